What follows belongs to an exercise in optimizing a design on an open flow for small area, a short achievable clock period and few clock cycles per item; a production flow would make more cautious choices.
At most, simulation tests tie the RTL to the original design; equivalence was not proved.
The runs stand in the order in which they began. Some may have run side by side, so a run need not build on the results above it, and the first need not be the original design.
Some runs may be left out. An edit can pass the tests and still lose a function that they never use.
No functional check of the RTL was part of run 1.
Power figures rest on the tool's default switching activity, not on a simulated workload.

`flow/design.v`:
```
package cpu_pkg;
   typedef logic [31:0] word_t;
   typedef logic [4:0]  reg_idx_t;
   typedef enum logic [2:0] {
      FETCH,
      DECODE,
      EXECUTE,
      MEMORY,
      WRITEBACK
   } stage_e;
   typedef enum logic [3:0] {
      RTYPE, ITYPE, STYPE, BTYPE, UTYPE, UPCTYPE, LTYPE, JTYPE, JRTYPE, NONE
   } itype_e;
   typedef enum logic [4:0] {
      ADD, SUB, SLL, SLT, SLTU, XOR, SRL, SRA, OR, AND, PASS_B,
      EQ, NE, LT, GE, LTU, GEU
   } alu_op_e;
   typedef struct packed {
      itype_e   itype;
      alu_op_e  op;
      reg_idx_t rd;
      reg_idx_t rs1;
      reg_idx_t rs2;
      word_t    imm;
   } decode_t;
   typedef struct packed {
      logic ir_load;
      logic readin_a;
      logic readin_b;
      logic readin_pass;
      logic wd_q_readin;
      logic wd_q;
      logic mem_we;
      logic pc_load;
   } ctrl_t;
   typedef struct packed {
      word_t addr;
      word_t wdata;
      logic  we;
   } mem_req_t;
   typedef struct packed {
      logic     valid;
      word_t    pc;
      reg_idx_t rd;
      word_t    wdata;
   } retire_t;
endpackage
module stage_counter
(
   input  logic   clk,
   input  logic   reset,
   output cpu_pkg::stage_e stage_o
);
   logic [2:0] cnt;
   always_ff @(posedge clk) begin
      if (!reset) begin
         cnt <= 3'(cpu_pkg::FETCH);
      end else if (cnt == 3'(5 - 1)) begin
         cnt <= 3'(cpu_pkg::FETCH);
      end else begin
         cnt <= cnt + 3'd1;
      end
   end
   assign stage_o = cpu_pkg::stage_e'(cnt);
endmodule
module control
(
   input  logic   clk,
   input  logic   reset,
   input  cpu_pkg::stage_e stage_i,
   input  cpu_pkg::word_t  rdata_i,
   input  cpu_pkg::itype_e itype_i,
   output cpu_pkg::word_t  ir_o,
   output cpu_pkg::ctrl_t  ctrl_o
);
   cpu_pkg::word_t  ir_q;
   cpu_pkg::ctrl_t  ctrl_q;
   cpu_pkg::ctrl_t  ctrl_d;
   cpu_pkg::stage_e stage_nxt;
   assign ir_o = ctrl_q.ir_load ? rdata_i : ir_q;
   always_ff @(posedge clk) begin
      if (ctrl_q.ir_load) begin
         ir_q <= rdata_i;
      end
   end
   assign stage_nxt = (stage_i == cpu_pkg::WRITEBACK) ? cpu_pkg::FETCH : cpu_pkg::stage_e'(stage_i + 3'd1);
   always_comb begin
      ctrl_d = '0;
      case (stage_nxt)
         cpu_pkg::FETCH: begin
            ctrl_d.ir_load = 1'b1;
         end
         cpu_pkg::DECODE: begin
            case (itype_i)
               cpu_pkg::RTYPE, cpu_pkg::ITYPE, cpu_pkg::LTYPE, cpu_pkg::UPCTYPE: begin
                  ctrl_d.readin_a = 1'b1;
                  ctrl_d.readin_b = 1'b1;
               end
               cpu_pkg::STYPE, cpu_pkg::BTYPE: begin
                  ctrl_d.readin_a    = 1'b1;
                  ctrl_d.readin_b    = 1'b1;
                  ctrl_d.readin_pass = 1'b1;
               end
               cpu_pkg::UTYPE, cpu_pkg::JRTYPE: begin
                  ctrl_d.readin_a = 1'b1;
               end
               default: begin
               end
            endcase
         end
         cpu_pkg::EXECUTE: begin
            ctrl_d.wd_q_readin = (itype_i == cpu_pkg::RTYPE || itype_i == cpu_pkg::ITYPE || itype_i == cpu_pkg::UPCTYPE || itype_i == cpu_pkg::STYPE || itype_i == cpu_pkg::LTYPE);
         end
         cpu_pkg::MEMORY: begin
            ctrl_d.mem_we      = (itype_i == cpu_pkg::STYPE);
            ctrl_d.wd_q_readin = (itype_i == cpu_pkg::LTYPE);
         end
         cpu_pkg::WRITEBACK: begin
            ctrl_d.pc_load = 1'b1;
            ctrl_d.wd_q    = (itype_i == cpu_pkg::RTYPE || itype_i == cpu_pkg::ITYPE || itype_i == cpu_pkg::UTYPE || itype_i == cpu_pkg::UPCTYPE || itype_i == cpu_pkg::LTYPE || itype_i == cpu_pkg::JTYPE || itype_i == cpu_pkg::JRTYPE);
         end
         default: begin
         end
      endcase
   end
   always_ff @(posedge clk) begin
      if (!reset) begin
         ctrl_q         <= '0;
         ctrl_q.ir_load <= 1'b1;
      end else begin
         ctrl_q <= ctrl_d;
      end
   end
   assign ctrl_o = ctrl_q;
endmodule
module decoder
(
   input  cpu_pkg::word_t   ir_i,
   output cpu_pkg::decode_t dec_o
);
   logic [6:0] opcode;
   logic [2:0] funct3;
   logic       alt;
   cpu_pkg::word_t      imm_i;
   cpu_pkg::word_t      imm_s;
   cpu_pkg::word_t      imm_b;
   cpu_pkg::word_t      imm_u;
   cpu_pkg::word_t      imm_j;
   cpu_pkg::alu_op_e    arith_op;
   assign opcode = ir_i[6:0];
   assign funct3 = ir_i[14:12];
   assign alt    = ir_i[30];
   assign imm_i = {{20{ir_i[31]}}, ir_i[31:20]};
   assign imm_s = {{20{ir_i[31]}}, ir_i[31:25], ir_i[11:7]};
   assign imm_b = {{19{ir_i[31]}}, ir_i[31], ir_i[7], ir_i[30:25], ir_i[11:8], 1'b0};
   assign imm_u = {ir_i[31:12], 12'd0};
   assign imm_j = {{11{ir_i[31]}}, ir_i[31], ir_i[19:12], ir_i[20], ir_i[30:21], 1'b0};
   always_comb begin
      case (funct3)
         3'b000:  arith_op = cpu_pkg::ADD;
         3'b001:  arith_op = cpu_pkg::SLL;
         3'b010:  arith_op = cpu_pkg::SLT;
         3'b011:  arith_op = cpu_pkg::SLTU;
         3'b100:  arith_op = cpu_pkg::XOR;
         3'b101:  arith_op = alt ? cpu_pkg::SRA : cpu_pkg::SRL;
         3'b110:  arith_op = cpu_pkg::OR;
         default: arith_op = cpu_pkg::AND;
      endcase
   end
   always_comb begin
      dec_o.rd    = ir_i[11:7];
      dec_o.rs1   = ir_i[19:15];
      dec_o.rs2   = ir_i[24:20];
      dec_o.itype = cpu_pkg::NONE;
      dec_o.op    = cpu_pkg::ADD;
      dec_o.imm   = '0;
      case (opcode)
         7'b0110011: begin
            dec_o.itype = cpu_pkg::RTYPE;
            dec_o.op    = (funct3 == 3'b000 && alt) ? cpu_pkg::SUB : arith_op;
         end
         7'b0010011: begin
            dec_o.itype = cpu_pkg::ITYPE;
            dec_o.op    = arith_op;
            dec_o.imm   = imm_i;
         end
         7'b0100011: begin
            dec_o.itype = cpu_pkg::STYPE;
            dec_o.imm   = imm_s;
         end
         7'b1100011: begin
            dec_o.itype = cpu_pkg::BTYPE;
            dec_o.imm   = imm_b;
            case (funct3)
               3'b001:  dec_o.op = cpu_pkg::NE;
               3'b100:  dec_o.op = cpu_pkg::LT;
               3'b101:  dec_o.op = cpu_pkg::GE;
               3'b110:  dec_o.op = cpu_pkg::LTU;
               3'b111:  dec_o.op = cpu_pkg::GEU;
               default: dec_o.op = cpu_pkg::EQ;
            endcase
         end
         7'b0110111: begin
            dec_o.itype = cpu_pkg::UTYPE;
            dec_o.op    = cpu_pkg::PASS_B;
            dec_o.imm   = imm_u;
         end
         7'b0010111: begin
            dec_o.itype = cpu_pkg::UPCTYPE;
            dec_o.imm   = imm_u;
         end
         7'b0000011: begin
            dec_o.itype = cpu_pkg::LTYPE;
            dec_o.imm   = imm_i;
         end
         7'b1101111: begin
            dec_o.itype = cpu_pkg::JTYPE;
            dec_o.imm   = imm_j;
         end
         7'b1100111: begin
            dec_o.itype = cpu_pkg::JRTYPE;
            dec_o.imm   = imm_i;
         end
         default: begin
         end
      endcase
   end
endmodule
module alu
(
   input  cpu_pkg::alu_op_e op_i,
   input  cpu_pkg::word_t   a_i,
   input  cpu_pkg::word_t   b_i,
   output cpu_pkg::word_t   result_o,
   output logic    taken_o
);
   logic       lt_s;
   logic       lt_u;
   logic       eq;
   logic [4:0] shamt;
   assign lt_s  = $signed(a_i) < $signed(b_i);
   assign lt_u  = a_i < b_i;
   assign eq    = (a_i == b_i);
   assign shamt = b_i[4:0];
   always_comb begin
      case (op_i)
         cpu_pkg::ADD:     result_o = a_i + b_i;
         cpu_pkg::SUB:     result_o = a_i - b_i;
         cpu_pkg::SLL:     result_o = a_i << shamt;
         cpu_pkg::SLT:     result_o = {31'd0, lt_s};
         cpu_pkg::SLTU:    result_o = {31'd0, lt_u};
         cpu_pkg::XOR:     result_o = a_i ^ b_i;
         cpu_pkg::SRL:     result_o = a_i >> shamt;
         cpu_pkg::SRA:     result_o = cpu_pkg::word_t'($signed(a_i) >>> shamt);
         cpu_pkg::OR:      result_o = a_i | b_i;
         cpu_pkg::AND:     result_o = a_i & b_i;
         cpu_pkg::PASS_B:  result_o = b_i;
         default: result_o = '0;
      endcase
   end
   always_comb begin
      case (op_i)
         cpu_pkg::EQ:      taken_o = eq;
         cpu_pkg::NE:      taken_o = !eq;
         cpu_pkg::LT:      taken_o = lt_s;
         cpu_pkg::GE:      taken_o = !lt_s;
         cpu_pkg::LTU:     taken_o = lt_u;
         cpu_pkg::GEU:     taken_o = !lt_u;
         default: taken_o = 1'b0;
      endcase
   end
endmodule
module reg_file
(
   input  logic     clk,
   input  logic     reset,
   input  cpu_pkg::reg_idx_t rs1_i,
   input  cpu_pkg::reg_idx_t rs2_i,
   input  cpu_pkg::reg_idx_t rd_i,
   input  logic     we_i,
   input  cpu_pkg::word_t    wdata_i,
   output cpu_pkg::word_t    rdata1_o,
   output cpu_pkg::word_t    rdata2_o
);
   cpu_pkg::word_t regs [32];
   always_ff @(posedge clk) begin
      if (!reset) begin
         regs[0] <= '0;
      end else if (we_i && rd_i != '0) begin
         regs[rd_i] <= wdata_i;
      end
   end
   assign rdata1_o = regs[rs1_i];
   assign rdata2_o = regs[rs2_i];
endmodule
module datapath
(
   input  logic     clk,
   input  logic     reset,
   input  cpu_pkg::ctrl_t    ctrl_i,
   input  cpu_pkg::decode_t  dec_i,
   input  cpu_pkg::stage_e   stage_i,
   input  cpu_pkg::word_t    rdata_i,
   output cpu_pkg::mem_req_t mem_o,
   output cpu_pkg::retire_t  retire_o
);
   cpu_pkg::word_t pc_q;
   cpu_pkg::word_t a_q;
   cpu_pkg::word_t b_q;
   cpu_pkg::word_t pass_q;
   cpu_pkg::word_t res_q;
   cpu_pkg::word_t rs1_data;
   cpu_pkg::word_t rs2_data;
   cpu_pkg::word_t alu_b;
   cpu_pkg::word_t alu_res;
   logic  taken;
   cpu_pkg::word_t pc_plus4;
   cpu_pkg::word_t jump_base;
   cpu_pkg::word_t jump_target;
   cpu_pkg::word_t pc_next;
   cpu_pkg::word_t wb_data;
   reg_file i_reg_file (
      .clk      (clk),
      .reset    (reset),
      .rs1_i    (dec_i.rs1),
      .rs2_i    (dec_i.rs2),
      .rd_i     (dec_i.rd),
      .we_i     (ctrl_i.wd_q),
      .wdata_i  (wb_data),
      .rdata1_o (rs1_data),
      .rdata2_o (rs2_data)
   );
   assign alu_b = (dec_i.itype == cpu_pkg::BTYPE) ? pass_q : b_q;
   alu i_alu (
      .op_i     (dec_i.op),
      .a_i      (a_q),
      .b_i      (alu_b),
      .result_o (alu_res),
      .taken_o  (taken)
   );
   always_ff @(posedge clk) begin
      if (ctrl_i.readin_a) begin
         a_q <= (dec_i.itype == cpu_pkg::UPCTYPE) ? pc_q : rs1_data;
      end
      if (ctrl_i.readin_b) begin
         b_q <= (dec_i.itype == cpu_pkg::RTYPE) ? rs2_data : dec_i.imm;
      end
      if (ctrl_i.readin_pass) begin
         pass_q <= rs2_data;
      end
   end
   always_ff @(posedge clk) begin
      if (!reset) begin
         res_q <= '0;
      end else if (ctrl_i.wd_q_readin) begin
         res_q <= (stage_i == cpu_pkg::MEMORY) ? rdata_i : alu_res;
      end
   end
   assign pc_plus4    = pc_q + 32'd4;
   assign jump_base   = (dec_i.itype == cpu_pkg::JRTYPE) ? a_q : pc_q;
   assign jump_target = (jump_base + dec_i.imm) & ~32'd1;
   always_comb begin
      case (dec_i.itype)
         cpu_pkg::JTYPE, cpu_pkg::JRTYPE: pc_next = jump_target;
         cpu_pkg::BTYPE:         pc_next = taken ? jump_target : pc_plus4;
         default:       pc_next = pc_plus4;
      endcase
      case (dec_i.itype)
         cpu_pkg::JTYPE, cpu_pkg::JRTYPE: wb_data = pc_plus4;
         cpu_pkg::UTYPE:         wb_data = dec_i.imm;
         default:       wb_data = res_q;
      endcase
   end
   always_ff @(posedge clk) begin
      if (!reset) begin
         pc_q <= 32'h0000_0000;
      end else if (ctrl_i.pc_load) begin
         pc_q <= pc_next;
      end
   end
   assign mem_o.addr  = (stage_i == cpu_pkg::MEMORY) ? res_q : pc_q;
   assign mem_o.wdata = pass_q;
   assign mem_o.we    = ctrl_i.mem_we;
   assign retire_o.valid = ctrl_i.pc_load;
   assign retire_o.pc    = pc_q;
   assign retire_o.rd    = ctrl_i.wd_q ? dec_i.rd : '0;
   assign retire_o.wdata = (ctrl_i.wd_q && dec_i.rd != '0) ? wb_data : '0;
endmodule
module cpu_top
(
   input  logic     clk,
   input  logic     reset,
   input  cpu_pkg::word_t    rdata_i,
   output cpu_pkg::mem_req_t mem_o,
   output cpu_pkg::retire_t  retire_o
);
   cpu_pkg::stage_e  stage;
   cpu_pkg::word_t   ir;
   cpu_pkg::ctrl_t   ctrl;
   cpu_pkg::decode_t dec;
   stage_counter i_stage_counter (
      .clk     (clk),
      .reset   (reset),
      .stage_o (stage)
   );
   control i_control (
      .clk     (clk),
      .reset   (reset),
      .stage_i (stage),
      .rdata_i (rdata_i),
      .itype_i (dec.itype),
      .ir_o    (ir),
      .ctrl_o  (ctrl)
   );
   decoder i_decoder (
      .ir_i  (ir),
      .dec_o (dec)
   );
   datapath i_datapath (
      .clk      (clk),
      .reset    (reset),
      .ctrl_i   (ctrl),
      .dec_i    (dec),
      .stage_i  (stage),
      .rdata_i  (rdata_i),
      .mem_o    (mem_o),
      .retire_o (retire_o)
   );
endmodule
```
`flow/run.sh`:
```
#!/bin/bash
# synth_recipe.tcl (not shown) runs the flow's synth.tcl, then flattens the netlist and writes it again
# the make line also repeats each setting of config.mk as NAME=value (left out here)
make -C /OpenROAD-flow-scripts/flow DESIGN_CONFIG=/design/flow/config.mk WORK_HOME=/design/flow/orfs CLKGATE_MAP_FILE= SYNTH_SCRIPT=/design/flow/synth_recipe.tcl finish
```
`flow/config.mk`:
```
export PLATFORM = sky130hd
export DESIGN_NAME = cpu_top
export DESIGN_NICKNAME = cpu_top
export VERILOG_FILES = /design/flow/design.v
export SDC_FILE = /design/flow/constraint.sdc
export NUM_CORES = 4
export LEC_CHECK = 0
export CAP_MARGIN = 20
export CORE_MARGIN = 2
export CORE_UTILIZATION = 40
export SLEW_MARGIN = 20
```
`flow/constraint.sdc`:
```
create_clock -name core_clock -period 10.0 [get_ports {clk}]
set_input_delay 2.0000 -clock core_clock [delete_from_list [all_inputs] [get_ports {clk}]]
set_output_delay 2.0000 -clock core_clock [all_outputs]
set_load 0.01 [all_outputs]
```
==> results.txt, run 1 <==
run status=complete, no violations; post-synthesis cell type count=119; flop and latch count out of synthesis=1226; worst path arrival time=about 9.8 ns; Initial Util=40.16%; vias per inst=6.588; CORE AREA=180200 um^2; post-DR wirelength/cell=around 33 um; initial antenna violation count=19; Post-Syn Instances=8196; flop2flop setup slack=2.00 ns; Clock Latency Late Sink=approximately 0.85 ns; grt ovf=0; CP Launch Type=input pin; Mapped Avg Cell Area=8.829 um^2; Synth Flop Type=edfxtp_1; Antenna Nets Post-Route=0; root buffer cell=clkbuf_16; Seq/Total Area, Yosys=between 40% and 50%; sw frac=38.30%; drt drc=0; largest net degree at the start of global routing=166; area share of the largest cell type after synthesis=46.48%; Tot GR Track Use=36.09%; Yosys warnings=6; placed insts=approximately 10000; Worst Path Buf+Inv=6; TNS Setup=0 ns; combinational power share=approximately a third; HPWL Detailed=216900 um; # hold bufs at CTS=0; post-layout util=roughly 45%; Post-Syn Area=72360 um^2; Layout Skew=approximately 0.070 ns; vias in the first global route=64427; Slowest cell on crit path=mux2i_1; area leader, netlist=edfxtp_1; Top delay family on crit path=simple AND/OR/NAND/NOR gates; slew margin rel.=around 16%; non-filler instance count after layout=10560; Worst Setup End Kind=flop; vias=around 70000; Finish-stage setup viols=0; WL final=~340000 um; Slew @ Worst Pin=1.265 ns; 1st-iter DRT viols=10242; Tmin final=9.098 ns; Net Sw Power=~0.0062 W; Die H=429.3 um; Hold WC Path Type=reg2reg; DP Area=76920 um^2; asr flop ratio synth=0%; reg-to-reg endpoint=i_datapath.pc_q[14]; crit path launch=rdata_i[5]; EDFF count, synth=~1100; num ports=between 150 and 200; Reg-to-Reg Start=i_control.ctrl_q[7]; RSZ-0062 raised after global routing=no; TritonCTS Buffers=140; end of the worst hold path=i_control.ir_q[28]; Final nets=8235; hold path start=i_control.ir_q[28]; first-pass GRT wire length=481400 um; internal power=~0.010 W; Tcrit/Tclk final=about 91%; drt pass-1 iters=8; Setup CP Type=in2reg; count of pins over their slew limit=0; syn_nets=8361; Leak=30.74 nW; worst hold stages=1; ranking of synthesized cells by area=edfxtp_1 46%, nand2_1 12%, nand3_1 9.1%; post-route cell area=approximately 81000 um^2; f_max=around 0.11 GHz; port buffer count=between 150 and 200; CP most frequent cell=mux2i_1; Sink Count=1226; maximum vdd drop=205.1 uV; Post-CTS Setup Repair Bufs=0; register share of total power=between 30% and 40%; Pwr Density=199.2 nW/um^2; gpl congestion=1.091; most frequent cell after synthesis=nand2_1; Critical Path Fanout Max=25; share of layout cells above drive strength 1=9.094%; required time of the critical path=10.74 ns; post-CTS sizing=0; die area=184300 um^2; max-capacitance violation count=0; Cell Rows=156; most common library cells after synthesis=2353 x nand2_1, 1310 x nand3_1, 1120 x edfxtp_1, 547 x clkbuf_1, 329 x nor2_1; die width=429.3 um; Area Overhead vs Synth=12.60%; CP max stage delay=about 0.82 ns; clock power share=31.9%; clock transition at the registers of the reported paths=0.06 ns; final hold viol count=0; TritonCTS clock tree=built; Clock Path Buffers=3; CTS HTree Levels=4; Reg2Reg Depth=25
[state kept, by name, summed over array words and instances (netlist names)]
signal	flops
i_control.ctrl_q	8
i_datapath.pc_q	31
i_datapath.b_q	32
i_datapath.pass_q	32
i_datapath.i_reg_file.regs	1024
i_datapath.a_q	32
i_control.ir_q	32
i_stage_counter.cnt	3
i_datapath.res_q	32
[placed cells by master (no fill, tap or decap), types with 57 or more instances in the layout]
cell             netlist  final
ha_1                 129    128
and3_1               120    118
edfxtp_1            1120   1120
a21oi_1              281    280
inv_1                150    148
clkbuf_16              0    141
o21ai_0              231    230
clkdlybuf4s50_1        0    166
mux2i_1              115    104
dfxtp_1              106    100
mux2_2                96     96
nor2_1               329    280
nand2_1             2353   2351
a31oi_1               75     74
a311oi_1             271    270
buf_4                  6    209
nor3_1                69     57
nand3_1             1310   1307
[logic make-up (layout without fill, tap and decap cells)]
family / after synthesis / count (layout) / synth area share (%)
other: 1 / 10 / 0.005182
AND/OR/NAND/NOR: 4350 / 4350 / 26.13
adder cells (fa/ha/maj): 131 / 131 / 2.286
XOR/XNOR: 72 / 72 / 0.8715
AO/OA/AOI/OAI: 1359 / 1359 / 13.29
multiplexers: 226 / 226 / 3.508
flip-flops: 1226 / 1226 / 49.41
buffers and inverters: 831 / 816 / 4.494
[metal layers]
layer	wire, um	GRT usage, %	vias up
li1	-	-	29462
met1	125400	45.23	33689
met2	148600	53.84	5050
met3	39130	8.553	1343
met4	31000	27.61	24
met5	153	0	-
[power by group through the flow]
stage                     sequential (W)  clock (W)  combinational (W)
after CTS                        0.00568    0.00520            0.00518
after floorplan                  0.00576          0            0.00331
final                            0.00568    0.00518            0.00537
after detailed placement         0.00579          0            0.00516
after global routing             0.00569    0.00539            0.00565
after global placement           0.00579          0            0.00512
[final cells by class]
| type | count | area, um^2 |
|---|---|---|
| fill | 17042 | 98680 |
| sequential | 1226 | 35760 |
| multi-input combinational | 6139 | 33940 |
| clock buffer | 174 | 3732 |
| timing repair buffer | 396 | 3608 |
| tap | 2370 | 2965 |
| clock inverter | 79 | 780.7 |
| inverter | 167 | 665.6 |
| antenna | 9 | 22.52 |
[how the worst max path moves through the flow]
stage                     endpoint  slack (ns)  cells past startpoint
2_1_floorplan  i_datapath.pc_q[26]        1.83                     29
3_3_place_gp   i_datapath.pc_q[14]        0.35                     26
3_5_place_dp   i_datapath.pc_q[14]        0.28                     25
4_1_cts               retire_o[16]        0.85                     17
5_1_grt        i_datapath.pc_q[14]        0.52                     26
6_report       i_datapath.pc_q[14]        0.90                     26
[stage by stage]
step | setup slack, ns | hold WS, ns | power (W)
after floorplan | 1.832 | 0.4383 | 0.009066
after CTS | 0.8464 | 0.5108 | 0.01606
final | 0.9018 | 0.5108 | 0.01623
after detailed placement | 0.2811 | 0.4948 | 0.01095
after global placement | 0.3484 | 0.4719 | 0.01090
after global routing | 0.5168 | 0.5194 | 0.01673
==> run 2, diff against run 1 <==
==> flow/design.v (replaced) <==
package cpu_pkg;
   typedef logic [31:0] word_t;
   typedef logic [4:0]  reg_idx_t;
   typedef struct packed {
      word_t addr;
      word_t wdata;
      logic  we;
   } mem_req_t;
   typedef struct packed {
      logic     valid;
      word_t    pc;
      reg_idx_t rd;
      word_t    wdata;
   } retire_t;
endpackage
module alu
(
   input  logic [31:0] a_i,
   input  logic [31:0] b_i,
   input  logic        sub_i,      
   input  logic        uns_i,      
   input  logic        sh_right_i,
   input  logic        sh_arith_i,
   input  logic [2:0]  sel_i,      
   output logic [31:0] sum_o,
   output logic        lt_o,
   output logic        eq_o,
   output logic [31:0] res_o
);
   logic [32:0] s;
   logic [31:0] bx;
   logic [31:0] sh_in;
   logic [32:0] sh_ext;
   logic [31:0] sh_out;
   logic [31:0] sh_res;
   assign bx    = sub_i ? ~b_i : b_i;
   assign s     = {1'b0, a_i} + {1'b0, bx} + {32'd0, sub_i};
   assign sum_o = s[31:0];
   assign eq_o  = (a_i == b_i);
   assign lt_o  = uns_i ? ~s[32] : ((a_i[31] ^ b_i[31]) ? a_i[31] : s[31]);
   always_comb begin
      for (int i = 0; i < 32; i++) sh_in[i] = sh_right_i ? a_i[i] : a_i[31 - i];
   end
   assign sh_ext = {sh_arith_i & a_i[31], sh_in};
   assign sh_out = 32'($signed(sh_ext) >>> b_i[4:0]);
   always_comb begin
      for (int i = 0; i < 32; i++) sh_res[i] = sh_right_i ? sh_out[i] : sh_out[31 - i];
   end
   always_comb begin
      case (sel_i)
         3'd0:    res_o = s[31:0];
         3'd1:    res_o = {31'd0, lt_o};
         3'd2:    res_o = a_i ^ b_i;
         3'd3:    res_o = a_i | b_i;
         3'd4:    res_o = a_i & b_i;
         default: res_o = sh_res;
      endcase
   end
endmodule
module reg_file
(
   input  logic        clk,
   input  logic [4:0]  rs1_i,
   input  logic [4:0]  rs2_i,
   input  logic        we_i,
   input  logic [4:0]  rd_i,
   input  logic [31:0] wdata_i,
   output logic [31:0] rdata1_o,
   output logic [31:0] rdata2_o
);
   logic [31:0] regs [1:31];
   always_ff @(posedge clk) begin
      for (int i = 1; i < 32; i++) begin
         if (we_i && rd_i == 5'(i)) regs[i] <= wdata_i;
      end
   end
   always_comb begin
      rdata1_o = '0;
      rdata2_o = '0;
      for (int i = 1; i < 32; i++) begin
         if (rs1_i == 5'(i)) rdata1_o = regs[i];
         if (rs2_i == 5'(i)) rdata2_o = regs[i];
      end
   end
endmodule
module cpu_top
(
   input  logic     clk,
   input  logic     reset,
   input  cpu_pkg::word_t    rdata_i,
   output cpu_pkg::mem_req_t mem_o,
   output cpu_pkg::retire_t  retire_o
);
   logic [31:0] pc_f;
   logic        e_v;         
   logic [31:0] e_pc;
   logic [4:0]  e_rd;        
   logic [31:0] a_q, b_q, t_q;
   logic        fa, fb, fs;  
   logic        e_sub, e_uns, e_shr, e_sha;
   logic [2:0]  e_sel;
   logic        e_br, e_jalr, e_lw, e_sw, e_pred;
   logic [2:0]  e_f3;
   logic        m_act;       
   logic        m_we;
   logic [31:0] addr_q;
   logic        w_v;
   logic [31:0] w_pc;
   logic [4:0]  w_rd;
   logic [31:0] res_q;
   logic [31:0] ins;
   logic [4:0]  op;
   logic [2:0]  f3;
   logic        is_lui, is_auipc, is_jal, is_jalr, is_br, is_lw, is_sw, is_opi, is_op;
   logic        wr;
   logic [31:0] imm_i, imm_s, imm_b, imm_u, imm_j;
   logic [31:0] rf1, rf2;
   logic [31:0] pc4_f, tsum;
   logic        pred;
   logic        rf_we;
   logic [4:0]  rf_wa;
   logic [31:0] rf_wd;
   assign ins = rdata_i;
   assign op  = ins[6:2];
   assign f3  = ins[14:12];
   assign is_jal   = op[1];
   assign is_jalr  = op[4] & op[0] & ~op[1];
   assign is_br    = op[4] & ~op[0];
   assign is_lui   = op[2] & op[0] & op[3];
   assign is_auipc = op[2] & op[0] & ~op[3];
   assign is_lw    = ~op[4] & ~op[3] & ~op[2];
   assign is_sw    = ~op[4] & op[3] & ~op[2];
   assign is_opi   = op[2] & ~op[0] & ~op[3];
   assign is_op    = op[2] & ~op[0] & op[3];
   assign wr       = ~(op[3] & ~op[2] & ~op[0]) & (ins[11:7] != 5'd0);
   assign imm_i = {{20{ins[31]}}, ins[31:20]};
   assign imm_s = {{20{ins[31]}}, ins[31:25], ins[11:7]};
   assign imm_b = {{19{ins[31]}}, ins[31], ins[7], ins[30:25], ins[11:8], 1'b0};
   assign imm_u = {ins[31:12], 12'd0};
   assign imm_j = {{11{ins[31]}}, ins[31], ins[19:12], ins[20], ins[30:21], 1'b0};
   reg_file i_reg_file (
      .clk      (clk),
      .rs1_i    (ins[19:15]),
      .rs2_i    (ins[24:20]),
      .we_i     (rf_we),
      .rd_i     (rf_wa),
      .wdata_i  (rf_wd),
      .rdata1_o (rf1),
      .rdata2_o (rf2)
   );
   assign pc4_f = pc_f + 32'd4;
   assign tsum  = pc_f + (is_jal ? imm_j : imm_b);
   assign pred  = is_jal | (is_br & ins[31]);
   logic [31:0] opa, opb, sdata;
   logic [31:0] sum, alu_res, e_res;
   logic        lt, eq, taken, redir;
   logic [31:0] rtarget;
   logic        e_go;
   assign e_go  = e_v & ~m_act;
   assign opa   = fa ? res_q : a_q;
   assign opb   = fb ? res_q : b_q;
   assign sdata = fs ? res_q : t_q;
   alu i_alu (
      .a_i        (opa),
      .b_i        (opb),
      .sub_i      (e_sub),
      .uns_i      (e_uns),
      .sh_right_i (e_shr),
      .sh_arith_i (e_sha),
      .sel_i      (e_sel),
      .sum_o      (sum),
      .lt_o       (lt),
      .eq_o       (eq),
      .res_o      (alu_res)
   );
   assign taken   = e_f3[2] ? (lt ^ e_f3[0]) : (eq ^ e_f3[0]);
   assign redir   = e_go & (e_jalr | (e_br & (taken ^ e_pred)));
   assign rtarget = e_jalr ? {sum[31:1], 1'b0} : t_q;
   assign e_res   = e_jalr ? t_q : alu_res;
   assign rf_we = m_act ? (~m_we & (w_rd != 5'd0)) : (e_go & ~e_lw & ~e_sw & (e_rd != 5'd0));
   assign rf_wa = m_act ? w_rd : e_rd;
   assign rf_wd = m_act ? rdata_i : e_res;
   always_ff @(posedge clk) begin
      if (!reset) begin
         pc_f  <= 32'h0000_0000;
         e_v   <= 1'b0;
         m_act <= 1'b0;
         m_we  <= 1'b0;
         w_v   <= 1'b0;
      end else begin
         if (m_act) begin
            m_act <= 1'b0;
            m_we  <= 1'b0;
            w_v   <= 1'b1;
         end else begin
            if (redir)     pc_f <= rtarget;
            else if (pred) pc_f <= tsum;
            else           pc_f <= pc4_f;
            e_v   <= ~redir;
            m_act <= e_v & (e_lw | e_sw);
            m_we  <= e_v & e_sw;
            w_v   <= e_v & ~e_lw & ~e_sw;
         end
      end
   end
   always_ff @(posedge clk) begin
      if (m_act) begin
         if (!m_we) res_q <= rdata_i;
      end else begin
         e_pc   <= pc_f;
         e_rd   <= wr ? ins[11:7] : 5'd0;
         a_q    <= is_auipc ? pc_f : (is_lui | is_jal) ? 32'd0 : rf1;
         b_q    <= (is_op | is_br) ? rf2 : is_jal ? pc4_f : (is_lui | is_auipc) ? imm_u : is_sw ? imm_s : imm_i;
         t_q    <= is_sw ? rf2 : (is_jalr | pred) ? pc4_f : tsum;
         fa     <= ~is_lui & ~is_auipc & ~is_jal & (ins[19:15] == e_rd) & (e_rd != 5'd0) & e_v;
         fb     <= (is_op | is_br) & (ins[24:20] == e_rd) & (e_rd != 5'd0) & e_v;
         fs     <= is_sw & (ins[24:20] == e_rd) & (e_rd != 5'd0) & e_v;
         e_sub  <= is_br | ((is_op | is_opi) & (f3 == 3'b010 || f3 == 3'b011)) | (is_op & f3 == 3'b000 & ins[30]);
         e_uns  <= is_br ? f3[1] : f3[0];
         e_shr  <= f3[2];
         e_sha  <= ins[30];
         e_sel  <= (is_op | is_opi) ? (f3 == 3'b010 || f3 == 3'b011) ? 3'd1 :
                                      (f3 == 3'b100) ? 3'd2 :
                                      (f3 == 3'b110) ? 3'd3 :
                                      (f3 == 3'b111) ? 3'd4 :
                                      (f3 == 3'b000) ? 3'd0 : 3'd5
                                    : 3'd0;
         e_br   <= is_br;
         e_jalr <= is_jalr;
         e_lw   <= is_lw;
         e_sw   <= is_sw;
         e_pred <= pred;
         e_f3   <= f3;
         if (e_v) begin
            res_q  <= e_sw ? sdata : e_res;
            addr_q <= sum;
            w_pc   <= e_pc;
            w_rd   <= e_rd;
         end
      end
   end
   assign mem_o.addr  = m_act ? addr_q : pc_f;
   assign mem_o.wdata = res_q;
   assign mem_o.we    = m_we;
   assign retire_o.valid = w_v;
   assign retire_o.pc    = w_pc;
   assign retire_o.rd    = w_rd;
   assign retire_o.wdata = (w_rd != 5'd0) ? res_q : 32'd0;
endmodule
==> results.txt, run 2 <==
Final nets=6023; largest net degree at the start of global routing=78; gpl congestion=1.047; CORE AREA=164400 um^2; Post-CTS Setup Repair Bufs=0; most common cell after layout, fill and taps aside=edfxtp_1; syn_nets=between 5000 and 6000; Layout Skew=between 0.05 and 0.06 ns; die width=410.3 um; HPWL Detailed=241700 um; post-CTS sizing=0; most frequent cells in the layout=1242 x edfxtp_1, 465 x nand2_1, 414 x a22oi_1; run status=complete, no violations; Setup CP Type=in2reg; clock transition at the registers of the reported paths=around 0.060 ns; post-synthesis cell type count=89; 1st-iter DRT viols=11714; TritonCTS clock tree=built; RSZ-0062 raised after global routing=no; Slew @ Worst Pin=1.297 ns; initial antenna violation count=21; count of pins over their slew limit=0; post-synthesis xor/xnor area fraction=1.592%; Initial Util=40.16%; Post-Syn Area=66030 um^2; Mapped Avg Cell Area=between 10 and 15 um^2; Slowest cell on crit path=clkdlybuf4s50_1; TritonCTS Buffers=142; Net Sw Power=about 0.0069 W; Sink Count=1278; drt pass-1 iters=9; sw frac=36.89%; WL final=346100 um; ranking of synthesized cells by area=edfxtp_1 56%, a22oi_1 4.7%, nand2_1 2.7%; share of layout cells above drive strength 1=about an eighth; most common library cells after synthesis=1242 x edfxtp_1, 467 x nand2_1, 424 x nor2_1, 414 x a22oi_1, 331 x clkbuf_1; area leader, netlist=edfxtp_1; Tmin final=6.544 ns; Hold WC Path Type=reg2reg; required time of the critical path=between 10 and 15 ns; CP Launch Type=input pin; post-layout util=46.50%; asr flop ratio synth=0%; Synth Flop Type=edfxtp_1; synthesized-area fraction occupied by adder cells=under 10%; first-pass GRT wire length=about 470000 um; Compound-Gate Fraction of Synth Area=20.71%; Worst Setup End Kind=flop; CP most frequent cell=a221oi_1; number of flip-flops in the largest register=992; maximum vdd drop=183.7 uV; Leak=approximately 26 nW; # hold bufs at CTS=0; Yosys warnings=4; TNS Setup=0 ns; Critical Path Fanout Max=21; slew margin rel.=between 10% and 20%; num ports=169; f_max=between 0.15 and 0.2 GHz; largest family of logic cells by synthesized area=compound AO/OA/AOI/OAI gates; port buffer count=168; mux cell area share after synthesis=approximately 4.7%; vias per inst=7.218; critical path cell sequence=clkdlybuf4s50_1 -> nand2b_1 -> nor2_4 -> buf_4 -> a22oi_1 -> nand3_1 -> a221oi_1 -> nand4_1 -> o22ai_1 -> a41oi_1 -> a221oi_1 -> o21ai_0; Clock Latency Late Sink=roughly 0.83 ns; EDFF count, synth=1242; clock power share=28.6%; grt ovf=0; Finish-stage setup viols=0; CTS HTree Levels=4; combinational power share=between 30% and 40%; vias in the first global route=54052; vias=58989; Area Overhead vs Synth=15.80%; CP max stage delay=1.10 ns; Die H=410.3 um; crit path launch=rdata_i[19]; Tot GR Track Use=40.07%; most frequent cell after synthesis=edfxtp_1; worst path arrival time=roughly 7.1 ns; hold path start=e_pc[4]; Cell Rows=149; final hold viol count=0; area share of the largest cell type after synthesis=56.48%; post-DR wirelength/cell=42.35 um; die area=between 150000 and 200000 um^2; register share of total power=between 40% and 50%; max-capacitance violation count=0; Pwr Density=around 240 nW/um^2; Reg-to-Reg Start=fa; Seq/Total Area, Yosys=between 50 and 60%; Clock Path Buffers=3; Largest Register=i_reg_file.regs; drt drc=0; flop and latch count out of synthesis=1278; Post-Syn Instances=5686; Tcrit/Tclk final=65.44%; root buffer cell=clkbuf_16; simple logic cell fraction of the synthesized area=under 10%; Antenna Nets Post-Route=0; internal power=0.01180 W
run 2: changes by cell type after synthesis, moves of 65 or more:
cell      previous run  this run
dfxtp_1            106        36
clkbuf_1           547       331
a311oi_1           271         0
nand2_1           2353       467
nand3_1           1310       136
nand4_1             21        86
o22ai_1             37       124
o21ai_0            231       309
edfxtp_1          1120      1242
and3_1             120        44
a22oi_1             22       414
a221oi_1            49       119
nor2_1             329       424
run 2: power groups by stage:
stage	clock network, W	registers [W]	logic, W
4_1_cts	0.00535	0.00756	0.00545
3_3_place_gp	0	0.00767	0.00540
5_1_grt	0.00556	0.00758	0.00588
3_5_place_dp	0	0.00767	0.00543
6_report	0.00535	0.00759	0.00574
2_1_floorplan	0	0.00745	0.00267
run 2: critical path: cells and delay by family:
family,cells,cell delay [ns]
AO/OA/AOI/OAI,6,2.20
buffers and inverters,2,1.51
AND/OR/NAND/NOR,4,1.36
run 2: cells by family after synthesis:
| group | count (synthesis) |
|---|---|
| compound gates | 1966 |
| xor+xnor | 120 |
| fa+ha+maj | 128 |
| buf+inv | 516 |
| flops | 1278 |
| mux | 249 |
| simple gates | 1429 |
run 2: cell type report:
class                      count  area (um^2)
clock inverter                85        928.4
inverter                     117        449.2
tap                         2189         2739
clock buffer                 173         3712
fill                       14903        87960
multi-input combinational   3892        26970
sequential                  1278        38020
timing repair buffer         430         3625
antenna                        8        20.02
run 2: layer usage:
| layer | vias up | global-route usage (%) | wire length, um |
|---|---|---|---|
| met5 | - | 0 | 71 |
| met4 | 12 | 27.05 | 29880 |
| met3 | 1272 | 13.19 | 48660 |
| met2 | 5682 | 57.87 | 144200 |
| met1 | 28967 | 50.94 | 123300 |
| li1 | 23056 | - | - |
run 2: path summary, 6_finish.rpt:
path	to	slack, ns	cells past startpoint
worst min-delay path	w_pc[4]	0.40	0
worst max register to register	pc_f[20]	3.56	14
worst max-delay path	a_q[25]	3.46	12
worst min register to register	w_pc[4]	0.40	0
run 2: metrics by stage:
stage	std cells	worst slack [ns]	cell area (um^2)	hold WS, ns	total power (W)
floorplan	5686	2.501	66030	0.4003	0.01012
finish	8172	3.456	76470	0.4034	0.01869
detailed placement	7903	3.054	71740	0.4045	0.01310
CTS	8161	3.795	76380	0.4134	0.01836
global placement	7902	3.091	71710	0.4017	0.01307
global route	8165	3.455	76450	0.4138	0.01902
Testbench counts for the RTL of run 2, summed over its fixed seeds: cycles 26,962, instrs 21,612.
==> run 3, diff against run 2 <==
--- a/flow/config.mk
+++ b/flow/config.mk
@@ -10,2 +10,4 @@
 export CORE_UTILIZATION = 40
+export SETUP_SLACK_MARGIN = 5
 export SLEW_MARGIN = 20
+export TNS_END_PERCENT = 100
==> results.txt, run 3 <==
port buffer count=168; CTS HTree Levels=4; Die H=410.3 um; Largest Register=i_reg_file.regs; flop2flop setup slack=slightly below 5 ns; count of pins over their slew limit=0; ranking of synthesized cells by area=edfxtp_1 56%, a22oi_1 4.7%, nand2_1 2.7%; required time of the critical path=10.64 ns; crit path launch=rdata_i[24]; share of layout cells above drive strength 1=around 17%; drt drc=0; Post-Syn Area=about 66000 um^2; Leak=around 27 nW; Reg2Reg Depth=12; reg-to-reg endpoint=i_reg_file.regs[2][2]; clock transition at the registers of the reported paths=~0.06 ns; Tmin final=approximately 5.2 ns; WL final=361700 um; Hold WC Path Type=reg2reg; Layout Skew=around 0.058 ns; post-synthesis cell type count=89; grt ovf=0; slew margin rel.=18.66%; Setup crit end=t_q[25]; Area Overhead vs Synth=19.39%; number of flip-flops in the largest register=992; gpl congestion=1.050; Mapped Avg Cell Area=approximately 12 um^2; Antenna Nets Post-Route=0; Pwr Density=241.3 nW/um^2; f_max=a little under 0.2 GHz; worst hold stages=0; Critical Path Fanout Max=23; post-DR wirelength/cell=43.92 um; asr flop ratio synth=0%; Worst Setup End Kind=flop; most common cell after layout, fill and taps aside=edfxtp_1; RSZ-0062 raised after global routing=yes; Clock Latency Late Sink=about 0.82 ns; max-capacitance violation count=0; Sink Count=between 1000 and 1500; TNS Setup=0 ns; root buffer cell=clkbuf_16; Finish-stage setup viols=0; maximum vdd drop=194.3 uV; num ports=169; vias=60544; largest net degree at the start of global routing=66; Synth Flop Type=edfxtp_1; Setup CP Type=in2reg; vias per inst=7.350; vias in the first global route=54950; # hold bufs at CTS=0; most common library cells after synthesis=1242 x edfxtp_1, 467 x nand2_1, 424 x nor2_1, 414 x a22oi_1, 331 x clkbuf_1; worst path arrival time=5.84 ns; Post-Syn Instances=5686; TritonCTS clock tree=built; initial antenna violation count=19; Initial Util=40.16%; most frequent cells in the layout=1242 x edfxtp_1, 453 x nand2_1, 414 x a22oi_1; Clock Path Buffers=3; die width=between 400 and 500 um; Reg-to-Reg Start=res_q[31]; Yosys warnings=4; syn_nets=around 5800; most frequent cell after synthesis=edfxtp_1; Cell Rows=149; first-pass GRT wire length=479000 um; EDFF count, synth=1242; area share of the largest cell type after synthesis=a little under three fifths; Setup Slack @ Placement=3.146 ns; HPWL Detailed=239300 um; fill count=14700; Tot GR Track Use=41.49%; CP Launch Type=input pin; Final nets=6088; Final WS setup=4.798 ns; drt pass-1 iters=9; TritonCTS Buffers=140; Slew @ Worst Pin=1.220 ns; Tcrit/Tclk final=between 50% and 60%; 1st-iter DRT viols=12136; area leader, netlist=edfxtp_1; run status=complete, no violations; Seq/Total Area, Yosys=57.57%; CORE AREA=164400 um^2; flop and latch count out of synthesis=1278; die area=168300 um^2; final hold viol count=0
run 3: changes by cell type in the layout (fill, tap and decap cells not counted), moves of 11 or more:
cell and change:
a21oi_1 -11, a221oi_1 -11, buf_12 +20, buf_6 +31, mux2i_1 -44, mux2i_2 +17
mux2i_4 +27, nand2_1 -12, o21ai_0 -11, xnor2_1 -11
run 3: cell type report:
type | instances | area (um^2) | share of cell area [%]
well taps | 2189 | 2739 | 3.474
flip-flops and latches | 1278 | 38020 | 48.23
clock inverters | 79 | 790.8 | 1.003
clock buffers | 172 | 3730 | 4.731
repair buffers | 489 | 4627 | 5.869
diodes | 13 | 32.53 | 0.04127
inverters | 117 | 462.9 | 0.5872
multi-input cells | 3900 | 28430 | 36.07
run 3: how the worst min path moves through the flow:
stage                  start        to  slack (ns)
floorplan            e_pc[0]   w_pc[0]        0.40
global placement    e_pc[11]  w_pc[11]        0.40
detailed placement   e_pc[0]   w_pc[0]        0.40
CTS                 e_pc[12]  w_pc[12]        0.42
global route        e_pc[31]  w_pc[31]        0.42
finish              e_pc[29]  w_pc[29]        0.41
run 3: cell families after synthesis:
kind of cell               count (synthesis)  share of synthesized area, %
buffers and inverters                    516                         3.068
AOI/OAI and AO/OA                       1966                         20.71
adders and majority gates                128                         2.448
and+or+nand+nor                         1429                         9.927
xor gates and xnor gates                 120                         1.592
DFF                                     1278                         57.57
muxes                                    249                         4.686
run 3: layer usage:
metal | wire [um] | global-route usage, %
met1 | 124400 | 51.14
met2 | 147900 | 58.97
met3 | 53420 | 15.00
met4 | 35750 | 31.79
met5 | 264 | 0.7471
run 3: what timing repair did:
action,in CTS,in global routing
setup endpoints to repair,1099,951
gates resized for setup,204,160
pin swaps,20,32
gates cloned,9,3
setup buffers,27,41
run 3: where the power goes:
part	total, W	switching, W	internal (W)
clock network	0.00524	0.00229	0.00295
logic	0.00612	0.00421	0.00190
registers	0.00766	0.000563	0.00710
run 3: worst max-delay path: stages:
cell and delay [ns]:
buf_4 0.35, buf_4 0.43, nand2b_1 0.25, buf_4 0.27, nor2_2 0.17, buf_4 0.49, a222oi_1 0.18, nor3b_1 0.19
nor3_1 0.22, o221ai_1 0.39, a31oi_1 0.60, nor2_1 0.09, a21oi_1 0.13
run 3: metrics by stage:
step | utilization [%] | total power [W] | hold WS, ns | instance area [um^2] | std cells
after detailed placement | 43.63 | 0.01302 | 0.4045 | 71740 | 7893
after CTS | 47.17 | 0.01843 | 0.4183 | 77560 | 8180
after floorplan | - | 0.01014 | 0.4003 | 66230 | 5686
final | 47.94 | 0.01902 | 0.4131 | 78830 | 8237
after global placement | 43.61 | 0.01299 | 0.4007 | 71700 | 7892
after global routing | 47.93 | 0.01931 | 0.4226 | 78810 | 8226
==> run 4, diff against run 3 <==
--- a/flow/design.v
+++ b/flow/design.v
@@ -99,2 +99,3 @@
    logic        fa, fb, fs;  
+   logic        ga, gb, gs;  
    logic        e_sub, e_uns, e_shr, e_sha;
@@ -105,3 +106,3 @@
    logic        m_we;
-   logic [31:0] addr_q;
+   logic [31:0] pa_q;        
    logic        w_v;
@@ -109,3 +110,4 @@
    logic [4:0]  w_rd;
-   logic [31:0] res_q;
+   logic [31:0] res_q;       
+   logic [31:0] res2_q;      
    logic [31:0] ins;
@@ -159,5 +161,5 @@
    assign e_go  = e_v & ~m_act;
-   assign opa   = fa ? res_q : a_q;
-   assign opb   = fb ? res_q : b_q;
-   assign sdata = fs ? res_q : t_q;
+   assign opa   = fa ? res_q : ga ? res2_q : a_q;
+   assign opb   = fb ? res_q : gb ? res2_q : b_q;
+   assign sdata = fs ? res_q : gs ? res2_q : t_q;
    alu i_alu (
@@ -179,5 +181,5 @@
    assign e_res   = e_jalr ? t_q : alu_res;
-   assign rf_we = m_act ? (~m_we & (w_rd != 5'd0)) : (e_go & ~e_lw & ~e_sw & (e_rd != 5'd0));
-   assign rf_wa = m_act ? w_rd : e_rd;
-   assign rf_wd = m_act ? rdata_i : e_res;
+   assign rf_we = w_v & (w_rd != 5'd0);
+   assign rf_wa = w_rd;
+   assign rf_wd = res_q;
    always_ff @(posedge clk) begin
@@ -185,2 +187,3 @@
          pc_f  <= 32'h0000_0000;
+         pa_q  <= 32'h0000_0000;
          e_v   <= 1'b0;
@@ -194,2 +197,3 @@
             w_v   <= 1'b1;
+            pa_q  <= pc_f;
          end else begin
@@ -198,2 +202,6 @@
             else           pc_f <= pc4_f;
+            if (e_v & (e_lw | e_sw)) pa_q <= sum;
+            else if (redir)          pa_q <= rtarget;
+            else if (pred)           pa_q <= tsum;
+            else                     pa_q <= pc4_f;
             e_v   <= ~redir;
@@ -217,2 +225,5 @@
          fs     <= is_sw & (ins[24:20] == e_rd) & (e_rd != 5'd0) & e_v;
+         ga     <= ~is_lui & ~is_auipc & ~is_jal & (ins[19:15] == w_rd) & (w_rd != 5'd0) & w_v;
+         gb     <= (is_op | is_br) & (ins[24:20] == w_rd) & (w_rd != 5'd0) & w_v;
+         gs     <= is_sw & (ins[24:20] == w_rd) & (w_rd != 5'd0) & w_v;
          e_sub  <= is_br | ((is_op | is_opi) & (f3 == 3'b010 || f3 == 3'b011)) | (is_op & f3 == 3'b000 & ins[30]);
@@ -233,5 +244,5 @@
          e_f3   <= f3;
+         res2_q <= res_q;
          if (e_v) begin
             res_q  <= e_sw ? sdata : e_res;
-            addr_q <= sum;
             w_pc   <= e_pc;
@@ -241,3 +252,3 @@
    end
-   assign mem_o.addr  = m_act ? addr_q : pc_f;
+   assign mem_o.addr  = pa_q;
    assign mem_o.wdata = res_q;
==> results.txt, run 4 <==
run status=complete, no violations; asr flop ratio synth=0%; TNS Setup=0 ns; clock transition at the registers of the reported paths=0.06 ns; placed insts=8206; area share of the largest cell type after synthesis=55.03%; ranking of synthesized cells by area=edfxtp_1 55%, a22oi_1 4.7%, a21oi_1 2.9%; Mapped Avg Cell Area=roughly 11 um^2; vias per inst=~7.4; 1st-iter DRT viols=14260; RSZ-0062 raised after global routing=yes; drt drc=0; grt ovf=0; synthesized-area fraction occupied by adder cells=2.379%; Setup CP Type=in2reg; first-pass GRT wire length=507500 um; critical path cell sequence=buf_4 -> buf_6 -> or3b_2 -> nor2_2 -> buf_12 -> nor2_2 -> nand2_2 -> a211oi_1 -> o41ai_2 -> a21oi_2 -> o31ai_2 -> o221ai_2 -> o21ai_2; area of the multi-input gates=29180 um^2; post-synthesis xor/xnor area fraction=1.714%; Largest Register=i_reg_file.regs; number of flip-flops in the largest register=992; flop and latch count out of synthesis=1313; Yosys warnings=4; die width=approximately 420 um; CTS HTree Levels=4; Critical Path Fanout Max=21; # hold bufs at CTS=0; Die H=416.1 um; Initial Util=40.18%; most frequent cells in the layout=1245 x edfxtp_1, 445 x nand2_1, 425 x a22oi_1; vias in the first global route=about 58000; Worst Setup End Kind=flop; mux cell area share after synthesis=4.668%; CP Launch Type=input pin; largest net degree at the start of global routing=142; Final nets=6452; Tmin final=5.269 ns; count of pins over their slew limit=0; max-capacitance violation count=0; root buffer cell=clkbuf_16; Area Overhead vs Synth=19.90%; most frequent cell after synthesis=edfxtp_1; Tcrit/Tclk final=about 53%; Sink Count=~1300; total power=0.02300 W; Synth Flop Type=edfxtp_1; num ports=169; Post-Syn Instances=5954; Cell Rows=151; maximum vdd drop=197.8 uV; required time of the critical path=approximately 11 ns; final hold viol count=0; CORE AREA=169100 um^2; Seq. cell area=between 30000 and 40000 um^2; post-synthesis cell type count=103; largest family of logic cells by synthesized area=compound AO/OA/AOI/OAI gates; drt pass-1 iters=9; Clock Latency Late Sink=0.83 ns; Post-Syn Area=67940 um^2; initial antenna violation count=51; EDFF count, synth=1245; vias=64185; syn_nets=slightly above 6000; Compound-Gate Fraction of Synth Area=around 20%; most common cell after layout, fill and taps aside=edfxtp_1; Slew @ Worst Pin=1.235 ns; slew margin rel.=17.49%; Seq/Total Area, Yosys=around 57%; CP max stage delay=0.55 ns; HPWL Detailed=between 200000 and 300000 um; share of layout cells above drive strength 1=17.20%; Antenna Nets Post-Route=0; TritonCTS Buffers=about 150; most common library cells after synthesis=1245 x edfxtp_1, 492 x nor2_1, 462 x nand2_1, 429 x a22oi_1, 388 x a21oi_1; fill count=around 15000; gpl congestion=1.092; Clock Path Buffers=3; post-DR wirelength/cell=44.67 um; Finish-stage setup viols=0; WL final=386400 um; simple logic cell fraction of the synthesized area=10.65%; CP most frequent cell=nor2_2; TritonCTS clock tree=built; f_max=0.1898 GHz; non-filler instance count after layout=8651; die area=173200 um^2; Layout Skew=0.07506 ns; Leak=28.10 nW; Tot GR Track Use=between 40% and 50%; worst path arrival time=between 5 and 6 ns; Slowest cell on crit path=or3b_2; Pwr Density=282.4 nW/um^2; area leader, netlist=edfxtp_1; port buffer count=roughly 170; Hold WC Path Type=reg2reg
==> run 4: cell count changes in the layout (fill, tap and decap cells not counted), sizes merged, moves of 17 or more <==
cell / change
a211oi: -19
a21oi: +92
and2: +33
buf: +103
dfxtp: +32
mux2i: +19
nand3: +23
nand4: -21
nor2: +67
nor2b: -24
nor4: +18
o211ai: -19
o21ai: -17
o31ai: -18
==> run 4: through the flow <==
| step | util [%] | area (um^2) | setup WS, ns | hold slack [ns] |
|---|---|---|---|---|
| after detailed placement | 43.52 | 73580 | 2.928 | 0.4045 |
| after global placement | 43.51 | 73570 | 2.922 | 0.4028 |
| after floorplan | - | 68170 | 4.939 | 0.4003 |
| final | 48.18 | 81460 | 4.732 | 0.4164 |
| after global routing | 48.14 | 81400 | 4.875 | 0.4228 |
| after CTS | 47.18 | 79770 | 4.862 | 0.4177 |
==> run 4: metal layers <==
layer / vias up / track usage [%] / routed length, um
li1: 24300 / - / -
met3: 1833 / 18.09 / 65040
met5: - / 0 / 240
met4: 34 / 30.63 / 36250
met1: 31088 / 53.87 / 132500
met2: 6930 / 58.56 / 152400
==> run 4: what timing repair did <==
action / 4_1_cts / 5_1_grt
pin swaps: 26 / 38
setup endpoints to repair: 209 / 152
gates resized for setup: 218 / 160
setup buffers: 53 / 87
endpoints found under the hold margin: 0 / 0
cloned: 6 / 8
==> run 4: area by class of cell <==
type / count / share of cell area, %
Sequential cell: 1313 / 47.57
Multi-Input combinational cell: 4123 / 35.82
Clock inverter: 83 / 0.9400
Tap cell: 2218 / 3.407
Timing Repair inverter: 1 / 0.006144
Timing Repair Buffer: 596 / 6.859
Inverter: 109 / 0.5621
Clock buffer: 181 / 4.751
Antenna cell: 27 / 0.08294
==> run 4: path summary, 6_finish.rpt <==
kind	from	cells past startpoint	slack, ns	to
worst max register to register	ga	15	4.90	pa_q[16]
worst min register to register	e_pc[1]	0	0.42	w_pc[1]
worst max-delay path	rdata_i[23]	13	4.73	b_q[5]
worst min-delay path	e_pc[1]	0	0.42	w_pc[1]
==> run 4: power by group <==
group	internal, W	switching [W]
combinational	0.00301	0.00644
clock	0.00298	0.00241
sequential	0.00739	0.000768
total	0.0134	0.00962
==> run 4: cell families (layout without fill, tap and decap cells) <==
kind of cell | Yosys count | after routing
other cells | 0 | 27
simple gates | 1567 | 1569
mux | 267 | 267
fa+ha+maj | 128 | 128
compound gates | 2025 | 2026
flops | 1313 | 1313
xor+xnor | 133 | 133
buf+inv | 521 | 970
==> run 4: worst max-delay path, delay by kind of cell <==
| kind | cells | cell delay, ns |
|---|---|---|
| and+or+nand+nor | 4 | 1.23 |
| AOI/OAI and AO/OA | 6 | 1.73 |
| buffers and inverters | 3 | 0.85 |
Testbench counts for the RTL of run 4, summed over its fixed seeds: cycles 26,962, instrs 21,612.
==> run 5, diff against run 4 <==
--- a/flow/design.v
+++ b/flow/design.v
@@ -80,4 +80,4 @@
       for (int i = 1; i < 32; i++) begin
-         if (rs1_i == 5'(i)) rdata1_o = regs[i];
-         if (rs2_i == 5'(i)) rdata2_o = regs[i];
+         rdata1_o = rdata1_o | ({32{rs1_i == 5'(i)}} & regs[i]);
+         rdata2_o = rdata2_o | ({32{rs2_i == 5'(i)}} & regs[i]);
       end
@@ -93,3 +93,4 @@
 );
-   logic [31:0] pc_f;
+   logic [31:0] pc_f;        
+   logic [31:0] pa_q;        
    logic        e_v;         
@@ -97,5 +98,9 @@
    logic [4:0]  e_rd;        
-   logic [31:0] a_q, b_q, t_q;
-   logic        fa, fb, fs;  
-   logic        ga, gb, gs;  
+   logic [31:0] a_q;         
+   logic [31:0] b_q;         
+   logic [11:0] i_q;         
+   logic [31:0] t_q;         
+   logic        fa, fb;      
+   logic        e_imm;       
+   logic        e_t;         
    logic        e_sub, e_uns, e_shr, e_sha;
@@ -106,3 +111,2 @@
    logic        m_we;
-   logic [31:0] pa_q;        
    logic        w_v;
@@ -111,3 +115,2 @@
    logic [31:0] res_q;       
-   logic [31:0] res2_q;      
    logic [31:0] ins;
@@ -117,3 +120,3 @@
    logic        wr;
-   logic [31:0] imm_i, imm_s, imm_b, imm_u, imm_j;
+   logic [31:0] imm_u, imm_bj;
    logic [31:0] rf1, rf2;
@@ -137,7 +140,6 @@
    assign wr       = ~(op[3] & ~op[2] & ~op[0]) & (ins[11:7] != 5'd0);
-   assign imm_i = {{20{ins[31]}}, ins[31:20]};
-   assign imm_s = {{20{ins[31]}}, ins[31:25], ins[11:7]};
-   assign imm_b = {{19{ins[31]}}, ins[31], ins[7], ins[30:25], ins[11:8], 1'b0};
-   assign imm_u = {ins[31:12], 12'd0};
-   assign imm_j = {{11{ins[31]}}, ins[31], ins[19:12], ins[20], ins[30:21], 1'b0};
+   assign imm_u  = {ins[31:12], 12'd0};
+   assign imm_bj = is_auipc ? imm_u :
+                   is_jal   ? {{11{ins[31]}}, ins[31], ins[19:12], ins[20], ins[30:21], 1'b0} :
+                              {{19{ins[31]}}, ins[31], ins[7], ins[30:25], ins[11:8], 1'b0};
    reg_file i_reg_file (
@@ -153,5 +155,5 @@
    assign pc4_f = pc_f + 32'd4;
-   assign tsum  = pc_f + (is_jal ? imm_j : imm_b);
+   assign tsum  = pc_f + imm_bj;
    assign pred  = is_jal | (is_br & ins[31]);
-   logic [31:0] opa, opb, sdata;
+   logic [31:0] opa, opb, alu_b;
    logic [31:0] sum, alu_res, e_res;
@@ -159,10 +161,11 @@
    logic [31:0] rtarget;
-   logic        e_go;
+   logic        e_go, e_mem;
    assign e_go  = e_v & ~m_act;
-   assign opa   = fa ? res_q : ga ? res2_q : a_q;
-   assign opb   = fb ? res_q : gb ? res2_q : b_q;
-   assign sdata = fs ? res_q : gs ? res2_q : t_q;
+   assign e_mem = e_lw | e_sw;
+   assign opa   = fa ? res_q : a_q;
+   assign opb   = fb ? res_q : b_q;
+   assign alu_b = e_imm ? {{20{i_q[11]}}, i_q} : opb;
    alu i_alu (
       .a_i        (opa),
-      .b_i        (opb),
+      .b_i        (alu_b),
       .sub_i      (e_sub),
@@ -180,6 +183,6 @@
    assign rtarget = e_jalr ? {sum[31:1], 1'b0} : t_q;
-   assign e_res   = e_jalr ? t_q : alu_res;
-   assign rf_we = w_v & (w_rd != 5'd0);
-   assign rf_wa = w_rd;
-   assign rf_wd = res_q;
+   assign e_res   = e_t ? t_q : alu_res;
+   assign rf_we = m_act ? (~m_we & (w_rd != 5'd0)) : (e_go & ~e_mem & (e_rd != 5'd0));
+   assign rf_wa = m_act ? w_rd : e_rd;
+   assign rf_wd = m_act ? rdata_i : e_res;
    always_ff @(posedge clk) begin
@@ -202,10 +205,10 @@
             else           pc_f <= pc4_f;
-            if (e_v & (e_lw | e_sw)) pa_q <= sum;
-            else if (redir)          pa_q <= rtarget;
-            else if (pred)           pa_q <= tsum;
-            else                     pa_q <= pc4_f;
+            if (e_v & e_mem) pa_q <= sum;
+            else if (redir)  pa_q <= rtarget;
+            else if (pred)   pa_q <= tsum;
+            else             pa_q <= pc4_f;
             e_v   <= ~redir;
-            m_act <= e_v & (e_lw | e_sw);
+            m_act <= e_v & e_mem;
             m_we  <= e_v & e_sw;
-            w_v   <= e_v & ~e_lw & ~e_sw;
+            w_v   <= e_v & ~e_mem;
          end
@@ -219,11 +222,10 @@
          e_rd   <= wr ? ins[11:7] : 5'd0;
-         a_q    <= is_auipc ? pc_f : (is_lui | is_jal) ? 32'd0 : rf1;
-         b_q    <= (is_op | is_br) ? rf2 : is_jal ? pc4_f : (is_lui | is_auipc) ? imm_u : is_sw ? imm_s : imm_i;
-         t_q    <= is_sw ? rf2 : (is_jalr | pred) ? pc4_f : tsum;
-         fa     <= ~is_lui & ~is_auipc & ~is_jal & (ins[19:15] == e_rd) & (e_rd != 5'd0) & e_v;
-         fb     <= (is_op | is_br) & (ins[24:20] == e_rd) & (e_rd != 5'd0) & e_v;
-         fs     <= is_sw & (ins[24:20] == e_rd) & (e_rd != 5'd0) & e_v;
-         ga     <= ~is_lui & ~is_auipc & ~is_jal & (ins[19:15] == w_rd) & (w_rd != 5'd0) & w_v;
-         gb     <= (is_op | is_br) & (ins[24:20] == w_rd) & (w_rd != 5'd0) & w_v;
-         gs     <= is_sw & (ins[24:20] == w_rd) & (w_rd != 5'd0) & w_v;
+         a_q    <= rf1;
+         b_q    <= rf2;
+         i_q    <= is_sw ? {ins[31:25], ins[11:7]} : ins[31:20];
+         t_q    <= (is_jal | is_jalr | pred) ? pc4_f : is_lui ? imm_u : tsum;
+         fa     <= (ins[19:15] == e_rd) & (e_rd != 5'd0) & e_v;
+         fb     <= (ins[24:20] == e_rd) & (e_rd != 5'd0) & e_v;
+         e_imm  <= ~is_op & ~is_br;
+         e_t    <= is_lui | is_auipc | is_jal | is_jalr;
          e_sub  <= is_br | ((is_op | is_opi) & (f3 == 3'b010 || f3 == 3'b011)) | (is_op & f3 == 3'b000 & ins[30]);
@@ -244,5 +246,4 @@
          e_f3   <= f3;
-         res2_q <= res_q;
          if (e_v) begin
-            res_q  <= e_sw ? sdata : e_res;
+            res_q  <= e_sw ? opb : e_res;
             w_pc   <= e_pc;
--- a/flow/config.mk
+++ b/flow/config.mk
@@ -9,3 +9,3 @@
 export CORE_MARGIN = 2
-export CORE_UTILIZATION = 40
+export CORE_UTILIZATION = 45
 export SETUP_SLACK_MARGIN = 5
==> results.txt, run 5 <==
CP Launch Type=input pin; drt drc=0; vias=58457; first-pass GRT wire length=444800 um; Finish-stage setup viols=0; Layout Skew=a little under 0.06 ns; die width=382.2 um; Yosys warnings=4; Cell Rows=138; TNS Setup=0 ns; Area Overhead vs Synth=19.93%; Setup CP Type=in2reg; Tmin final=5.246 ns; 1st-iter DRT viols=12614; Synth Flop Type=edfxtp_1; Setup Slack @ Placement=2.979 ns; maximum vdd drop=roughly 180 uV; CTS HTree Levels=4; WL final=337500 um; total power=0.02135 W; Die H=382.2 um; Final nets=5612; hold_ws=0.4178 ns; area share of the largest cell type after synthesis=57.00%; Leak=26.18 nW; area leader, netlist=edfxtp_1; Slew @ Worst Pin=between 1 and 1.5 ns; most common cell after layout, fill and taps aside=edfxtp_1; Tot GR Track Use=between 40% and 50%; Final WS setup=4.754 ns; Critical Path Fanout Max=17; num ports=~170; Antenna Nets Post-Route=0; run status=complete, no violations; largest net degree at the start of global routing=roughly 130; Pwr Density=276.5 nW/um^2; grt ovf=0; EDFF count, synth=roughly 1200; syn_nets=5359; post-DR wirelength/cell=between 40 and 50 um; Largest Register=i_reg_file.regs; gpl congestion=1.039; Clock Latency Late Sink=0.85 ns; drt pass-1 iters=13; number of flip-flops in the largest register=between 900 and 1000; share of layout cells above drive strength 1=17.44%; TritonCTS clock tree=built; flop and latch count out of synthesis=1290; Worst Setup End Kind=flop; post-layout util=between 50 and 60%; clock transition at the registers of the reported paths=about 0.07 ns; TritonCTS Buffers=around 140; die area=146100 um^2; Tcrit/Tclk final=52.46%; HPWL Detailed=192300 um; count of pins over their slew limit=0; asr flop ratio synth=0%; # hold bufs at CTS=0; port buffer count=168; Hold WC Path Type=reg2reg; max-capacitance violation count=0; Post-Syn Instances=5197; final hold viol count=0; f_max=0.1906 GHz; Post-Syn Area=64370 um^2; Clock Path Buffers=3; slew margin rel.=13.90%; most frequent cells in the layout=1222 x edfxtp_1, 580 x a22oi_1, 270 x nand2_1; most common library cells after synthesis=1222 x edfxtp_1, 581 x a22oi_1, 319 x clkbuf_1, 275 x nand2_1, 258 x nor2_1; Sink Count=1290; Seq/Total Area, Yosys=59.12%; Initial Util=45.41%; initial antenna violation count=14; post-synthesis cell type count=97; RSZ-0062 raised after global routing=yes; vias per inst=7.833; Mapped Avg Cell Area=around 12 um^2; flop2flop setup slack=4.87 ns; vias in the first global route=53052; root buffer cell=clkbuf_16; ranking of synthesized cells by area=edfxtp_1 57%, a22oi_1 6.8%, a221oi_1 2.5%; worst path arrival time=~5.9 ns; required time of the critical path=10.62 ns; CORE AREA=141800 um^2; most frequent cell after synthesis=edfxtp_1
run 5: cell types whose count changed in the layout (fill, tap and decap cells not counted), moves of 63 or more:
cell     change
buf_4      -116
nor2_1     -234
o22ai_1    -111
mux2i_1     -63
a22o_1     +103
o21ai_0    -157
nand2_1    -175
a22oi_1    +155
a21oi_1    -197
run 5: repair_timing:
action / 4_1_cts / 5_1_grt
gates resized for setup: 185 / 169
setup endpoints to repair: 1147 / 896
pin swaps: 25 / 54
setup buffers: 39 / 66
gates cloned: 13 / 16
run 5: cell families (layout without fill, tap and decap cells):
| kind of cell | count (synthesis) | count (layout) | share of synthesized area, % |
|---|---|---|---|
| AOI/OAI and AO/OA | 1793 | 1807 | 20.82 |
| muxes | 187 | 187 | 3.710 |
| and+or+nand+nor | 1187 | 1193 | 9.172 |
| other | 0 | 10 | 0 |
| adders and majority gates | 128 | 128 | 2.511 |
| buffers and inverters | 484 | 830 | 2.927 |
| xor gates and xnor gates | 128 | 128 | 1.741 |
| DFF | 1290 | 1290 | 59.12 |
run 5: final cells by class:
type | instances | area [um^2]
antenna | 10 | 25.02
clock buffer | 162 | 3617
clock inverter | 92 | 1204
fill | 11795 | 64560
inverter | 105 | 407.9
multi-input combinational | 3443 | 26910
sequential | 1290 | 38060
tap | 1890 | 2365
timing repair buffer | 471 | 4611
run 5: power by group:
group	internal, W	switching, W	leakage, nW
sequential	0.00723	0.000732	12.0
combinational	0.00277	0.00516	11.9
clock	0.00309	0.00237	2.32
run 5: worst max-delay path, cell delays in order:
cell           delay, ns
dlygate4sd2_1       0.69
nand2b_1            0.67
nor2_4              1.09
buf_4               0.61
a22o_1              0.22
a221oi_1            0.05
nand3_1             0.14
or4_1               0.31
run 5: final timing paths:
kind / startpoint / end / depth (start not counted)
worst max-delay path: rdata_i[20] / b_q[19] / 8
worst min-delay path: e_pc[17] / w_pc[17] / 0
worst max register to register: fb / i_reg_file.regs[16][11] / 15
worst min register to register: e_pc[17] / w_pc[17] / 0
run 5: stage by stage:
| stage | instance area [um^2] | std cells |
|---|---|---|
| 3_3_place_gp | 69410 | 7061 |
| 5_1_grt | 77180 | 7454 |
| 6_report | 77200 | 7463 |
| 3_5_place_dp | 69440 | 7063 |
| 4_1_cts | 75490 | 7369 |
| 2_1_floorplan | 64660 | 5197 |
run 5: metal layers:
metal	share of wire, %	track usage [%]	vias up
met4	9.8	32.09	17
met1	33	54.33	28310
met2	41	62.80	6501
met5	0.077	0.6283	-
met3	17	17.81	1813
li1	-	-	21816
Testbench counts for the RTL of run 5, summed over its fixed seeds: cycles 26,962, instrs 21,612.
==> run 6, diff against run 5 <==
==> flow/flow/run.sh (new file) <==
#!/bin/bash
set -euo pipefail
sed "s/SETUP_SLACK_MARGIN=[0-9.]*/SETUP_SLACK_MARGIN=5.5/" standard.sh > standard_tight.sh
bash standard_tight.sh > standard.log 2>&1
==> flow/standard.sh (new file) <==
#!/bin/bash
# synth_recipe.tcl (not shown) runs the flow's synth.tcl, then flattens the netlist and writes it again
# the make line also repeats each setting of config.mk as NAME=value (left out here)
make -C /OpenROAD-flow-scripts/flow DESIGN_CONFIG=/design/flow/config.mk WORK_HOME=/design/flow/orfs CLKGATE_MAP_FILE= SYNTH_SCRIPT=/design/flow/synth_recipe.tcl "${@:-finish}"
--- a/flow/config.mk
+++ b/flow/config.mk
@@ -10,2 +10,4 @@
 export CORE_UTILIZATION = 45
+export CTS_CLUSTER_DIAMETER = 100
+export CTS_CLUSTER_SIZE = 20
 export SETUP_SLACK_MARGIN = 5
removed: flow/run.sh
==> results.txt, run 6 <==
most common library cells after synthesis=1222 x edfxtp_1, 581 x a22oi_1, 319 x clkbuf_1, 275 x nand2_1, 258 x nor2_1; CORE AREA=141800 um^2; Seq/Total Area, Yosys=59.12%; Tot GR Track Use=45.56%; Synth Flop Type=edfxtp_1; Mapped Avg Cell Area=12.39 um^2; share of layout cells above drive strength 1=23.19%; Final nets=5746; Sink Count=~1300; Leak=26.62 nW; number of flip-flops in the largest register=992; num ports=approximately 170; Setup CP Type=reg2reg; TritonCTS clock tree=built; DP Area=69620 um^2; most common cell after layout, fill and taps aside=edfxtp_1; hold_ws=approximately 0.42 ns; HPWL Detailed=~190000 um; Clock Path Buffers=3; clock transition at the registers of the reported paths=0.10 ns; hold path start=e_pc[12]; count of pins over their slew limit=0; TritonCTS Buffers=77; CP max stage delay=0.81 ns; f_max=0.2029 GHz; Tmin final=4.929 ns; first-pass GRT wire length=456700 um; most frequent cell after synthesis=edfxtp_1; Hold WC Path Type=reg2reg; port buffer count=168; post-route cell area=78890 um^2; maximum vdd drop=approximately 160 uV; RSZ-0062 raised after global routing=yes; die area=around 150000 um^2; required time of the critical path=10.68 ns; Tcrit/Tclk final=49.29%; CP most frequent cell=buf_4; 1st-iter DRT viols=12475; area leader, netlist=edfxtp_1; slew margin rel.=11.14%; syn_nets=5359; area share of the largest cell type after synthesis=57.00%; Layout Skew=0.07508 ns; CP Launch Type=flop; placed insts=7049; flop2flop setup slack=5.07 ns; Cell Rows=138; EDFF count, synth=1222; Clock Latency Late Sink=0.76 ns; post-DR wirelength/cell=46.23 um; drt pass-1 iters=14; Largest Register=i_reg_file.regs; Yosys warnings=4; Pwr Density=~260 nW/um^2; final hold viol count=0; largest net degree at the start of global routing=122; critical path cell sequence=buf_6 -> buf_16 -> mux2_4 -> mux2i_4 -> xnor2_2 -> ha_4 -> a221oi_2 -> o211ai_1 -> nor4_2 -> buf_4 -> a211oi_4 -> buf_4 -> a21oi_4 -> o21bai_4 -> xnor2_4 -> buf_4 -> nor2_1 -> o221ai_4 -> a31oi_2; flop and latch count out of synthesis=1290; run status=complete, no violations; reg-to-reg endpoint=pa_q[25]; vias per inst=between 7 and 8; WL final=347000 um; Reg-to-Reg Start=fb; # hold bufs at CTS=0; post-synthesis cell type count=97; vias in the first global route=53883; grt ovf=0; Slew @ Worst Pin=1.333 ns; most frequent cells in the layout=1222 x edfxtp_1, 580 x a22oi_1, 351 x buf_4; max-capacitance violation count=0; initial antenna violation count=27; worst hold stages=0; root buffer cell=clkbuf_16; drt drc=0; Antenna Nets Post-Route=0; Area Overhead vs Synth=22.55%; Worst Setup End Kind=flop; Post-Syn Instances=5197; gpl congestion=1.060; CTS HTree Levels=3; vias=59307; die width=382.2 um; Critical Path Fanout Max=7; worst path arrival time=5.61 ns; TNS Setup=0 ns; post-layout util=between 50% and 60%; Die H=382.2 um; Post-Syn Area=64370 um^2; Reg2Reg Depth=19; Slowest cell on crit path=nor2_1; Finish-stage setup viols=0; end of the worst hold path=w_pc[12]; non-filler instance count after layout=7507; ranking of synthesized cells by area=edfxtp_1 57%, a22oi_1 6.8%, a221oi_1 2.5%; Initial Util=45.41%; asr flop ratio synth=0%
-- run 6: metrics by stage --
step | power (W) | setup WS, ns
floorplan | 0.01134 | 4.876
global placement | 0.01462 | 3.635
detailed placement | 0.01464 | 3.552
CTS | 0.01934 | 5.343
global route | 0.02119 | 5.038
finish | 0.02087 | 5.071
-- run 6: timing repair --
item | CTS | global route
pin swaps | 137 | 111
gates resized for setup | 607 | 298
endpoints found under the setup margin | 1209 | 1107
cloned | 33 | 9
setup buffers | 193 | 110
-- run 6: how the worst max path moves through the flow --
stage,start,endpoint,slack (ns),cells after the start
6_report,fb,pa_q[25],5.07,19
5_1_grt,fb,pa_q[25],5.04,19
4_1_cts,fb,i_reg_file.regs[12][31],5.34,18
3_5_place_dp,rdata_i[2],pa_q[30],3.55,16
3_3_place_gp,rdata_i[2],pa_q[27],3.63,17
2_1_floorplan,rdata_i[2],pa_q[21],4.88,19
-- run 6: metal layers --
layer	up-vias	GRT usage [%]	wire (um)
li1	21980	-	-
met1	28683	54.95	112100
met2	6558	64.49	138800
met3	2057	19.17	58760
met4	29	34.30	37000
met5	-	1.984	376
-- run 6: area by class of cell --
class,count,area [um^2]
diodes,12,30.03
fillers,11720,62870
clock buffers,89,2014
inverters,105,410.4
multi-input cells,3445,28970
clock inverters,11,220.2
flip-flops and latches,1290,38060
repair buffers,665,6825
well taps,1890,2365
-- run 6: critical path, delay by kind of cell (launching register included) --
family | cells | cell delay [ns]
flip-flops | 1 | 0.46
AO/OA/AOI/OAI | 7 | 1.30
AND/OR/NAND/NOR | 2 | 1.09
XOR/XNOR | 2 | 0.35
multiplexers | 2 | 0.63
buffers and inverters | 5 | 0.82
adder cells (fa/ha/maj) | 1 | 0.24
-- run 6: cell families (layout without fill, tap and decap cells) --
kind of cell / count (synthesis) / count (layout) / share of synthesized area, %
compound gates: 1793 / 1811 / 20.82
buf+inv: 484 / 870 / 2.927
simple gates: 1187 / 1191 / 9.172
other cells: 0 / 12 / 0
flops: 1290 / 1290 / 59.12
fa+ha+maj: 128 / 128 / 2.511
xor+xnor: 128 / 128 / 1.741
mux: 187 / 187 / 3.710
-- run 6: power breakdown --
group	internal, W	switching (W)	total, W
clock	0.00147	0.00188	0.00335
combinational	0.00375	0.00584	0.00959
sequential	0.00721	0.000715	0.00793
total	0.0124	0.00844	0.0209
==> run 7, diff against run 6 <==
--- a/flow/design.v
+++ b/flow/design.v
@@ -114,2 +114,3 @@
    logic [4:0]  w_rd;
+   logic        w_we;        
    logic [31:0] res_q;       
@@ -180,3 +181,6 @@
    );
-   assign taken   = e_f3[2] ? (lt ^ e_f3[0]) : (eq ^ e_f3[0]);
+   logic        br_eq, br_lt;
+   assign br_eq   = (opa == opb);
+   assign br_lt   = ({~e_f3[1] ^ opa[31], opa[30:0]} < {~e_f3[1] ^ opb[31], opb[30:0]});
+   assign taken   = e_f3[2] ? (br_lt ^ e_f3[0]) : (br_eq ^ e_f3[0]);
    assign redir   = e_go & (e_jalr | (e_br & (taken ^ e_pred)));
@@ -184,3 +188,3 @@
    assign e_res   = e_t ? t_q : alu_res;
-   assign rf_we = m_act ? (~m_we & (w_rd != 5'd0)) : (e_go & ~e_mem & (e_rd != 5'd0));
+   assign rf_we = m_act ? (~m_we & w_we) : (e_go & ~e_mem & (e_rd != 5'd0));
    assign rf_wa = m_act ? w_rd : e_rd;
@@ -250,2 +254,3 @@
             w_rd   <= e_rd;
+            w_we   <= e_rd != 5'd0;
          end
@@ -259,3 +264,3 @@
    assign retire_o.rd    = w_rd;
-   assign retire_o.wdata = (w_rd != 5'd0) ? res_q : 32'd0;
+   assign retire_o.wdata = w_we ? res_q : 32'd0;
 endmodule
==> results.txt, run 7 <==
run status=complete, no violations; most common cell after layout, fill and taps aside=edfxtp_1; Yosys warnings=4; Die H=383.1 um; f_max=0.2141 GHz; Net Sw Power=a little over 0.006 W; vias in the first global route=about 52000; Finish-stage setup viols=0; number of flip-flops in the largest register=992; WL final=337800 um; vias per inst=7.775; most common library cells after synthesis=1224 x edfxtp_1, 576 x a22oi_1, 296 x clkbuf_1, 269 x nand2_1, 258 x nor2_1; Synth Flop Type=edfxtp_1; placed insts=around 7100; Clock Latency Late Sink=0.77 ns; # hold bufs at CTS=0; Mapped Avg Cell Area=12.48 um^2; clock power share=about a fifth; Reg2Reg Depth=14; most frequent cells in the layout=1224 x edfxtp_1, 576 x a22oi_1, 326 x buf_4; asr flop ratio synth=0%; RSZ-0062 raised after global routing=yes; Tmin final=4.671 ns; Final WS setup=5.329 ns; 1st-iter DRT viols=11719; Critical Path Fanout Max=19; post-layout util=54.09%; clock transition at the registers of the reported paths=0.08 ns; CORE AREA=approximately 140000 um^2; worst path arrival time=5.16 ns; Antenna Nets Post-Route=0; HPWL Detailed=roughly 190000 um; root buffer cell=clkbuf_16; Final nets=5699; CP Launch Type=input pin; Hold WC Path Type=reg2reg; Pwr Density=217.9 nW/um^2; Post-Syn Instances=~5200; largest net degree at the start of global routing=131; Worst Setup End Kind=flop; count of pins over their slew limit=0; worst hold stages=0; Tot GR Track Use=43.96%; flop and latch count out of synthesis=about 1300; critical path cell sequence=clkdlybuf4s50_1 -> buf_12 -> nand2_2 -> nor2_4 -> buf_4 -> a22oi_1 -> nand4_1 -> or3_1; Slowest cell on crit path=nor2_4; first-pass GRT wire length=approximately 440000 um; grt ovf=0; Setup Slack @ Placement=3.408 ns; Setup CP Type=in2reg; Slew @ Worst Pin=1.204 ns; ranking of synthesized cells by area=edfxtp_1 57%, a22oi_1 6.7%, ha_1 3.1%; non-filler instance count after layout=7445; drt pass-1 iters=13; share of layout cells above drive strength 1=19.96%; Leak=26.29 nW; area leader, netlist=edfxtp_1; Clock Path Buffers=3; internal power=0.01064 W; port buffer count=168; Post-Syn Area=64690 um^2; slew margin rel.=19.71%; required time of the critical path=~10 ns; final hold viol count=0; CP max stage delay=0.81 ns; EDFF count, synth=1224; maximum vdd drop=175.9 uV; area share of the largest cell type after synthesis=56.82%; Cell Rows=139; post-DR wirelength/cell=45.37 um; Initial Util=between 40% and 50%; Layout Skew=around 0.047 ns; Seq/Total Area, Yosys=58.92%; initial antenna violation count=20; drt drc=0; TritonCTS Buffers=77; Area Overhead vs Synth=19.67%; Largest Register=i_reg_file.regs; combinational power share=between 30% and 40%; post-synthesis cell type count=91; register share of total power=43.3%; TNS Setup=0 ns; most frequent cell after synthesis=edfxtp_1; die width=383.1 um; vias=around 58000; CTS HTree Levels=3; die area=146800 um^2; syn_nets=approximately 5400; Sink Count=1292; max-capacitance violation count=0; gpl congestion=1.007; Tcrit/Tclk final=46.71%; TritonCTS clock tree=built; num ports=169; sw frac=36.94%
run 7: power groups by stage:
stage	Clock [W]	Combinational [W]	Sequential, W
floorplan	0	0.00254	0.00713
global placement	0	0.00455	0.00738
detailed placement	0	0.00455	0.00739
CTS	0.00337	0.00531	0.00726
global route	0.00356	0.00633	0.00730
finish	0.00338	0.00618	0.00730
run 7: logic make-up after synthesis:
family                     share of synthesized area (%)
and+or+nand+nor                                    9.046
DFF                                                58.92
AOI/OAI and AO/OA                                  19.80
xor gates and xnor gates                           1.706
muxes                                              4.412
buffers and inverters                              2.996
adders and majority gates                          3.118
run 7: timing repair:
item	in CTS	in global routing
cloned	23	20
pin swaps	85	99
setup buffers	108	118
resized for setup	379	281
endpoints found under the hold margin	0	0
setup endpoints to repair	1175	1086
run 7: cell type report:
cell class	count	area [um^2]
Fill cell	11907	65720
Sequential cell	1292	38120
Multi-Input combinational cell	3422	28120
Timing Repair Buffer	592	6022
Tap cell	1903	2381
Clock buffer	88	2021
Inverter	120	481.7
Clock inverter	11	227.7
Antenna cell	17	42.54
run 7: path summary, 6_finish.rpt:
path | startpoint | end | slack [ns]
setup / recovery | rdata_i[19] | a_q[19] | 5.33
hold / removal | e_pc[14] | w_pc[14] | 0.42
setup reg to reg | fb | i_reg_file.regs[8][17] | 5.39
hold reg to reg | e_pc[14] | w_pc[14] | 0.42
run 7: metal layers:
metal	vias to the layer above	wire length, um	global-route usage [%]
li1	21682	-	-
met1	28049	109200	52.90
met2	6263	136100	62.15
met3	1880	56440	17.99
met4	14	35370	34.01
met5	-	656	2.877
run 7: critical path, delay by kind of cell:
family,cells,cell delay [ns]
AND/OR/NAND/NOR,4,1.65
buffers and inverters,3,1.28
AO/OA/AOI/OAI,1,0.14
run 7: through the flow:
step | hold slack [ns] | power [W] | area (um^2)
5_1_grt | 0.4277 | 0.01718 | 77390
6_report | 0.4150 | 0.01687 | 77420
3_3_place_gp | 0.4004 | 0.01193 | 69630
3_5_place_dp | 0.4045 | 0.01194 | 69650
2_1_floorplan | 0.4003 | 0.009679 | 65020
4_1_cts | 0.4212 | 0.01594 | 74770
Testbench counts for the RTL of run 7, summed over its fixed seeds: cycles 26,962, instrs 21,612.
==> run 8, diff against run 7 <==
--- a/flow/design.v
+++ b/flow/design.v
@@ -102,3 +102,3 @@
    logic [31:0] t_q;         
-   logic        fa, fb;      
+   logic        la, lb;      
    logic        e_imm;       
@@ -163,6 +163,7 @@
    logic        e_go, e_mem;
+   logic        dep_a, dep_b, hit_a, hit_b;
    assign e_go  = e_v & ~m_act;
    assign e_mem = e_lw | e_sw;
-   assign opa   = fa ? res_q : a_q;
-   assign opb   = fb ? res_q : b_q;
+   assign opa   = a_q;
+   assign opb   = b_q;
    assign alu_b = e_imm ? {{20{i_q[11]}}, i_q} : opb;
@@ -188,2 +189,6 @@
    assign e_res   = e_t ? t_q : alu_res;
+   assign dep_a = (ins[19:15] == e_rd) & (e_rd != 5'd0) & e_v;
+   assign dep_b = (ins[24:20] == e_rd) & (e_rd != 5'd0) & e_v;
+   assign hit_a = dep_a & ~e_lw;
+   assign hit_b = dep_b & ~e_lw;
    assign rf_we = m_act ? (~m_we & w_we) : (e_go & ~e_mem & (e_rd != 5'd0));
@@ -223,2 +228,4 @@
          if (!m_we) res_q <= rdata_i;
+         if (la) a_q <= rdata_i;
+         if (lb) b_q <= rdata_i;
       end else begin
@@ -226,8 +233,8 @@
          e_rd   <= wr ? ins[11:7] : 5'd0;
-         a_q    <= rf1;
-         b_q    <= rf2;
+         a_q    <= hit_a ? e_res : rf1;
+         b_q    <= hit_b ? e_res : rf2;
          i_q    <= is_sw ? {ins[31:25], ins[11:7]} : ins[31:20];
          t_q    <= (is_jal | is_jalr | pred) ? pc4_f : is_lui ? imm_u : tsum;
-         fa     <= (ins[19:15] == e_rd) & (e_rd != 5'd0) & e_v;
-         fb     <= (ins[24:20] == e_rd) & (e_rd != 5'd0) & e_v;
+         la     <= dep_a & e_lw;
+         lb     <= dep_b & e_lw;
          e_imm  <= ~is_op & ~is_br;
==> results.txt, run 8 <==
met1 wire length=around 110000 um; most frequent cells in the layout=1224 x edfxtp_1, 348 x a221oi_1, 344 x a22o_1; Reg-to-Reg Start=e_imm; worst path arrival time=5.21 ns; slew margin rel.=20.91%; largest net degree at the start of global routing=81; area share of the largest cell type after synthesis=57.11%; vias=57378; Synth Flop Type=edfxtp_1; flop2flop setup slack=5.42 ns; DP Area=just under 70000 um^2; RSZ-0062 raised after global routing=yes; TritonCTS Buffers=76; critical path cell sequence=dlygate4sd2_1 -> buf_8 -> or3_1 -> nor2_4 -> buf_4 -> a22o_1 -> a221oi_1 -> nand4_1 -> nor3_1 -> a211o_1 -> nand2_1; vias in the first global route=52632; Largest Register=i_reg_file.regs; reg-to-reg endpoint=res_q[18]; Antenna Nets Post-Route=0; Sink Count=1292; run status=complete, no violations; Clock Latency Late Sink=0.76 ns; area leader, netlist=edfxtp_1; worst hold stages=0; Layout Skew=roughly 0.066 ns; Post-Syn Instances=slightly above 5000; met3 wire length=53160 um; TNS Setup=0 ns; CP Launch Type=input pin; vias per inst=about 7.8; initial antenna violation count=11; Finish-stage setup viols=0; share of layout cells above drive strength 1=18.34%; crit path launch=rdata_i[22]; post-DR wirelength/cell=44.25 um; Clock Path Buffers=3; Slowest cell on crit path=buf_4; Seq/Total Area, Yosys=59.22%; Tcrit/Tclk final=a little under half; CP max stage delay=0.76 ns; flop and latch count out of synthesis=~1300; TritonCTS clock tree=built; gpl congestion=around 1; maximum vdd drop=155.5 uV; drt drc=0; num ports=169; post-synthesis cell type count=87; ranking of synthesized cells by area=edfxtp_1 57%, a221oi_1 4.8%, a22o_1 4.7%; EDFF count, synth=1224; placed insts=7040; Leak=25.61 nW; Setup CP Type=in2reg; Reg2Reg Depth=16; syn_nets=5361; die width=382.2 um; Tmin final=4.614 ns; DR top layer=met5; Slew @ Worst Pin=between 1 and 1.5 ns; CORE AREA=~140000 um^2; Final nets=5640; count of pins over their slew limit=0; f_max=0.2167 GHz; die area=146100 um^2; drt pass-1 iters=11; most common library cells after synthesis=1224 x edfxtp_1, 355 x a221oi_1, 344 x a22o_1, 315 x clkbuf_1, 268 x nand2_1; hold path start=e_pc[20]; HPWL Detailed=184700 um; 1st-iter DRT viols=11862; required time of the critical path=between 10 and 15 ns; port buffer count=168; clock transition at the registers of the reported paths=0.09 ns; asr flop ratio synth=0%; Worst Setup End Kind=flop; Post-Syn Area=64360 um^2; post-route cell area=76040 um^2; Area Overhead vs Synth=18.15%; final hold viol count=0; end of the worst hold path=w_pc[20]; Critical Path Fanout Max=23; Cell Rows=138; Hold WC Path Type=reg2reg; grt ovf=0; WL final=326100 um; number of flip-flops in the largest register=992; first-pass GRT wire length=432200 um; non-filler instance count after layout=approximately 7400; root buffer cell=clkbuf_16; Pwr Density=roughly 210 nW/um^2; most common cell after layout, fill and taps aside=edfxtp_1; Die H=382.2 um; total power=0.01597 W; max-capacitance violation count=0; Tot GR Track Use=42.94%; most frequent cell after synthesis=edfxtp_1; Yosys warnings=4; met2 routed WL=132400 um; CTS HTree Levels=3; fill count=11850; Mapped Avg Cell Area=12.45 um^2; Initial Util=45.40%
==> run 8: cell count changes in the layout (fill, tap and decap cells not counted), moves of 19 or more <==
cell / previous run / this run
inv_1: 104 / 134
nand4_1: 115 / 134
o31ai_1: 12 / 36
a221oi_1: 172 / 348
o21ai_0: 92 / 134
nand3_1: 188 / 113
a22o_1: 174 / 344
or4_1: 41 / 0
a31oi_1: 24 / 43
a22oi_1: 576 / 229
or3_1: 38 / 10
==> run 8: worst max-delay path, delay by kind of cell <==
family | cells | cell delay [ns]
AO/OA/AOI/OAI | 3 | 0.64
buffers and inverters | 3 | 1.16
AND/OR/NAND/NOR | 5 | 1.38
==> run 8: timing repair <==
action	in CTS	in global routing
cloned	16	7
endpoints found under the hold margin	0	0
hold buffers	0	0
gates resized for setup	348	191
endpoints found under the setup margin	1169	1033
pin swaps	85	98
setup buffers	97	99
==> run 8: report_power, final <==
part / switching [W] / internal [W] / leakage, nW
Clock: 0.00187 / 0.00141 / 1.04
Sequential: 0.000466 / 0.00681 / 12.0
Combinational: 0.00344 / 0.00197 / 12.6
Total: 0.00578 / 0.0102 / 25.6
==> run 8: area by class of cell <==
| class | instances | area (um^2) | share of cell area, % |
|---|---|---|---|
| Antenna cell | 10 | 25.02 | 0.03291 |
| Clock buffer | 86 | 1939 | 2.551 |
| Clock inverter | 13 | 203.9 | 0.2682 |
| Inverter | 147 | 584.3 | 0.7684 |
| Multi-Input combinational cell | 3375 | 27580 | 36.27 |
| Sequential cell | 1292 | 38120 | 50.13 |
| Tap cell | 1890 | 2365 | 3.110 |
| Timing Repair Buffer | 554 | 5216 | 6.860 |
| Timing Repair inverter | 1 | 7.507 | 0.009873 |
==> run 8: metrics by stage <==
step	utilization, %	setup slack, ns	hold slack (ns)
after floorplan	-	4.993	0.4003
after global placement	49.06	3.198	0.4004
after detailed placement	49.08	3.055	0.4056
after CTS	52.31	5.381	0.4165
after global routing	53.62	5.347	0.4310
final	53.64	5.386	0.4178
==> run 8: kinds of logic (layout without fill, tap and decap cells) <==
family	Yosys count	after routing	share of synthesized area, %
AOI/OAI and AO/OA	1795	1810	21.23
xor gates and xnor gates	123	123	1.674
adders and majority gates	159	159	3.114
buffers and inverters	519	801	3.083
DFF	1292	1292	59.22
muxes	187	188	3.371
other	0	10	0
and+or+nand+nor	1093	1095	8.299
==> run 8: routing by layer <==
layer / GRT usage (%) / up-vias
li1: - / 21634
met1: 50.48 / 27789
met2: 61.53 / 5967
met3: 18.72 / 1967
met4: 32.74 / 21
met5: 2.149 / -
==> run 8: how the worst max path moves through the flow <==
stage                     end  slack, ns  cells after the start
detailed placement   pa_q[31]       3.05                     17
finish                b_q[23]       5.39                     11
global placement     pa_q[31]       3.20                     17
CTS                 res_q[16]       5.38                     16
floorplan            pa_q[31]       4.99                     19
global route         pa_q[27]       5.35                     21
Testbench counts for the RTL of run 8, summed over its fixed seeds: cycles 26,962, instrs 21,612.
==> run 9, diff against run 8 <==
--- a/flow/design.v
+++ b/flow/design.v
@@ -102,3 +102,3 @@
    logic [31:0] t_q;         
-   logic        la, lb;      
+   logic        fa, fb;      
    logic        e_imm;       
@@ -163,7 +163,6 @@
    logic        e_go, e_mem;
-   logic        dep_a, dep_b, hit_a, hit_b;
    assign e_go  = e_v & ~m_act;
    assign e_mem = e_lw | e_sw;
-   assign opa   = a_q;
-   assign opb   = b_q;
+   assign opa   = fa ? res_q : a_q;
+   assign opb   = fb ? res_q : b_q;
    assign alu_b = e_imm ? {{20{i_q[11]}}, i_q} : opb;
@@ -189,6 +188,2 @@
    assign e_res   = e_t ? t_q : alu_res;
-   assign dep_a = (ins[19:15] == e_rd) & (e_rd != 5'd0) & e_v;
-   assign dep_b = (ins[24:20] == e_rd) & (e_rd != 5'd0) & e_v;
-   assign hit_a = dep_a & ~e_lw;
-   assign hit_b = dep_b & ~e_lw;
    assign rf_we = m_act ? (~m_we & w_we) : (e_go & ~e_mem & (e_rd != 5'd0));
@@ -228,4 +223,2 @@
          if (!m_we) res_q <= rdata_i;
-         if (la) a_q <= rdata_i;
-         if (lb) b_q <= rdata_i;
       end else begin
@@ -233,8 +226,8 @@
          e_rd   <= wr ? ins[11:7] : 5'd0;
-         a_q    <= hit_a ? e_res : rf1;
-         b_q    <= hit_b ? e_res : rf2;
+         a_q    <= rf1;
+         b_q    <= rf2;
          i_q    <= is_sw ? {ins[31:25], ins[11:7]} : ins[31:20];
          t_q    <= (is_jal | is_jalr | pred) ? pc4_f : is_lui ? imm_u : tsum;
-         la     <= dep_a & e_lw;
-         lb     <= dep_b & e_lw;
+         fa     <= (ins[19:15] == e_rd) & (e_rd != 5'd0) & e_v;
+         fb     <= (ins[24:20] == e_rd) & (e_rd != 5'd0) & e_v;
          e_imm  <= ~is_op & ~is_br;
==> flow/flow/run.sh (replaced) <==
#!/bin/bash
set -euo pipefail
sed "s/SETUP_SLACK_MARGIN=[0-9.]*/SETUP_SLACK_MARGIN=5.75/" standard.sh > standard_tight.sh
bash standard_tight.sh > standard.log 2>&1
==> results.txt, run 9 <==
ranking of synthesized cells by area=edfxtp_1 57%, a22oi_1 6.7%, ha_1 3.1%; worst hold stages=0; Tcrit/Tclk final=45.47%; most common cell after layout, fill and taps aside=edfxtp_1; Mapped Avg Cell Area=12.48 um^2; Leak=~28 nW; drt drc=0; die width=383.1 um; Clock Latency Late Sink=0.78 ns; required time of the critical path=10.53 ns; largest net degree at the start of global routing=135; drt pass-1 iters=14; Seq/Total Area, Yosys=58.92%; first-pass GRT wire length=455700 um; Worst Setup End Kind=flop; Sink Count=1292; Final nets=5866; reg-to-reg endpoint=i_reg_file.regs[18][28]; gpl congestion=around 1; root buffer cell=clkbuf_16; post-route cell area=80940 um^2; post-layout util=between 50% and 60%; grt ovf=0; synthesized-area fraction occupied by adder cells=3.118%; vias=59891; post-synthesis cell type count=91; Synth Flop Type=edfxtp_1; post-DR wirelength/cell=45.82 um; die area=about 150000 um^2; Pwr Density=220.1 nW/um^2; Post-Syn Area=between 60000 and 70000 um^2; Antenna Nets Post-Route=0; maximum vdd drop=196.6 uV; Clock Path Buffers=3; number of flip-flops in the largest register=roughly 1000; CORE AREA=143100 um^2; worst path arrival time=5.07 ns; initial antenna violation count=19; Die H=383.1 um; Setup CP Type=reg2reg; TritonCTS Buffers=76; post-synthesis xor/xnor area fraction=roughly 1.7%; clock transition at the registers of the reported paths=approximately 0.09 ns; TNS Setup=0 ns; HPWL Detailed=190900 um; largest family of logic cells by synthesized area=compound AO/OA/AOI/OAI gates; Initial Util=45.19%; Cell Rows=139; 1st-iter DRT viols=13277; port buffer count=about 170; Critical Path Fanout Max=6; area leader, netlist=edfxtp_1; Setup Slack @ Placement=3.370 ns; max-capacitance violation count=0; Largest Register=i_reg_file.regs; share of layout cells above drive strength 1=25.50%; slew margin rel.=16.75%; Reg2Reg Depth=20; most frequent cell after synthesis=edfxtp_1; syn_nets=5377; num ports=169; CP Launch Type=flop; most common library cells after synthesis=1224 x edfxtp_1, 576 x a22oi_1, 296 x clkbuf_1, 269 x nand2_1, 258 x nor2_1; asr flop ratio synth=0%; Yosys warnings=4; run status=complete, no violations; Finish-stage setup viols=0; vias per inst=7.872; flop2flop setup slack=5.45 ns; Area Overhead vs Synth=25.12%; Tot GR Track Use=between 40% and 50%; Compound-Gate Fraction of Synth Area=19.80%; count of pins over their slew limit=0; flop and latch count out of synthesis=1292; Layout Skew=0.09284 ns; Hold WC Path Type=reg2reg; simple logic cell fraction of the synthesized area=under 10%; Tmin final=between 4 and 5 ns; most frequent cells in the layout=1224 x edfxtp_1, 576 x a22oi_1, 379 x buf_4; f_max=around 0.22 GHz; mux cell area share after synthesis=4.412%; Reg-to-Reg Start=fa; Slew @ Worst Pin=~1.2 ns; final hold viol count=0; DP Area=69740 um^2; hold path start=e_pc[10]; # hold bufs at CTS=0; vias in the first global route=~54000; Post-Syn Instances=5183; TritonCTS clock tree=built; CTS HTree Levels=3; EDFF count, synth=1224; area share of the largest cell type after synthesis=between 50% and 60%; WL final=348600 um; end of the worst hold path=w_pc[10]; Final WS setup=5.453 ns; RSZ-0062 raised after global routing=yes
run 9: cell count changes after synthesis, moves of 21 or more:
cell	change
nor4_1	-30
mux2i_1	+21
or4_1	+41
a22oi_1	+346
a22o_1	-169
nand3_1	+73
inv_1	-26
o21ai_0	-41
o31ai_1	-22
nor3_1	-36
or3_1	+26
a221oi_1	-180
a31oi_1	-22
run 9: metrics by stage:
step                hold WS, ns  power (W)  instances
global route             0.4337    0.01808       7597
CTS                      0.4196    0.01646       7458
floorplan                0.4003   0.009712       5183
finish                   0.4216    0.01782       7608
global placement         0.4025    0.01188       7051
detailed placement       0.4045    0.01191       7054
run 9: kinds of logic (layout without fill, tap and decap cells):
family          count (synthesis)  count (layout)
compound gates               1713            1744
xor+xnor                      126             126
fa+ha+maj                     160             160
buf+inv                       487             966
flops                        1292            1292
mux                           235             235
other cells                     0              11
simple gates                 1170            1171
run 9: critical path: stages (launching register included):
cell and delay, ns:
edfxtp_1 0.39, buf_12 0.16, buf_16 0.17, mux2i_1 0.20, buf_4 0.20, clkinvlp_4 0.28
ha_4 0.39, and4_1 0.30, and3_4 0.26, and4_4 0.25, a211oi_4 0.06, buf_6 0.14
o221ai_4 0.18, mux2i_1 0.28, o221a_2 0.28, o211ai_1 0.15, nand2_2 0.14, buf_6 0.11
buf_12 0.11, o21ai_4 0.09, clkbuf_16 0.21
run 9: per-layer routing:
layer | part of all wire, % | GRT usage, % | vias up | wire, um
li1 | - | - | 22067 | -
met1 | 32 | 53.61 | 28988 | 111400
met2 | 40 | 63.81 | 6677 | 138300
met3 | 17 | 21.17 | 2131 | 60450
met4 | 11 | 33.71 | 28 | 37880
met5 | 0.14 | 0.6283 | - | 494
run 9: what timing repair did:
action	4_1_cts	5_1_grt
cloned	44	23
setup buffers	260	116
resized for setup	640	407
endpoints found under the setup margin	1198	1092
pin swaps	156	158
run 9: where the power goes:
part           total, W  internal, W  switching [W]
registers       0.00732      0.00679       0.000530
clock network   0.00336      0.00146        0.00190
logic           0.00714      0.00293        0.00421
total            0.0178       0.0112        0.00664
run 9: worst max-delay path by stage:
stage	startpoint	endpoint	slack, ns
floorplan	rdata_i[2]	pa_q[29]	5.11
global placement	rdata_i[2]	pc_f[30]	3.41
detailed placement	rdata_i[2]	pa_q[24]	3.37
CTS	fb	i_reg_file.regs[3][21]	5.65
global route	fa	i_reg_file.regs[18][28]	5.44
finish	fa	i_reg_file.regs[18][28]	5.45
run 9: layout make-up:
class,instances,area (um^2)
inverter,120,495.5
clock inverter,13,225.2
clock buffer,87,1974
antenna,11,27.53
sequential,1292,38120
multi-input combinational,3436,29710
fill,11508,62200
timing repair buffer,746,8005
tap,1903,2381
Testbench counts for the RTL of run 9, summed over its fixed seeds: cycles 26,962, instrs 21,612.
==> run 10, diff against run 9 <==
--- a/flow/design.v
+++ b/flow/design.v
@@ -102,3 +102,3 @@
    logic [31:0] t_q;         
-   logic        fa, fb;      
+   logic        la, lb;      
    logic        e_imm;       
@@ -163,6 +163,7 @@
    logic        e_go, e_mem;
+   logic        dep_a, dep_b, hit_a, hit_b;
    assign e_go  = e_v & ~m_act;
    assign e_mem = e_lw | e_sw;
-   assign opa   = fa ? res_q : a_q;
-   assign opb   = fb ? res_q : b_q;
+   assign opa   = a_q;
+   assign opb   = b_q;
    assign alu_b = e_imm ? {{20{i_q[11]}}, i_q} : opb;
@@ -188,2 +189,6 @@
    assign e_res   = e_t ? t_q : alu_res;
+   assign dep_a = (ins[19:15] == e_rd) & (e_rd != 5'd0) & e_v;
+   assign dep_b = (ins[24:20] == e_rd) & (e_rd != 5'd0) & e_v;
+   assign hit_a = dep_a & ~e_lw;
+   assign hit_b = dep_b & ~e_lw;
    assign rf_we = m_act ? (~m_we & w_we) : (e_go & ~e_mem & (e_rd != 5'd0));
@@ -223,2 +228,4 @@
          if (!m_we) res_q <= rdata_i;
+         if (la) a_q <= rdata_i;
+         if (lb) b_q <= rdata_i;
       end else begin
@@ -226,8 +233,8 @@
          e_rd   <= wr ? ins[11:7] : 5'd0;
-         a_q    <= rf1;
-         b_q    <= rf2;
+         a_q    <= hit_a ? e_res : rf1;
+         b_q    <= hit_b ? e_res : rf2;
          i_q    <= is_sw ? {ins[31:25], ins[11:7]} : ins[31:20];
          t_q    <= (is_jal | is_jalr | pred) ? pc4_f : is_lui ? imm_u : tsum;
-         fa     <= (ins[19:15] == e_rd) & (e_rd != 5'd0) & e_v;
-         fb     <= (ins[24:20] == e_rd) & (e_rd != 5'd0) & e_v;
+         la     <= dep_a & e_lw;
+         lb     <= dep_b & e_lw;
          e_imm  <= ~is_op & ~is_br;
==> flow/flow/run.sh (replaced) <==
#!/bin/bash
set -euo pipefail
sed -e "s/SETUP_SLACK_MARGIN=[0-9.]*/SETUP_SLACK_MARGIN=5.5/" \
    -e 's/"${@:-finish}"/"BUFFER_PORTS_ARGS=-buffer_cell sky130_fd_sc_hd__buf_2" "${@:-finish}"/' \
    standard.sh > standard_tight.sh
bash standard_tight.sh > standard.log 2>&1
==> results.txt, run 10 <==
run status=complete, no violations; DP Area=68700 um^2; vias in the first global route=52025; first-pass GRT wire length=~430000 um; largest net degree at the start of global routing=74; num ports=169; most frequent cell after synthesis=edfxtp_1; slew margin rel.=19.73%; Area Overhead vs Synth=15.53%; Reg-to-Reg Start=e_imm; Leak=around 25 nW; TritonCTS clock tree=built; CTS HTree Levels=3; Worst Path Buf+Inv=2; WL final=324200 um; Tcrit/Tclk final=a little under half; die width=382.2 um; Hold WC Path Type=reg2reg; asr flop ratio synth=0%; mux cell area share after synthesis=3.371%; final hold viol count=0; f_max=0.2142 GHz; number of flip-flops in the largest register=992; maximum vdd drop=183.8 uV; Yosys warnings=4; drt pass-1 iters=10; Final nets=5599; Slew @ Worst Pin=1.204 ns; reg-to-reg endpoint=res_q[7]; ranking of synthesized cells by area=edfxtp_1 57%, a221oi_1 4.8%, a22o_1 4.7%; syn_nets=5361; port buffer count=168; post-DR wirelength/cell=44.27 um; count of pins over their slew limit=0; area leader, netlist=edfxtp_1; Post-Syn Area=64360 um^2; RSZ-0062 raised after global routing=yes; initial antenna violation count=16; fill count=roughly 12000; Clock Latency Late Sink=0.79 ns; Pwr Density=approximately 210 nW/um^2; 1st-iter DRT viols=about 12000; worst path arrival time=5.11 ns; synthesized-area fraction occupied by adder cells=3.114%; simple logic cell fraction of the synthesized area=8.299%; area of the multi-input gates=27120 um^2; most common library cells after synthesis=1224 x edfxtp_1, 355 x a221oi_1, 344 x a22o_1, 315 x clkbuf_1, 268 x nand2_1; area share of the largest cell type after synthesis=57.11%; Top delay family on crit path=simple AND/OR/NAND/NOR gates; drt drc=0; TNS Setup=0 ns; flop and latch count out of synthesis=1292; post-route cell area=74350 um^2; Finish-stage setup viols=0; Mapped Avg Cell Area=12.45 um^2; vias=56878; Compound-Gate Fraction of Synth Area=approximately a fifth; Reg2Reg Depth=14; # hold bufs at CTS=0; Worst Setup End Kind=flop; vias per inst=roughly 7.8; Cell Rows=approximately 140; Slowest cell on crit path=nor3_1; share of layout cells above drive strength 1=19.58%; Initial Util=45.40%; Antenna Nets Post-Route=0; post-synthesis xor/xnor area fraction=under 10%; Setup Slack @ Placement=3.555 ns; Final WS setup=about 5.3 ns; required time of the critical path=10.44 ns; root buffer cell=clkbuf_16; critical path cell sequence=clkbuf_4 -> nand2b_2 -> nor2_4 -> buf_4 -> a22o_1 -> a221oi_1 -> nand4_1 -> nor3_1 -> o31ai_1; Seq/Total Area, Yosys=59.22%; grt ovf=0; CP max stage delay=0.79 ns; TritonCTS Buffers=78; Critical Path Fanout Max=27; Setup CP Type=in2reg; gpl congestion=~0.99; post-layout util=52.45%; HPWL Detailed=183000 um; Seq. cell area=between 30000 and 40000 um^2; Post-Syn Instances=5168; Largest Register=i_reg_file.regs; Tot GR Track Use=42.84%; Synth Flop Type=edfxtp_1; die area=146100 um^2; flop2flop setup slack=about 5.4 ns; clock transition at the registers of the reported paths=0.09 ns; Sink Count=1292; Tmin final=4.668 ns; largest family of logic cells by synthesized area=compound AO/OA/AOI/OAI gates; crit path launch=rdata_i[24]; EDFF count, synth=1224; CORE AREA=141800 um^2; Clock Path Buffers=3; most frequent cells in the layout=1224 x edfxtp_1, 349 x a221oi_1, 342 x a22o_1; CP Launch Type=input pin; Die H=382.2 um; hold_ws=0.4223 ns; post-synthesis cell type count=just under 90; Setup crit end=b_q[6]; max-capacitance violation count=0; most common cell after layout, fill and taps aside=edfxtp_1; Critical Path Stages=9; Layout Skew=slightly above 0.08 ns
## run 10: cell types whose count changed in the layout (fill, tap and decap cells not counted), moves of 66 or more
cell	change
buf_2	+149
a221oi_1	+178
a22oi_1	-347
buf_6	-66
clkdlybuf4s50_1	-141
a22o_1	+168
nand3_1	-71
buf_4	-81
## run 10: layout make-up
cell class | count | share of cell area [%]
Multi-Input combinational cell | 3375 | 36.47
Inverter | 147 | 0.7623
Tap cell | 1890 | 3.180
Antenna cell | 6 | 0.02019
Clock inverter | 14 | 0.3517
Timing Repair inverter | 1 | 0.01010
Timing Repair Buffer | 511 | 5.233
Sequential cell | 1292 | 51.27
Clock buffer | 88 | 2.704
## run 10: cells by family after synthesis
kind of cell    after synthesis
fa+ha+maj                   159
buf+inv                     519
flops                      1292
compound gates             1795
simple gates               1093
mux                         187
xor+xnor                    123
## run 10: worst register-to-register path, cell delays in order, from the launching register on
cell	delay, ns
edfxtp_1	0.37
buf_4	0.18
buf_8	0.19
mux2i_2	0.36
xnor2_1	0.11
ha_1	0.37
o21ai_2	0.27
a21oi_1	0.15
a211oi_4	0.40
buf_4	0.19
xnor2_2	0.18
a21oi_1	0.21
o211ai_1	0.41
o21ai_2	0.24
o211ai_1	0.72
## run 10: stage by stage
stage	instances	power [W]
2_1_floorplan	5168	0.009647
3_3_place_gp	7037	0.01155
3_5_place_dp	7038	0.01157
4_1_cts	7225	0.01526
5_1_grt	7318	0.01622
6_report	7324	0.01588
## run 10: timing repair
item | 4_1_cts | 5_1_grt
setup endpoints to repair | 1150 | 935
pin swaps | 56 | 93
gates resized for setup | 180 | 164
setup buffers | 70 | 88
cloned | 15 | 5
## run 10: power by group
group | switching, W | internal, W | leakage [nW] | total [W]
Clock | 0.00194 | 0.00148 | 1.10 | 0.00341
Sequential | 0.000469 | 0.00681 | 12.0 | 0.00728
Combinational | 0.00340 | 0.00179 | 12.3 | 0.00519
## run 10: how the worst min path moves through the flow
stage                           to  cells after the start  slack, ns  startpoint
after floorplan            w_pc[0]                      0       0.40     e_pc[0]
after global placement     w_pc[7]                      0       0.40     e_pc[7]
after detailed placement   w_pc[5]                      0       0.40     e_pc[5]
after CTS                  w_pc[5]                      0       0.42     e_pc[5]
after global routing      w_pc[22]                      0       0.43    e_pc[22]
final                      w_pc[5]                      0       0.42     e_pc[5]
## run 10: metal layers
layer / global-route usage [%] / vias to the layer above / wire (um)
li1: - / 21520 / -
met1: 51.17 / 27548 / 105900
met2: 61.61 / 5913 / 131100
met3: 17.99 / 1876 / 53290
met4: 31.47 / 21 / 33570
met5: 1.521 / - / 357
Testbench counts for the RTL of run 10, summed over its fixed seeds: cycles 26,962, instrs 21,612.
==> run 11, diff against run 10 <==
--- a/flow/design.v
+++ b/flow/design.v
@@ -100,6 +100,4 @@
    logic [31:0] b_q;         
-   logic [11:0] i_q;         
    logic [31:0] t_q;         
-   logic        la, lb;      
-   logic        e_imm;       
+   logic        la, lb, ls;  
    logic        e_t;         
@@ -158,3 +156,3 @@
    assign pred  = is_jal | (is_br & ins[31]);
-   logic [31:0] opa, opb, alu_b;
+   logic [31:0] opa, opb;
    logic [31:0] sum, alu_res, e_res;
@@ -164,2 +162,4 @@
    logic        dep_a, dep_b, hit_a, hit_b;
+   logic        use_rs2;
+   logic [31:0] imm_is;
    assign e_go  = e_v & ~m_act;
@@ -168,6 +168,5 @@
    assign opb   = b_q;
-   assign alu_b = e_imm ? {{20{i_q[11]}}, i_q} : opb;
    alu i_alu (
       .a_i        (opa),
-      .b_i        (alu_b),
+      .b_i        (opb),
       .sub_i      (e_sub),
@@ -193,2 +192,4 @@
    assign hit_b = dep_b & ~e_lw;
+   assign use_rs2 = is_op | is_br;
+   assign imm_is  = is_sw ? {{20{ins[31]}}, ins[31:25], ins[11:7]} : {{20{ins[31]}}, ins[31:20]};
    assign rf_we = m_act ? (~m_we & w_we) : (e_go & ~e_mem & (e_rd != 5'd0));
@@ -230,2 +231,3 @@
          if (lb) b_q <= rdata_i;
+         if (ls) t_q <= rdata_i;
       end else begin
@@ -234,8 +236,7 @@
          a_q    <= hit_a ? e_res : rf1;
-         b_q    <= hit_b ? e_res : rf2;
-         i_q    <= is_sw ? {ins[31:25], ins[11:7]} : ins[31:20];
-         t_q    <= (is_jal | is_jalr | pred) ? pc4_f : is_lui ? imm_u : tsum;
+         b_q    <= use_rs2 ? (hit_b ? e_res : rf2) : imm_is;
+         t_q    <= is_sw ? (hit_b ? e_res : rf2) : (is_jal | is_jalr | pred) ? pc4_f : is_lui ? imm_u : tsum;
          la     <= dep_a & e_lw;
-         lb     <= dep_b & e_lw;
-         e_imm  <= ~is_op & ~is_br;
+         lb     <= dep_b & e_lw & use_rs2;
+         ls     <= dep_b & e_lw & is_sw;
          e_t    <= is_lui | is_auipc | is_jal | is_jalr;
@@ -258,3 +259,3 @@
          if (e_v) begin
-            res_q  <= e_sw ? opb : e_res;
+            res_q  <= e_sw ? t_q : e_res;
             w_pc   <= e_pc;
==> flow/flow/run.sh (replaced) <==
#!/bin/bash
set -euo pipefail
sed "s/SETUP_SLACK_MARGIN=[0-9.]*/SETUP_SLACK_MARGIN=5.5/" standard.sh > standard_tight.sh
bash standard_tight.sh > standard.log 2>&1
==> results.txt, run 11 <==
Pwr Density=between 200 and 250 nW/um^2; fill count=12481; area share of the largest cell type after synthesis=54.49%; HPWL Detailed=~210000 um; clock power share=20.7%; 1st-iter DRT viols=14613; gpl congestion=~1.1; most frequent cell after synthesis=edfxtp_1; num ports=between 150 and 200; Largest Register=i_reg_file.regs; most frequent cells in the layout=1213 x edfxtp_1, 875 x a22oi_1, 485 x nand2_1; asr flop ratio synth=0%; Post-Syn Area=66840 um^2; clock transition at the registers of the reported paths=0.10 ns; syn_nets=5978; initial antenna violation count=21; Tot GR Track Use=46.17%; Setup Slack @ Placement=2.787 ns; combinational power share=35.7%; sw frac=38.11%; Clock Latency Late Sink=approximately 0.8 ns; die width=389.4 um; internal power=0.01015 W; Layout Skew=0.05387 ns; Final WS setup=roughly 5.3 ns; worst path arrival time=5.22 ns; largest net degree at the start of global routing=63; post-layout util=53.44%; Initial Util=45.27%; TritonCTS clock tree=built; Seq/Total Area, Yosys=56.53%; Antenna Nets Post-Route=0; grt ovf=0; max-capacitance violation count=0; drt pass-1 iters=13; most common library cells after synthesis=1213 x edfxtp_1, 875 x a22oi_1, 497 x nand2_1, 341 x nor2_1, 331 x clkbuf_1; Die H=389.4 um; Sink Count=about 1300; WL final=362300 um; Tcrit/Tclk final=46.66%; Critical Path Fanout Max=8; first-pass GRT wire length=between 400000 and 500000 um; final hold viol count=0; CTS HTree Levels=3; vias per inst=7.884; Cell Rows=141; TNS Setup=0 ns; count of pins over their slew limit=0; flop and latch count out of synthesis=1281; area leader, netlist=edfxtp_1; ranking of synthesized cells by area=edfxtp_1 54%, a22oi_1 9.8%, ha_1 2.9%; maximum vdd drop=165.5 uV; root buffer cell=clkbuf_16; port buffer count=around 170; Slew @ Worst Pin=1.303 ns; Tmin final=4.666 ns; Yosys warnings=4; hold_ws=~0.42 ns; most common cell after layout, fill and taps aside=edfxtp_1; vias=between 60000 and 70000; required time of the critical path=10.55 ns; CORE AREA=147700 um^2; RSZ-0062 raised after global routing=yes; number of flip-flops in the largest register=992; EDFF count, synth=around 1200; Clock Path Buffers=3; Synth Flop Type=edfxtp_1; slew margin rel.=13.13%; Worst Setup End Kind=flop; Final nets=6276; CP Launch Type=input pin; Area Overhead vs Synth=18.06%; post-synthesis cell type count=96; drt drc=0; Mapped Avg Cell Area=11.55 um^2; Net Sw Power=0.006251 W; Setup CP Type=in2reg; vias in the first global route=57789; f_max=0.2143 GHz; register share of total power=a little over two fifths; Leak=27.16 nW; Hold WC Path Type=reg2reg; post-DR wirelength/cell=roughly 45 um; Finish-stage setup viols=0; die area=151600 um^2; Post-Syn Instances=approximately 5800; run status=complete, no violations; TritonCTS Buffers=77; share of layout cells above drive strength 1=18.01%
==> run 11: critical path, cell delays in order <==
cell           delay, ns
dlygate4sd2_1       0.26
buf_12              0.16
buf_4               0.20
nand2b_4            0.17
buf_12              0.15
nor2_4              0.06
buf_4               0.24
buf_4               0.21
a22oi_1             0.20
nand3_1             0.12
nor2_2              0.14
nand2_2             0.20
a21oi_4             0.23
o211ai_1            0.47
a22o_1              0.37
==> run 11: stage by stage <==
step                total power (W)  instance area, um^2  instances
floorplan                  0.009771                67110       5785
global placement            0.01202                72060       7692
detailed placement          0.01205                72100       7694
CTS                         0.01567                77290       7983
global route                0.01669                78870       8040
finish                      0.01640                78910       8056
==> run 11: cell type report <==
cell class / instances / area (um^2) / share of cell area [%]
inverter: 131 / 506.7 / 0.6421
clock buffer: 89 / 1982 / 2.511
clock inverter: 16 / 254.0 / 0.3219
multi-input combinational: 3961 / 29740 / 37.69
sequential: 1281 / 37790 / 47.89
tap: 1930 / 2415 / 3.060
timing repair buffer: 631 / 6181 / 7.833
antenna: 17 / 42.54 / 0.05391
==> run 11: cell families (layout without fill, tap and decap cells) <==
| kind of cell | after synthesis | in the layout | synth area share [%] |
|---|---|---|---|
| fa+ha+maj | 159 | 159 | 2.999 |
| flops | 1281 | 1281 | 56.53 |
| xor+xnor | 108 | 108 | 1.415 |
| mux | 157 | 157 | 3.347 |
| other cells | 0 | 17 | 0 |
| simple gates | 1543 | 1544 | 11.18 |
| compound gates | 1985 | 1993 | 21.31 |
| buf+inv | 552 | 867 | 3.223 |
==> run 11: final timing paths <==
check / from / endpoint / slack [ns] / depth (start not counted)
min: e_pc[21] / w_pc[21] / 0.42 / 0
min reg2reg: e_pc[21] / w_pc[21] / 0.42 / 0
max reg2reg: e_sub / res_q[28] / 5.39 / 14
max: rdata_i[24] / t_q[21] / 5.33 / 15
==> run 11: power groups by stage <==
stage	combinational [W]	sequential (W)	clock, W
after floorplan	0.00269	0.00708	0
after global placement	0.00475	0.00726	0
after detailed placement	0.00479	0.00726	0
after CTS	0.00518	0.00713	0.00337
after global routing	0.00597	0.00716	0.00356
final	0.00585	0.00716	0.00339
==> run 11: what timing repair did <==
action	4_1_cts	5_1_grt
pin swaps	91	69
setup buffers	171	53
hold endpoints to repair	0	0
resized for setup	328	229
endpoints found under the setup margin	1110	942
gates cloned	13	1
hold buffers	0	0
==> run 11: routing by layer <==
layer | wire length, um | global-route usage, %
met4 | 39170 | 34.69
met1 | 115200 | 53.93
met3 | 65010 | 23.92
met2 | 142300 | 64.00
met5 | 611 | 1.563
Testbench counts for the RTL of run 11, summed over its fixed seeds: cycles 26,962, instrs 21,612.
==> run 12, diff against run 11 <==
--- a/flow/design.v
+++ b/flow/design.v
@@ -100,4 +100,6 @@
    logic [31:0] b_q;         
+   logic [11:0] i_q;         
    logic [31:0] t_q;         
-   logic        la, lb, ls;  
+   logic        la, lb;      
+   logic        e_imm;       
    logic        e_t;         
@@ -156,3 +158,3 @@
    assign pred  = is_jal | (is_br & ins[31]);
-   logic [31:0] opa, opb;
+   logic [31:0] opa, opb, alu_b;
    logic [31:0] sum, alu_res, e_res;
@@ -162,4 +164,2 @@
    logic        dep_a, dep_b, hit_a, hit_b;
-   logic        use_rs2;
-   logic [31:0] imm_is;
    assign e_go  = e_v & ~m_act;
@@ -168,5 +168,6 @@
    assign opb   = b_q;
+   assign alu_b = e_imm ? {{20{i_q[11]}}, i_q} : opb;
    alu i_alu (
       .a_i        (opa),
-      .b_i        (opb),
+      .b_i        (alu_b),
       .sub_i      (e_sub),
@@ -192,4 +193,2 @@
    assign hit_b = dep_b & ~e_lw;
-   assign use_rs2 = is_op | is_br;
-   assign imm_is  = is_sw ? {{20{ins[31]}}, ins[31:25], ins[11:7]} : {{20{ins[31]}}, ins[31:20]};
    assign rf_we = m_act ? (~m_we & w_we) : (e_go & ~e_mem & (e_rd != 5'd0));
@@ -231,3 +230,2 @@
          if (lb) b_q <= rdata_i;
-         if (ls) t_q <= rdata_i;
       end else begin
@@ -236,7 +234,8 @@
          a_q    <= hit_a ? e_res : rf1;
-         b_q    <= use_rs2 ? (hit_b ? e_res : rf2) : imm_is;
-         t_q    <= is_sw ? (hit_b ? e_res : rf2) : (is_jal | is_jalr | pred) ? pc4_f : is_lui ? imm_u : tsum;
+         b_q    <= hit_b ? e_res : rf2;
+         i_q    <= is_sw ? {ins[31:25], ins[11:7]} : ins[31:20];
+         t_q    <= (is_jal | is_jalr | pred) ? pc4_f : is_lui ? imm_u : tsum;
          la     <= dep_a & e_lw;
-         lb     <= dep_b & e_lw & use_rs2;
-         ls     <= dep_b & e_lw & is_sw;
+         lb     <= dep_b & e_lw;
+         e_imm  <= ~is_op & ~is_br;
          e_t    <= is_lui | is_auipc | is_jal | is_jalr;
@@ -259,3 +258,3 @@
          if (e_v) begin
-            res_q  <= e_sw ? t_q : e_res;
+            res_q  <= e_sw ? opb : e_res;
             w_pc   <= e_pc;
==> flow/flow/run.sh (replaced) <==
#!/bin/bash
set -euo pipefail
sed -e "s/SETUP_SLACK_MARGIN=[0-9.]*/SETUP_SLACK_MARGIN=5.5/" \
    -e 's/"${@:-finish}"/"BUFFER_PORTS_ARGS=-buffer_cell sky130_fd_sc_hd__buf_2" "${@:-finish}"/' \
    standard.sh > standard_tight.sh
bash standard_tight.sh > standard.log 2>&1
--- a/flow/config.mk
+++ b/flow/config.mk
@@ -11,3 +11,3 @@
 export CTS_CLUSTER_DIAMETER = 100
-export CTS_CLUSTER_SIZE = 20
+export CTS_CLUSTER_SIZE = 25
 export SETUP_SLACK_MARGIN = 5
==> results.txt, run 12 <==
run status=complete, no violations; clock power share=19.4%; vias=56750; TritonCTS Buffers=between 60 and 70; Area Overhead vs Synth=14.23%; most frequent cell after synthesis=edfxtp_1; max-capacitance violation count=0; RSZ-0062 raised after global routing=yes; Tcrit/Tclk final=47.85%; TritonCTS clock tree=built; die width=382.2 um; Slew @ Worst Pin=1.337 ns; Tot GR Track Use=42.75%; Cell Rows=138; drt drc=0; Net Sw Power=0.005673 W; clock transition at the registers of the reported paths=0.11 ns; Largest Register=i_reg_file.regs; initial antenna violation count=11; internal power=0.009677 W; fill count=12063; slew margin rel.=between 10% and 20%; f_max=~0.21 GHz; root buffer cell=clkbuf_16; reg-to-reg endpoint=res_q[7]; Reg2Reg Depth=14; Hold WC Path Type=reg2reg; Die H=382.2 um; num ports=169; Finish-stage setup viols=0; port buffer count=~170; worst path arrival time=5.27 ns; maximum vdd drop=around 190 uV; count of pins over their slew limit=0; final hold viol count=0; first-pass GRT wire length=431500 um; hold_ws=approximately 0.43 ns; 1st-iter DRT viols=12421; WL final=323400 um; asr flop ratio synth=0%; grt ovf=0; area leader, netlist=edfxtp_1; Pwr Density=208.8 nW/um^2; HPWL Detailed=183000 um; Final nets=5544; gpl congestion=slightly below 1; Synth Flop Type=edfxtp_1; Leak=24.96 nW; largest net degree at the start of global routing=74; Post-Syn Instances=about 5200; Sink Count=1292; vias in the first global route=51990; ranking of synthesized cells by area=edfxtp_1 57%, a221oi_1 4.8%, a22o_1 4.7%; area share of the largest cell type after synthesis=57.11%; syn_nets=5361; CP Launch Type=input pin; vias per inst=7.808; Setup Slack @ Placement=between 3 and 4 ns; Clock Latency Late Sink=roughly 0.8 ns; TNS Setup=0 ns; Reg-to-Reg Start=e_imm; Mapped Avg Cell Area=between 10 and 15 um^2; register share of total power=47.4%; Clock Path Buffers=3; Yosys warnings=4; post-DR wirelength/cell=44.50 um; Final WS setup=5.215 ns; number of flip-flops in the largest register=roughly 1000; die area=146100 um^2; Critical Path Fanout Max=20; combinational power share=33.2%; post-synthesis cell type count=87; Tmin final=4.785 ns; sw frac=36.96%; Worst Setup End Kind=flop; most common cell after layout, fill and taps aside=edfxtp_1; hold path start=e_pc[5]; required time of the critical path=10.48 ns; flop and latch count out of synthesis=1292; Seq. cell area=38120 um^2; Initial Util=45.40%; Seq/Total Area, Yosys=59.22%; CTS HTree Levels=2; CORE AREA=141800 um^2; area of the multi-input gates=27020 um^2; flop2flop setup slack=5.44 ns; most frequent cells in the layout=1224 x edfxtp_1, 349 x a221oi_1, 342 x a22o_1; Antenna Nets Post-Route=0; Post-Syn Area=64360 um^2; drt pass-1 iters=11; end of the worst hold path=w_pc[5]; most common library cells after synthesis=1224 x edfxtp_1, 355 x a221oi_1, 344 x a22o_1, 315 x clkbuf_1, 268 x nand2_1; Layout Skew=0.1236 ns; EDFF count, synth=1224; Setup CP Type=in2reg; share of layout cells above drive strength 1=between 10% and 20%; worst hold stages=0
-- run 12: power by group through the flow --
stage          clock network (W)  logic, W  registers [W]
2_1_floorplan                  0   0.00245        0.00719
3_3_place_gp                   0   0.00416        0.00738
3_5_place_dp                   0   0.00419        0.00738
4_1_cts                  0.00296   0.00462        0.00725
5_1_grt                  0.00313   0.00527        0.00728
6_report                 0.00298   0.00509        0.00728
-- run 12: critical path, cell delays in order --
cell	delay, ns
buf_4	0.28
nand3b_1	0.38
nor2_4	0.83
buf_4	0.63
a22o_1	0.24
a221oi_1	0.05
nand4_1	0.15
nor3_1	0.09
o21a_1	0.23
a31oi_1	0.36
-- run 12: final cells by class --
| class | instances | area share, % |
|---|---|---|
| sequential | 1292 | 51.85 |
| multi-input combinational | 3372 | 36.75 |
| timing repair buffer | 476 | 4.963 |
| tap | 1890 | 3.217 |
| clock buffer | 67 | 2.107 |
| inverter | 147 | 0.7710 |
| clock inverter | 14 | 0.3012 |
| antenna | 9 | 0.03063 |
| timing repair inverter | 1 | 0.01021 |
-- run 12: repair_timing --
action,in CTS,in global routing
setup buffers,67,56
endpoints found under the setup margin,1150,928
gates resized for setup,171,156
endpoints found under the hold margin,0,0
hold buffers,0,0
gates cloned,15,2
pin swaps,65,60
-- run 12: how the worst max path moves through the flow --
stage / startpoint / cells after the start / slack, ns / end
2_1_floorplan: rdata_i[2] / 19 / 4.99 / pa_q[31]
3_3_place_gp: e_imm / 14 / 3.71 / i_reg_file.regs[15][22]
3_5_place_dp: e_imm / 14 / 3.55 / i_reg_file.regs[18][22]
4_1_cts: e_imm / 15 / 5.38 / res_q[23]
5_1_grt: e_imm / 16 / 5.41 / res_q[23]
6_report: rdata_i[21] / 10 / 5.22 / b_q[27]
-- run 12: routing by layer --
layer | track usage, % | up-vias | share of wire (%)
met5 | 1.885 | - | 0.13
li1 | - | 21420 | -
met1 | 50.83 | 27437 | 33
met2 | 61.31 | 5979 | 41
met4 | 31.80 | 16 | 10
met3 | 18.24 | 1898 | 16
-- run 12: metrics by stage --
step	util (%)	power, W	instance area (um^2)	cells
2_1_floorplan	-	0.009647	64780	5168
3_5_place_dp	48.46	0.01157	68700	7038
3_3_place_gp	48.45	0.01155	68680	7037
5_1_grt	51.85	0.01568	73500	7259
6_report	51.86	0.01535	73520	7268
4_1_cts	50.92	0.01484	72190	7201
-- run 12: cell families (layout without fill, tap and decap cells) --
kind of cell    Yosys count  after routing  synth area share, %
xor+xnor                123            123                1.674
buf+inv                 519            705                3.083
flops                  1292           1292                59.22
other cells               0              9                    0
mux                     187            188                3.371
fa+ha+maj               159            159                3.114
compound gates         1795           1807                21.23
simple gates           1093           1095                8.299
Testbench counts for the RTL of run 12, summed over its fixed seeds: cycles 26,962, instrs 21,612.
==> run 13, diff against run 12 <==
--- a/flow/config.mk
+++ b/flow/config.mk
@@ -9,5 +9,5 @@
 export CORE_MARGIN = 2
-export CORE_UTILIZATION = 45
+export CORE_UTILIZATION = 50
 export CTS_CLUSTER_DIAMETER = 100
-export CTS_CLUSTER_SIZE = 25
+export CTS_CLUSTER_SIZE = 20
 export SETUP_SLACK_MARGIN = 5
==> results.txt, run 13 <==
TritonCTS clock tree=built; Area Overhead vs Synth=15.37%; combinational power share=32.5%; TritonCTS Buffers=78; Worst Setup End Kind=flop; Final nets=about 5600; maximum vdd drop=175.3 uV; most common library cells after synthesis=1224 x edfxtp_1, 355 x a221oi_1, 344 x a22o_1, 315 x clkbuf_1, 268 x nand2_1; grt ovf=0; internal power=between 0.01 and 0.015 W; vias per inst=a little over 8; asr flop ratio synth=0%; Yosys warnings=4; die area=roughly 130000 um^2; max-capacitance violation count=0; run status=complete, no violations; Cell Rows=about 130; 1st-iter DRT viols=between 10000 and 15000; CP max stage delay=0.68 ns; share of layout cells above drive strength 1=19.76%; hold path start=e_pc[27]; Critical Path Fanout Max=22; initial antenna violation count=17; Net Sw Power=0.005783 W; Pwr Density=213.9 nW/um^2; syn_nets=5361; clock power share=a little over a fifth; Tmin final=4.681 ns; Hold WC Path Type=reg2reg; Initial Util=50.41%; Top delay family on crit path=simple AND/OR/NAND/NOR gates; worst path arrival time=around 5.3 ns; gpl congestion=between 1 and 1.5; Die H=362.8 um; slew margin rel.=between 10% and 20%; EDFF count, synth=1224; die width=between 300 and 400 um; Sink Count=roughly 1300; register share of total power=45.9%; f_max=0.2136 GHz; WL final=323700 um; worst hold stages=0; Post-Syn Instances=about 5200; end of the worst hold path=w_pc[27]; most common cell after layout, fill and taps aside=edfxtp_1; TNS Setup=0 ns; root buffer cell=clkbuf_16; largest net degree at the start of global routing=143; Leak=25.41 nW; vias=57490; reg-to-reg endpoint=res_q[23]; fill count=10331; HPWL Detailed=approximately 180000 um; Tcrit/Tclk final=a little under half; Clock Latency Late Sink=between 0.7 and 0.8 ns; non-filler instance count after layout=7090; Antenna Nets Post-Route=0; most frequent cells in the layout=1224 x edfxtp_1, 350 x a221oi_1, 344 x a22o_1; num ports=169; critical path cell sequence=clkbuf_4 -> or2_2 -> nor2_4 -> buf_4 -> a222oi_1 -> nand4_1 -> nor3_1 -> a211oi_1 -> a21o_1; Reg2Reg Depth=18; port buffer count=168; clock transition at the registers of the reported paths=0.10 ns; Tot GR Track Use=approximately 48%; Post-Syn Area=64360 um^2; Largest Register=i_reg_file.regs; Synth Flop Type=edfxtp_1; Layout Skew=0.1057 ns; RSZ-0062 raised after global routing=yes; count of pins over their slew limit=0; CP Launch Type=input pin; Setup CP Type=in2reg; most frequent cell after synthesis=edfxtp_1; ranking of synthesized cells by area=edfxtp_1 57%, a221oi_1 4.8%, a22o_1 4.7%; CTS HTree Levels=3; drt drc=0; # hold bufs at CTS=0; Slowest cell on crit path=buf_4; required time of the critical path=10.64 ns; Slew @ Worst Pin=about 1.2 ns; area share of the largest cell type after synthesis=57.11%; Worst Path Buf+Inv=2; first-pass GRT wire length=around 430000 um; Clock Path Buffers=3; vias in the first global route=52441; sw frac=36.41%; flop2flop setup slack=5.41 ns; post-DR wirelength/cell=roughly 46 um; area leader, netlist=edfxtp_1; Mapped Avg Cell Area=between 10 and 15 um^2; number of flip-flops in the largest register=a little under 1000; flop and latch count out of synthesis=1292; drt pass-1 iters=11; CORE AREA=~130000 um^2; final hold viol count=0; post-synthesis cell type count=87; Reg-to-Reg Start=e_imm; Seq/Total Area, Yosys=59.22%; placed insts=6804; Finish-stage setup viols=0
-- run 13: per-layer routing --
layer	up-vias	routed length, um	part of all wire (%)	GRT usage, %
met4	24	36820	11	39.23
met5	-	413	0.13	1.517
li1	21495	-	-	-
met3	1996	52860	16	19.96
met1	27748	104100	32	56.83
met2	6227	129500	40	67.62
-- run 13: power by group through the flow --
stage          clock [W]  combinational (W)  sequential, W
6_report         0.00343            0.00517        0.00728
5_1_grt          0.00359            0.00536        0.00729
4_1_cts          0.00342            0.00456        0.00725
3_5_place_dp           0            0.00417        0.00738
3_3_place_gp           0            0.00414        0.00739
2_1_floorplan          0            0.00245        0.00719
-- run 13: how the worst max path moves through the flow --
stage           startpoint                      to  slack, ns  cells after the start
2_1_floorplan   rdata_i[2]                pa_q[31]       4.99                     19
3_3_place_gp         e_imm  i_reg_file.regs[1][22]       3.60                     14
3_5_place_dp         e_imm  i_reg_file.regs[2][22]       3.54                     14
4_1_cts        rdata_i[15]                 a_q[26]       5.37                     10
5_1_grt         rdata_i[4]                pa_q[31]       5.34                     15
6_report       rdata_i[23]                 b_q[21]       5.32                      9
-- run 13: repair_timing --
item,in CTS,in global routing
pin swaps,62,85
gates cloned,18,4
endpoints found under the setup margin,1163,1423
setup buffers,76,76
gates resized for setup,172,216
-- run 13: worst register-to-register path: cells and delay by family, from the launching register on --
family,cells,cell delay [ns]
adders and majority gates,1,0.37
muxes,2,0.52
AOI/OAI and AO/OA,7,1.76
and+or+nand+nor,2,0.33
buffers and inverters,5,0.80
xor gates and xnor gates,1,0.12
DFF,1,0.46
-- run 13: per-stage QoR --
stage / cell area, um^2 / hold WS, ns / setup WS [ns] / power (W) / util, %
after global routing: 74230 / 0.4162 / 5.344 / 0.01623 / 58.14
after global placement: 68370 / 0.4008 / 3.601 / 0.01153 / 53.54
after detailed placement: 68380 / 0.4045 / 3.539 / 0.01156 / 53.56
after CTS: 72350 / 0.4171 / 5.373 / 0.01523 / 56.67
after floorplan: 64780 / 0.4003 / 4.993 / 0.009647 / -
final: 74250 / 0.4174 / 5.319 / 0.01588 / 58.15
-- run 13: logic make-up after synthesis --
family	Yosys count	synth area share (%)
fa+ha+maj	159	3.114
flops	1292	59.22
buf+inv	519	3.083
xor+xnor	123	1.674
compound gates	1795	21.23
mux	187	3.371
simple gates	1093	8.299
-- run 13: area by class of cell --
| type | instances | area [um^2] | share of cell area, % |
|---|---|---|---|
| Timing Repair inverter | 1 | 5.005 | 0.006740 |
| Inverter | 147 | 565.5 | 0.7617 |
| Antenna cell | 7 | 17.52 | 0.02359 |
| Clock buffer | 89 | 1993 | 2.684 |
| Multi-Input combinational cell | 3374 | 27310 | 36.78 |
| Sequential cell | 1292 | 38120 | 51.34 |
| Tap cell | 1662 | 2079 | 2.801 |
| Timing Repair Buffer | 502 | 3844 | 5.177 |
| Clock inverter | 16 | 316.6 | 0.4263 |

separate check: timing with driven ports:
How much do the figures lean on ideal ports? The routed layouts below were timed once more, with nothing changed but the port constraints.
Step 1: set_driving_cell puts a clkbuf_16 on clk and a buf_2 on each other input, an assumption about the parent block.
Step 2 also shifts input and output timing later by t, the mid clock arrival at the registers, as if the neighbouring blocks saw the same clock.
Three values: no drivers, after step 1, after step 2; two values: the first two.
run	t, ns	setup slack, ns	hold slack, ns	slew at the worst register clock pin (ns)	pins driven straight from the clock port
run 1	0.909	0.902 / 0.944 / 0.056	0.511 / 0.511 / 0.511	0.08 / 0.08	1
run 2	0.879	3.456 / 3.514 / 2.635	0.403 / 0.403 / 0.403	0.07 / 0.07	1
run 3	0.880	4.798 / 4.847 / 3.967	0.413 / 0.413 / 0.413	0.07 / 0.07	1
run 4	0.887	4.731 / 4.778 / 3.892	0.416 / 0.416 / 0.416	0.07 / 0.07	1
run 5	0.898	4.754 / 4.813 / 3.915	0.418 / 0.418 / 0.418	0.08 / 0.08	1
run 6	0.803	5.071 / 5.071 / 4.548	0.423 / 0.423 / 0.423	0.10 / 0.10	1
run 7	0.825	5.329 / 5.382 / 4.557	0.415 / 0.415 / 0.415	0.10 / 0.10	1
run 8	0.809	5.386 / 5.421 / 4.635	0.418 / 0.418 / 0.418	0.10 / 0.10	1
run 9	0.809	5.453 / 5.453 / 4.774	0.422 / 0.422 / 0.422	0.11 / 0.11	1
run 10	0.830	5.332 / 5.391 / 4.561	0.422 / 0.422 / 0.422	0.10 / 0.10	1
run 11	0.836	5.334 / 5.391 / 4.558	0.423 / 0.423 / 0.423	0.10 / 0.10	1
run 12	0.839	5.215 / 5.270 / 4.432	0.427 / 0.427 / 0.427	0.11 / 0.11	1
run 13	0.806	5.319 / 5.374 / 4.568	0.417 / 0.417 / 0.417	0.10 / 0.10	1
After both steps setup and hold are still met in every run listed. The setup slack of run 1, which loses most, moves by +0.042 ns with the drivers and by -0.846 ns with both steps.
